Background: an optimization exercise with open tools, aiming at small area and a short achievable clock period. Do not read the settings as production practice.
Where RTL was checked, it was by simulation tests only, not by an equivalence proof against the original.
The runs stand in the order in which they began. Some may have run side by side, so a run need not build on the results above it, and the first need not be the original design.
Not every run is shown, and edits may drop behaviour that the tests do not exercise.
Only the layout flow was run in runs 1 to 3 and 8; the RTL was not checked for function there.

==> flow/design.v <==
package usb_pkt_pkg;
    typedef logic [7:0] byte_t;        
    typedef logic [3:0] pid_t;         
    localparam pid_t PID_DATA0 = 4'd3;
    localparam pid_t PID_SOF   = 4'd5;  
    typedef enum logic {
        DIR_HOST   = 1'b0,
        DIR_DEVICE = 1'b1
    } dir_t;
    typedef logic [31:0] ts_t;         
    typedef logic [15:0] ts_short_t;   
    typedef logic [15:0] cnt16_t;      
    localparam int BYTE_W     = 8;
    localparam int TS_SHORT_W = 16;
    localparam int ENTRY_W = 3 + TS_SHORT_W + BYTE_W;
endpackage
package cap_regs_pkg;
    typedef logic [3:0]  reg_addr_t;
    typedef logic [15:0] pid_mask_t;   
    localparam reg_addr_t REG_CTRL    = 4'd0;  
    localparam reg_addr_t REG_MASK_LO = 4'd1;
    localparam reg_addr_t REG_MASK_HI = 4'd2;
    localparam reg_addr_t REG_PKT_LO  = 4'd3;  
    localparam reg_addr_t REG_PKT_HI  = 4'd4;
    localparam reg_addr_t REG_CRC_LO  = 4'd5;
    localparam reg_addr_t REG_STATUS  = 4'd6;  
    localparam reg_addr_t REG_SOF_LO  = 4'd7;
    localparam int CMD_WRITE_BIT = 7;
    localparam logic [7:0] CTRL_RESET = 8'h01;  
    localparam pid_mask_t  MASK_RESET = '0;
endpackage
module packet_capture (
    input  logic                    clk_120mhz,
    input  logic                    rst_n,
    input  usb_pkt_pkg::byte_t      host_data_i,
    input  logic                    host_valid_i,
    input  logic                    host_sop_i,
    input  logic                    host_eop_i,
    input  logic                    host_crc_ok_i,
    input  usb_pkt_pkg::byte_t      dev_data_i,
    input  logic                    dev_valid_i,
    input  logic                    dev_sop_i,
    input  logic                    dev_eop_i,
    input  logic                    dev_crc_ok_i,
    output logic                    wr_valid_o,    
    output usb_pkt_pkg::byte_t      wr_data_o,
    output logic                    wr_sop_o,
    output logic                    wr_eop_o,
    output usb_pkt_pkg::dir_t       wr_dir_o,
    output usb_pkt_pkg::ts_short_t  wr_ts_o,       
    input  logic                    cfg_capture_en_i,
    input  logic                    cfg_filter_en_i,
    input  cap_regs_pkg::pid_mask_t cfg_mask_i,
    input  usb_pkt_pkg::ts_t        ts_i,
    output logic                    sof_seen_o,
    output usb_pkt_pkg::cnt16_t     crc_err_count_o
);
    logic      beat_valid;
    usb_pkt_pkg::byte_t     beat_data;
    logic      beat_sop;
    logic      beat_eop;
    logic      beat_crc_ok;
    usb_pkt_pkg::dir_t      beat_dir;
    usb_pkt_pkg::pid_t      beat_pid;
    logic      keep_sop;     
    logic      keep_q;       
    logic      keep_beat;
    usb_pkt_pkg::ts_short_t ts_q;         
    assign beat_valid  = host_valid_i | dev_valid_i;
    assign beat_dir    = host_valid_i ? usb_pkt_pkg::DIR_HOST : usb_pkt_pkg::DIR_DEVICE;
    assign beat_data   = host_valid_i ? host_data_i   : dev_data_i;
    assign beat_sop    = host_valid_i ? host_sop_i    : dev_sop_i;
    assign beat_eop    = host_valid_i ? host_eop_i    : dev_eop_i;
    assign beat_crc_ok = host_valid_i ? host_crc_ok_i : dev_crc_ok_i;
    assign beat_pid    = beat_data[3:0];    
    assign keep_sop  = cfg_capture_en_i & ~(cfg_filter_en_i & cfg_mask_i[beat_pid]);
    assign keep_beat = beat_sop ? keep_sop : keep_q;
    always_ff @(posedge clk_120mhz or negedge rst_n) begin
        if (!rst_n) begin
            keep_q <= 1'b0;
        end else if (beat_valid && beat_sop) begin
            keep_q <= keep_sop;
        end
    end
    always_ff @(posedge clk_120mhz) begin
        if (beat_valid && beat_sop) begin
            ts_q <= ts_i[15:0];   
        end
    end
    always_ff @(posedge clk_120mhz or negedge rst_n) begin
        if (!rst_n) begin
            wr_valid_o <= 1'b0;
        end else begin
            wr_valid_o <= beat_valid & keep_beat;
        end
    end
    always_ff @(posedge clk_120mhz) begin
        wr_data_o <= beat_data;
        wr_sop_o  <= beat_sop;
        wr_eop_o  <= beat_eop;
        wr_dir_o  <= beat_dir;
        wr_ts_o   <= beat_sop ? ts_i[15:0] : ts_q;   
    end
    always_ff @(posedge clk_120mhz or negedge rst_n) begin
        if (!rst_n) begin
            sof_seen_o      <= 1'b0;
            crc_err_count_o <= '0;
        end else begin
            sof_seen_o <= host_valid_i & host_sop_i & (host_data_i[3:0] == usb_pkt_pkg::PID_SOF);
            if (beat_valid && beat_eop && !beat_crc_ok) begin
                crc_err_count_o <= crc_err_count_o + 1'b1;
            end
        end
    end
endmodule
module timestamp_counter #(
    parameter int TICK_DIV = 1
) (
    input  logic                clk_120mhz,
    input  logic                rst_n,
    input  logic                sof_seen_i,
    output usb_pkt_pkg::ts_t    ts_o,
    output usb_pkt_pkg::cnt16_t sof_count_o
);
    localparam int DIV_W = (TICK_DIV > 1) ? $clog2(TICK_DIV) : 1;
    logic [DIV_W-1:0] presc_q;
    logic             tick;      
    assign tick = (presc_q == DIV_W'(TICK_DIV - 1));
    always_ff @(posedge clk_120mhz or negedge rst_n) begin
        if (!rst_n) begin
            presc_q <= '0;
            ts_o    <= '0;
        end else begin
            presc_q <= tick ? '0 : presc_q + 1'b1;
            if (tick) begin
                ts_o <= ts_o + 1'b1;    
            end
        end
    end
    always_ff @(posedge clk_120mhz or negedge rst_n) begin
        if (!rst_n) begin
            sof_count_o <= '0;
        end else if (sof_seen_i) begin
            sof_count_o <= sof_count_o + 1'b1;
        end
    end
endmodule
module capture_fifo #(
    parameter int FIFO_ADDR_W = 6
) (
    input  logic                   clk_120mhz,
    input  logic                   rst_n,
    input  logic                   wr_valid_i,
    input  usb_pkt_pkg::byte_t     wr_data_i,
    input  logic                   wr_sop_i,
    input  logic                   wr_eop_i,
    input  usb_pkt_pkg::dir_t      wr_dir_i,
    input  usb_pkt_pkg::ts_short_t wr_ts_i,
    input  logic                   rd_req_i,
    output usb_pkt_pkg::byte_t     rd_data_o,
    output logic                   rd_sop_o,
    output logic                   rd_eop_o,
    output usb_pkt_pkg::dir_t      rd_dir_o,
    output usb_pkt_pkg::ts_short_t rd_ts_o,
    output logic                   rd_valid_o,
    output logic                   empty_o,
    output logic                   overflow_o,
    output usb_pkt_pkg::cnt16_t    pkt_count_o
);
    localparam int DEPTH = 1 << FIFO_ADDR_W;
    logic [usb_pkt_pkg::ENTRY_W-1:0]     mem [0:DEPTH-1];
    logic [usb_pkt_pkg::ENTRY_W-1:0]     rd_entry;    
    logic [FIFO_ADDR_W-1:0] wr_ptr;
    logic [FIFO_ADDR_W-1:0] rd_ptr;
    logic [FIFO_ADDR_W:0]   count_q;     
    logic                   full;
    logic                   drop_q;      
    logic                   wr_accept;
    logic                   rd_fire;
    assign full      = (count_q == (FIFO_ADDR_W + 1)'(DEPTH));
    assign empty_o   = (count_q == '0);
    assign wr_accept = wr_valid_i & ~full & (~drop_q | wr_sop_i);
    assign rd_fire   = rd_req_i & ~empty_o;    
    always_ff @(posedge clk_120mhz) begin
        if (wr_accept) begin
            mem[wr_ptr] <= {wr_dir_i, wr_sop_i, wr_eop_i, wr_ts_i, wr_data_i};
        end
        if (rd_fire) begin
            rd_entry <= mem[rd_ptr];
        end
    end
    assign rd_dir_o  = usb_pkt_pkg::dir_t'(rd_entry[usb_pkt_pkg::ENTRY_W-1]);
    assign rd_sop_o  = rd_entry[usb_pkt_pkg::ENTRY_W-2];
    assign rd_eop_o  = rd_entry[usb_pkt_pkg::ENTRY_W-3];
    assign rd_ts_o   = rd_entry[usb_pkt_pkg::BYTE_W +: usb_pkt_pkg::TS_SHORT_W];
    assign rd_data_o = rd_entry[usb_pkt_pkg::BYTE_W-1:0];
    always_ff @(posedge clk_120mhz or negedge rst_n) begin
        if (!rst_n) begin
            wr_ptr      <= '0;
            rd_ptr      <= '0;
            count_q     <= '0;
            drop_q      <= 1'b0;
            overflow_o  <= 1'b0;
            pkt_count_o <= '0;
            rd_valid_o  <= 1'b0;
        end else begin
            rd_valid_o <= rd_fire;
            if (wr_accept) begin
                wr_ptr <= wr_ptr + 1'b1;
            end
            if (rd_fire) begin
                rd_ptr <= rd_ptr + 1'b1;
            end
            case ({wr_accept, rd_fire})
                2'b10:   count_q <= count_q + 1'b1;
                2'b01:   count_q <= count_q - 1'b1;
                default: count_q <= count_q;    
            endcase
            if (wr_valid_i) begin
                if (full) begin
                    drop_q     <= 1'b1;
                    overflow_o <= 1'b1;    
                end else if (wr_sop_i) begin
                    drop_q <= 1'b0;
                end
            end
            if (wr_accept && wr_eop_i) begin
                pkt_count_o <= pkt_count_o + 1'b1;
            end
        end
    end
endmodule
module control_regs (
    input  logic                     clk_120mhz,
    input  logic                     rst_n,
    input  usb_pkt_pkg::byte_t       cmd_data_i,
    input  logic                     cmd_valid_i,
    input  usb_pkt_pkg::cnt16_t      pkt_count_i,
    input  usb_pkt_pkg::cnt16_t      crc_err_count_i,
    input  usb_pkt_pkg::cnt16_t      sof_count_i,
    input  logic                     overflow_i,
    input  logic                     empty_i,
    output usb_pkt_pkg::byte_t       resp_data_o,
    output logic                     resp_valid_o,
    output logic                     cfg_capture_en_o,
    output logic                     cfg_filter_en_o,
    output cap_regs_pkg::pid_mask_t  cfg_mask_o
);
    typedef enum logic {
        CMD_IDLE,
        CMD_WAIT_DATA       
    } cmd_state_t;
    cmd_state_t state_q;
    cap_regs_pkg::reg_addr_t  cmd_addr;
    cap_regs_pkg::reg_addr_t  addr_q;     
    logic [1:0] ctrl_q;     
    cap_regs_pkg::pid_mask_t  mask_q;
    usb_pkt_pkg::byte_t      rd_byte;
    assign cmd_addr         = cmd_data_i[3:0];
    assign cfg_capture_en_o = ctrl_q[0];
    assign cfg_filter_en_o  = ctrl_q[1];
    assign cfg_mask_o       = mask_q;
    always_comb begin
        case (cmd_addr)
            cap_regs_pkg::REG_CTRL:    rd_byte = {6'b0, ctrl_q};
            cap_regs_pkg::REG_MASK_LO: rd_byte = mask_q[7:0];
            cap_regs_pkg::REG_MASK_HI: rd_byte = mask_q[15:8];
            cap_regs_pkg::REG_PKT_LO:  rd_byte = pkt_count_i[7:0];
            cap_regs_pkg::REG_PKT_HI:  rd_byte = pkt_count_i[15:8];
            cap_regs_pkg::REG_CRC_LO:  rd_byte = crc_err_count_i[7:0];
            cap_regs_pkg::REG_STATUS:  rd_byte = {6'b0, empty_i, overflow_i};
            cap_regs_pkg::REG_SOF_LO:  rd_byte = sof_count_i[7:0];
            default:     rd_byte = '0;    
        endcase
    end
    always_ff @(posedge clk_120mhz or negedge rst_n) begin
        if (!rst_n) begin
            state_q      <= CMD_IDLE;
            resp_valid_o <= 1'b0;
            ctrl_q       <= cap_regs_pkg::CTRL_RESET[1:0];
            mask_q       <= cap_regs_pkg::MASK_RESET;
        end else begin
            resp_valid_o <= 1'b0;
            if (cmd_valid_i) begin
                case (state_q)
                    CMD_IDLE: begin
                        if (cmd_data_i[cap_regs_pkg::CMD_WRITE_BIT]) begin
                            state_q <= CMD_WAIT_DATA;
                        end else begin
                            resp_valid_o <= 1'b1;    
                        end
                    end
                    CMD_WAIT_DATA: begin
                        state_q <= CMD_IDLE;
                        case (addr_q)                
                            cap_regs_pkg::REG_CTRL:    ctrl_q       <= cmd_data_i[1:0];
                            cap_regs_pkg::REG_MASK_LO: mask_q[7:0]  <= cmd_data_i;
                            cap_regs_pkg::REG_MASK_HI: mask_q[15:8] <= cmd_data_i;
                            default:     ;
                        endcase
                    end
                    default: state_q <= CMD_IDLE;
                endcase
            end
        end
    end
    always_ff @(posedge clk_120mhz) begin
        if (cmd_valid_i && state_q == CMD_IDLE) begin
            addr_q      <= cmd_addr;
            resp_data_o <= rd_byte;
        end
    end
endmodule
module usb_capture_top #(
    parameter int FIFO_ADDR_W = 6,
    parameter int TICK_DIV    = 1
) (
    input  logic                   clk_120mhz,
    input  logic                   rst_n,
    input  usb_pkt_pkg::byte_t     host_data_i,
    input  logic                   host_valid_i,
    input  logic                   host_sop_i,
    input  logic                   host_eop_i,
    input  logic                   host_crc_ok_i,
    input  usb_pkt_pkg::byte_t     dev_data_i,
    input  logic                   dev_valid_i,
    input  logic                   dev_sop_i,
    input  logic                   dev_eop_i,
    input  logic                   dev_crc_ok_i,
    input  logic                   rd_req_i,
    output usb_pkt_pkg::byte_t     rd_data_o,
    output logic                   rd_sop_o,
    output logic                   rd_eop_o,
    output usb_pkt_pkg::dir_t      rd_dir_o,
    output usb_pkt_pkg::ts_short_t rd_ts_o,
    output logic                   rd_valid_o,
    output logic                   rd_empty_o,
    input  usb_pkt_pkg::byte_t     cmd_data_i,
    input  logic                   cmd_valid_i,
    output usb_pkt_pkg::byte_t     resp_data_o,
    output logic                   resp_valid_o
);
    logic      wr_valid;
    usb_pkt_pkg::byte_t     wr_data;
    logic      wr_sop;
    logic      wr_eop;
    usb_pkt_pkg::dir_t      wr_dir;
    usb_pkt_pkg::ts_short_t wr_ts;
    logic      cfg_capture_en;
    logic      cfg_filter_en;
    cap_regs_pkg::pid_mask_t cfg_mask;
    usb_pkt_pkg::ts_t       ts;
    logic      sof_seen;
    usb_pkt_pkg::cnt16_t    crc_err_count;
    usb_pkt_pkg::cnt16_t    sof_count;
    usb_pkt_pkg::cnt16_t    pkt_count;
    logic      overflow;
    packet_capture u_capture (
        .clk_120mhz      (clk_120mhz),
        .rst_n           (rst_n),
        .host_data_i     (host_data_i),
        .host_valid_i    (host_valid_i),
        .host_sop_i      (host_sop_i),
        .host_eop_i      (host_eop_i),
        .host_crc_ok_i   (host_crc_ok_i),
        .dev_data_i      (dev_data_i),
        .dev_valid_i     (dev_valid_i),
        .dev_sop_i       (dev_sop_i),
        .dev_eop_i       (dev_eop_i),
        .dev_crc_ok_i    (dev_crc_ok_i),
        .wr_valid_o      (wr_valid),
        .wr_data_o       (wr_data),
        .wr_sop_o        (wr_sop),
        .wr_eop_o        (wr_eop),
        .wr_dir_o        (wr_dir),
        .wr_ts_o         (wr_ts),
        .cfg_capture_en_i(cfg_capture_en),
        .cfg_filter_en_i (cfg_filter_en),
        .cfg_mask_i      (cfg_mask),
        .ts_i            (ts),
        .sof_seen_o      (sof_seen),
        .crc_err_count_o (crc_err_count)
    );
    timestamp_counter #(.TICK_DIV(TICK_DIV)) u_ts (
        .clk_120mhz (clk_120mhz),
        .rst_n      (rst_n),
        .sof_seen_i (sof_seen),
        .ts_o       (ts),
        .sof_count_o(sof_count)
    );
    capture_fifo #(.FIFO_ADDR_W(FIFO_ADDR_W)) u_fifo (
        .clk_120mhz (clk_120mhz),
        .rst_n      (rst_n),
        .wr_valid_i (wr_valid),
        .wr_data_i  (wr_data),
        .wr_sop_i   (wr_sop),
        .wr_eop_i   (wr_eop),
        .wr_dir_i   (wr_dir),
        .wr_ts_i    (wr_ts),
        .rd_req_i   (rd_req_i),
        .rd_data_o  (rd_data_o),
        .rd_sop_o   (rd_sop_o),
        .rd_eop_o   (rd_eop_o),
        .rd_dir_o   (rd_dir_o),
        .rd_ts_o    (rd_ts_o),
        .rd_valid_o (rd_valid_o),
        .empty_o    (rd_empty_o),
        .overflow_o (overflow),
        .pkt_count_o(pkt_count)
    );
    control_regs u_regs (
        .clk_120mhz      (clk_120mhz),
        .rst_n           (rst_n),
        .cmd_data_i      (cmd_data_i),
        .cmd_valid_i     (cmd_valid_i),
        .pkt_count_i     (pkt_count),
        .crc_err_count_i (crc_err_count),
        .sof_count_i     (sof_count),
        .overflow_i      (overflow),
        .empty_i         (rd_empty_o),
        .resp_data_o     (resp_data_o),
        .resp_valid_o    (resp_valid_o),
        .cfg_capture_en_o(cfg_capture_en),
        .cfg_filter_en_o (cfg_filter_en),
        .cfg_mask_o      (cfg_mask)
    );
endmodule
==> flow/run.sh <==
#!/bin/bash
# synth_recipe.tcl (not shown) runs the flow's synth.tcl, then flattens the netlist and writes it again
# the make line also repeats each setting of config.mk as NAME=value (left out here)
make -C /OpenROAD-flow-scripts/flow DESIGN_CONFIG=/design/flow/config.mk WORK_HOME=/design/flow/orfs CLKGATE_MAP_FILE= SYNTH_SCRIPT=/design/flow/synth_recipe.tcl finish
==> flow/config.mk <==
export PLATFORM = sky130hd
export DESIGN_NAME = usb_capture_top
export DESIGN_NICKNAME = usb_capture_top
export VERILOG_FILES = /design/flow/design.v
export SDC_FILE = /design/flow/constraint.sdc
export NUM_CORES = 4
export LEC_CHECK = 0
export CAP_MARGIN = 20
export CORE_MARGIN = 2
export CORE_UTILIZATION = 40
export SLEW_MARGIN = 20
==> flow/constraint.sdc <==
create_clock -name core_clock -period 4.0 [get_ports {clk_120mhz}]
set_input_delay 0.8000 -clock core_clock [delete_from_list [all_inputs] [get_ports {clk_120mhz}]]
set_output_delay 0.8000 -clock core_clock [all_outputs]
set_load 0.01 [all_outputs]
==> results.json, run 1 <==
{
  "port_buffers": 73,
  "first_pass_iters": 5,
  "critical_path.endpoint": "rd_empty_o",
  "gr-total-overflow": 0,
  "ant_nets": 0,
  "synth-edff-count": 1783,
  "slew_violations": 0,
  "cts_max_level": 4,
  "cts_setup_buffers": 0,
  "hold_viol": 0,
  "synth_top_area_share_pct": 73.4,
  "grt_max_degree": 73,
  "min_period_over_period_pct": 86.3,
  "status": "timing/DRC/antenna clean",
  "finClkSkew_ps": 39.4,
  "cts_tree": "built",
  "cts_buffer_depth": 3,
  "rsz0062_at_grt": "no",
  "synth_fp_nets": 3198,
  "crit_buf_inv": 2,
  "critical_path.cell_chain": "nor4_1 > nand3b_1 > inv_1 > clkdlybuf4s50_1",
  "gp_congestion": 0.821,
  "fin_nets": 3494,
  "numCtsBuffers": 182,
  "startpoint_type": "flop",
  "dp_hpwl_um": 101000,
  "synth_top_area_cell": "edfxtp_1",
  "crit_start": "u_fifo.count_q[3]$_DFFE_PN0P_",
  "min_path_type": "in2async",
  "worstSetupPathDepth": 4,
  "grt_pass1_wl_um": 253000,
  "max_freq_ghz": 0.290,
  "timing.rr.end": "u_fifo.count_q[5]$_DFFE_PN0P_",
  "grt_pass1_vias": 34800,
  "ctsHoldBuffers": 0,
  "yosys_warnings": 4,
  "synthFlopType": "edfxtp_1",
  "ys_ff_latch": 1903,
  "fp.dieW_um": 431,
  "cts_root_buffer": "clkbuf_16",
  "vias": 33700,
  "max_stage_delay_ps": 580,
  "viasPerCell": 5.64,
  "pin_count": 74,
  "synthTopCellsByArea": "edfxtp_1, mux4_2, dfrtp_1",
  "routedWlPerCell_um": 29.5,
  "timing.final.ws_setup_ps": 547,
  "num_rows": 156,
  "clock_latency_ps": 830,
  "syn_avg_cell_area_um2": 23.2,
  "antenna_cells": 0,
  "initialDrtViolationCount": 3657,
  "cp-end-kind": "output pin",
  "grt_util_all_layers_pct": 19.1,
  "slowest_stage": "nor4_1",
  "drive_gt1_share_pct": 31.7,
  "reg2regPathDepth": 10,
  "die_h_um": 431,
  "max_slew_margin_pct": 35.7,
  "timing.rr.start": "u_fifo.count_q[3]$_DFFE_PN0P_",
  "crit_family": "simple AND/OR/NAND/NOR gates",
  "finalSetupViolCount": 0,
  "cts.sinks": 1903,
  "core_area_um2": 181000,
  "cts.repair.resized": 0,
  "cp_data_arrival_time_ps": 2650,
  "yosysSeqAreaShare_pct": 77.4,
  "r2r_slack_ps": 680,
  "fp.dieArea_um2": 186000,
  "path_class": "reg2out",
  "synthArstFlopShare_pct": 4.89,
  "finalCriticalPeriod_ps": 3450,
  "synth_cells": 3149,
  "synth.distinct_cells": 58,
  "antenna_found_initial": 2,
  "maxCapViolCount": 0,
  "wl_um": 176000,
  "tns_ps": 0,
  "path_max_fanout": 3,
  "worst_pin_slew_ps": 965,
  "netlist_area_um2": 72900,
  "crit_required_ps": 3200,
  "start_util_pct": 40.3,
  "post-route-drc-count": 0,
  "dp_worst_setup_slack_ps": 635,
  "path_clk_slew_ps": 70,
  "syn2layout_area_growth_pct": 15.5
}
state kept, by name, summed over array words and instances (netlist names), 7 cells and up:
name,count
u_fifo.rd_entry,27
u_regs.mask_q,16
u_regs.resp_data_o,8
u_ts.ts_o,16
u_fifo.mem,1728
u_capture.crc_err_count_o,8
u_ts.sof_count_o,8
u_fifo.count_q,7
u_capture.wr_data_o,8
u_capture.ts_q,16
u_capture.wr_ts_o,16
u_fifo.pkt_count_o,16
worst min-delay path by stage:
stage                           startpoint                                       end
2_1_floorplan  u_capture.ts_q[0]$_DFFE_PP_              u_capture.wr_ts_o[0]$_DFF_P_
3_3_place_gp       u_ts.ts_o[12]$_DFF_PN0_              u_capture.ts_q[12]$_DFFE_PP_
3_5_place_dp       u_ts.ts_o[12]$_DFF_PN0_              u_capture.ts_q[12]$_DFFE_PP_
5_1_grt                              rst_n  u_capture.crc_err_count_o[1]$_DFFE_PN0P_
4_1_cts                              rst_n  u_capture.crc_err_count_o[1]$_DFFE_PN0P_
6_report                             rst_n  u_capture.crc_err_count_o[1]$_DFFE_PN0P_
cell usage after synthesis, types with 5 or more instances:
master / count
dfxtp_1: 27
a222oi_1: 5
nor3_1: 7
a21oi_1: 8
nor2_1: 83
nor2b_1: 13
mux2_1: 18
clkbuf_1: 78
mux4_2: 542
nand3b_1: 5
o21ai_0: 22
inv_1: 27
nand4_1: 12
buf_1: 32
o211ai_1: 23
edfxtp_1: 1783
dfrtp_1: 92
nand3_1: 48
xnor2_1: 40
and3_1: 6
buf_4: 5
a22oi_1: 10
ha_1: 12
xor2_1: 18
mux2_2: 29
mux2i_1: 31
nand2_1: 71
buf_2: 40
layout make-up:
class,count,area [µm²]
fill,14700,96700
sequential,1903,56500
multi-input combinational,1060,16200
clock buffer,248,5030
tap,2370,2970
timing repair buffer,271,2640
clock inverter,89,807
inverter,27,101
cell families after synthesis:
| kind of cell | count (synthesis) | synth area share (%) |
|---|---|---|
| flops | 1903 | 77.4 |
| buf+inv | 186 | 1.09 |
| simple gates | 273 | 1.78 |
| mux | 621 | 17.9 |
| xor+xnor | 58 | 0.697 |
| fa+ha+maj | 13 | 0.233 |
| compound gates | 95 | 0.901 |
metrics by stage:
| stage | area, µm² | hold slack, ps | util (%) | cells |
|---|---|---|---|---|
| after floorplan | 72900 | 418 | - | 3149 |
| after detailed placement | 78400 | 431 | 43.3 | 5631 |
| after global placement | 78400 | 427 | 43.3 | 5631 |
| after CTS | 84200 | 126 | 46.5 | 5968 |
| final | 84200 | 116 | 46.5 | 5968 |
| after global routing | 84200 | 171 | 46.5 | 5968 |
per-layer routing:
layer  vias to the layer above  share of wire (%)  track usage [%]
met1                     18400                 42             26.2
met5                         -                  0                0
met2                      1117                 50             31.5
met3                       231                5.7             2.76
met4                         0                3.0             6.21
li1                      13900                  -                -
cells in the final DEF, fill, tap and decap left out, types with 29 or more instances in the layout:
cell type / n
edfxtp_1: 1783
mux4_2: 542
buf_4: 165
clkinv_1: 29
dfrtp_1: 86
buf_12: 34
nand3_1: 48
xnor2_1: 40
clkbuf_1: 48
clkdlybuf4s50_1: 72
clkbuf_16: 186
mux2i_1: 31
mux2_2: 29
nand2_1: 71
nor2_4: 64
clkinv_2: 32
Power of run 1 is not shown: the default activity estimate is doubtful for this run.
==> run 2, diff against run 1 <==
--- a/flow/design.v
+++ b/flow/design.v
@@ -43,5 +43,5 @@
     input  logic                    dev_eop_i,
     input  logic                    dev_crc_ok_i,
-    output logic                    wr_valid_o,    
+    output logic                    wr_valid_o,
     output usb_pkt_pkg::byte_t      wr_data_o,
     output logic                    wr_sop_o,
@@ -52,45 +52,37 @@
     input  logic                    cfg_filter_en_i,
     input  cap_regs_pkg::pid_mask_t cfg_mask_i,
-    input  usb_pkt_pkg::ts_t        ts_i,
+    input  usb_pkt_pkg::ts_short_t  ts_i,
     output logic                    sof_seen_o,
-    output usb_pkt_pkg::cnt16_t     crc_err_count_o
+    output logic [7:0]              crc_err_count_o   
 );
-    logic      beat_valid;
+    logic                   beat_valid;
     usb_pkt_pkg::byte_t     beat_data;
-    logic      beat_sop;
-    logic      beat_eop;
-    logic      beat_crc_ok;
-    usb_pkt_pkg::dir_t      beat_dir;
+    logic                   beat_sop;
+    logic                   beat_eop;
+    logic                   beat_crc_ok;
     usb_pkt_pkg::pid_t      beat_pid;
-    logic      keep_sop;     
-    logic      keep_q;       
-    logic      keep_beat;
-    usb_pkt_pkg::ts_short_t ts_q;         
+    logic                   keep_sop;
+    logic                   keep_q;
     assign beat_valid  = host_valid_i | dev_valid_i;
-    assign beat_dir    = host_valid_i ? usb_pkt_pkg::DIR_HOST : usb_pkt_pkg::DIR_DEVICE;
     assign beat_data   = host_valid_i ? host_data_i   : dev_data_i;
     assign beat_sop    = host_valid_i ? host_sop_i    : dev_sop_i;
     assign beat_eop    = host_valid_i ? host_eop_i    : dev_eop_i;
     assign beat_crc_ok = host_valid_i ? host_crc_ok_i : dev_crc_ok_i;
-    assign beat_pid    = beat_data[3:0];    
-    assign keep_sop  = cfg_capture_en_i & ~(cfg_filter_en_i & cfg_mask_i[beat_pid]);
-    assign keep_beat = beat_sop ? keep_sop : keep_q;
+    assign beat_pid    = beat_data[3:0];
+    assign keep_sop = cfg_capture_en_i & ~(cfg_filter_en_i & cfg_mask_i[beat_pid]);
     always_ff @(posedge clk_120mhz or negedge rst_n) begin
         if (!rst_n) begin
-            keep_q <= 1'b0;
-        end else if (beat_valid && beat_sop) begin
-            keep_q <= keep_sop;
+            keep_q     <= 1'b0;
+            wr_valid_o <= 1'b0;
+        end else begin
+            if (beat_valid && beat_sop) begin
+                keep_q <= keep_sop;
+            end
+            wr_valid_o <= beat_valid & (beat_sop ? keep_sop : keep_q);
         end
     end
     always_ff @(posedge clk_120mhz) begin
         if (beat_valid && beat_sop) begin
-            ts_q <= ts_i[15:0];   
-        end
-    end
-    always_ff @(posedge clk_120mhz or negedge rst_n) begin
-        if (!rst_n) begin
-            wr_valid_o <= 1'b0;
-        end else begin
-            wr_valid_o <= beat_valid & keep_beat;
+            wr_ts_o <= ts_i;
         end
     end
@@ -99,6 +91,5 @@
         wr_sop_o  <= beat_sop;
         wr_eop_o  <= beat_eop;
-        wr_dir_o  <= beat_dir;
-        wr_ts_o   <= beat_sop ? ts_i[15:0] : ts_q;   
+        wr_dir_o  <= usb_pkt_pkg::dir_t'(~host_valid_i);
     end
     always_ff @(posedge clk_120mhz or negedge rst_n) begin
@@ -114,26 +105,16 @@
     end
 endmodule
-module timestamp_counter #(
-    parameter int TICK_DIV = 1
-) (
-    input  logic                clk_120mhz,
-    input  logic                rst_n,
-    input  logic                sof_seen_i,
-    output usb_pkt_pkg::ts_t    ts_o,
-    output usb_pkt_pkg::cnt16_t sof_count_o
+module timestamp_counter (
+    input  logic                   clk_120mhz,
+    input  logic                   rst_n,
+    input  logic                   sof_seen_i,
+    output usb_pkt_pkg::ts_short_t ts_o,          
+    output logic [7:0]             sof_count_o    
 );
-    localparam int DIV_W = (TICK_DIV > 1) ? $clog2(TICK_DIV) : 1;
-    logic [DIV_W-1:0] presc_q;
-    logic             tick;      
-    assign tick = (presc_q == DIV_W'(TICK_DIV - 1));
     always_ff @(posedge clk_120mhz or negedge rst_n) begin
         if (!rst_n) begin
-            presc_q <= '0;
-            ts_o    <= '0;
+            ts_o <= '0;
         end else begin
-            presc_q <= tick ? '0 : presc_q + 1'b1;
-            if (tick) begin
-                ts_o <= ts_o + 1'b1;    
-            end
+            ts_o <= ts_o + 1'b1;
         end
     end
@@ -146,7 +127,5 @@
     end
 endmodule
-module capture_fifo #(
-    parameter int FIFO_ADDR_W = 6
-) (
+module capture_fifo (
     input  logic                   clk_120mhz,
     input  logic                   rst_n,
@@ -168,36 +147,45 @@
     output usb_pkt_pkg::cnt16_t    pkt_count_o
 );
-    localparam int DEPTH = 1 << FIFO_ADDR_W;
-    logic [usb_pkt_pkg::ENTRY_W-1:0]     mem [0:DEPTH-1];
-    logic [usb_pkt_pkg::ENTRY_W-1:0]     rd_entry;    
-    logic [FIFO_ADDR_W-1:0] wr_ptr;
-    logic [FIFO_ADDR_W-1:0] rd_ptr;
-    logic [FIFO_ADDR_W:0]   count_q;     
-    logic                   full;
-    logic                   drop_q;      
-    logic                   wr_accept;
-    logic                   rd_fire;
-    assign full      = (count_q == (FIFO_ADDR_W + 1)'(DEPTH));
-    assign empty_o   = (count_q == '0);
+    localparam int DEPTH = 64;
+    localparam int W     = usb_pkt_pkg::ENTRY_W;
+    logic [W-1:0] row [0:DEPTH-1];
+    logic [W-1:0] wr_entry;
+    logic [6:0]   count_q;     
+    logic         shift_q;     
+    logic         full;
+    logic         wr_accept;
+    logic         rd_fire;
+    logic         drop_q;
+    logic [DEPTH-1:0] sel_w, sel_s, sel_h;
+    assign full      = count_q[6];
     assign wr_accept = wr_valid_i & ~full & (~drop_q | wr_sop_i);
-    assign rd_fire   = rd_req_i & ~empty_o;    
-    always_ff @(posedge clk_120mhz) begin
-        if (wr_accept) begin
-            mem[wr_ptr] <= {wr_dir_i, wr_sop_i, wr_eop_i, wr_ts_i, wr_data_i};
-        end
-        if (rd_fire) begin
-            rd_entry <= mem[rd_ptr];
+    assign rd_fire   = rd_req_i & ~empty_o;
+    assign wr_entry  = {wr_dir_i, wr_sop_i, wr_eop_i, wr_ts_i, wr_data_i};
+    always_comb begin
+        for (int i = 0; i < DEPTH; i++) begin
+            sel_w[i] = wr_accept & (count_q[5:0] == 6'(i));
+            sel_s[i] = ~sel_w[i] & shift_q;
+            sel_h[i] = ~sel_w[i] & ~shift_q;
         end
     end
-    assign rd_dir_o  = usb_pkt_pkg::dir_t'(rd_entry[usb_pkt_pkg::ENTRY_W-1]);
-    assign rd_sop_o  = rd_entry[usb_pkt_pkg::ENTRY_W-2];
-    assign rd_eop_o  = rd_entry[usb_pkt_pkg::ENTRY_W-3];
-    assign rd_ts_o   = rd_entry[usb_pkt_pkg::BYTE_W +: usb_pkt_pkg::TS_SHORT_W];
-    assign rd_data_o = rd_entry[usb_pkt_pkg::BYTE_W-1:0];
+    always_ff @(posedge clk_120mhz) begin
+        for (int i = 0; i < DEPTH - 1; i++) begin
+            row[i] <= ({W{sel_w[i]}} & wr_entry) |
+                      ({W{sel_s[i]}} & row[i+1]) |
+                      ({W{sel_h[i]}} & row[i]);
+        end
+        row[DEPTH-1] <= ({W{sel_w[DEPTH-1] | shift_q}} & wr_entry) |
+                        ({W{sel_h[DEPTH-1]}} & row[DEPTH-1]);
+    end
+    assign rd_dir_o  = usb_pkt_pkg::dir_t'(row[0][W-1]);
+    assign rd_sop_o  = row[0][W-2];
+    assign rd_eop_o  = row[0][W-3];
+    assign rd_ts_o   = row[0][usb_pkt_pkg::BYTE_W +: usb_pkt_pkg::TS_SHORT_W];
+    assign rd_data_o = row[0][usb_pkt_pkg::BYTE_W-1:0];
     always_ff @(posedge clk_120mhz or negedge rst_n) begin
         if (!rst_n) begin
-            wr_ptr      <= '0;
-            rd_ptr      <= '0;
             count_q     <= '0;
+            shift_q     <= 1'b0;
+            empty_o     <= 1'b1;
             drop_q      <= 1'b0;
             overflow_o  <= 1'b0;
@@ -206,19 +194,15 @@
         end else begin
             rd_valid_o <= rd_fire;
-            if (wr_accept) begin
-                wr_ptr <= wr_ptr + 1'b1;
-            end
-            if (rd_fire) begin
-                rd_ptr <= rd_ptr + 1'b1;
-            end
+            shift_q    <= rd_fire;
             case ({wr_accept, rd_fire})
                 2'b10:   count_q <= count_q + 1'b1;
                 2'b01:   count_q <= count_q - 1'b1;
-                default: count_q <= count_q;    
+                default: count_q <= count_q;
             endcase
+            empty_o <= ~wr_accept & (empty_o | (rd_req_i & (count_q == 7'd1)));
             if (wr_valid_i) begin
                 if (full) begin
                     drop_q     <= 1'b1;
-                    overflow_o <= 1'b1;    
+                    overflow_o <= 1'b1;
                 end else if (wr_sop_i) begin
                     drop_q <= 1'b0;
@@ -237,6 +221,6 @@
     input  logic                     cmd_valid_i,
     input  usb_pkt_pkg::cnt16_t      pkt_count_i,
-    input  usb_pkt_pkg::cnt16_t      crc_err_count_i,
-    input  usb_pkt_pkg::cnt16_t      sof_count_i,
+    input  logic [7:0]               crc_err_count_i,
+    input  logic [7:0]               sof_count_i,
     input  logic                     overflow_i,
     input  logic                     empty_i,
@@ -247,14 +231,10 @@
     output cap_regs_pkg::pid_mask_t  cfg_mask_o
 );
-    typedef enum logic {
-        CMD_IDLE,
-        CMD_WAIT_DATA       
-    } cmd_state_t;
-    cmd_state_t state_q;
+    logic                     wait_data_q;    
     cap_regs_pkg::reg_addr_t  cmd_addr;
-    cap_regs_pkg::reg_addr_t  addr_q;     
-    logic [1:0] ctrl_q;     
+    cap_regs_pkg::reg_addr_t  addr_q;         
+    logic [1:0]               ctrl_q;         
     cap_regs_pkg::pid_mask_t  mask_q;
-    usb_pkt_pkg::byte_t      rd_byte;
+    usb_pkt_pkg::byte_t       rd_byte;
     assign cmd_addr         = cmd_data_i[3:0];
     assign cfg_capture_en_o = ctrl_q[0];
@@ -268,52 +248,41 @@
             cap_regs_pkg::REG_PKT_LO:  rd_byte = pkt_count_i[7:0];
             cap_regs_pkg::REG_PKT_HI:  rd_byte = pkt_count_i[15:8];
-            cap_regs_pkg::REG_CRC_LO:  rd_byte = crc_err_count_i[7:0];
+            cap_regs_pkg::REG_CRC_LO:  rd_byte = crc_err_count_i;
             cap_regs_pkg::REG_STATUS:  rd_byte = {6'b0, empty_i, overflow_i};
-            cap_regs_pkg::REG_SOF_LO:  rd_byte = sof_count_i[7:0];
-            default:     rd_byte = '0;    
+            cap_regs_pkg::REG_SOF_LO:  rd_byte = sof_count_i;
+            default:                   rd_byte = '0;
         endcase
     end
     always_ff @(posedge clk_120mhz or negedge rst_n) begin
         if (!rst_n) begin
-            state_q      <= CMD_IDLE;
+            wait_data_q  <= 1'b0;
             resp_valid_o <= 1'b0;
             ctrl_q       <= cap_regs_pkg::CTRL_RESET[1:0];
             mask_q       <= cap_regs_pkg::MASK_RESET;
         end else begin
-            resp_valid_o <= 1'b0;
+            resp_valid_o <= cmd_valid_i & ~wait_data_q & ~cmd_data_i[cap_regs_pkg::CMD_WRITE_BIT];
             if (cmd_valid_i) begin
-                case (state_q)
-                    CMD_IDLE: begin
-                        if (cmd_data_i[cap_regs_pkg::CMD_WRITE_BIT]) begin
-                            state_q <= CMD_WAIT_DATA;
-                        end else begin
-                            resp_valid_o <= 1'b1;    
-                        end
-                    end
-                    CMD_WAIT_DATA: begin
-                        state_q <= CMD_IDLE;
-                        case (addr_q)                
-                            cap_regs_pkg::REG_CTRL:    ctrl_q       <= cmd_data_i[1:0];
-                            cap_regs_pkg::REG_MASK_LO: mask_q[7:0]  <= cmd_data_i;
-                            cap_regs_pkg::REG_MASK_HI: mask_q[15:8] <= cmd_data_i;
-                            default:     ;
-                        endcase
-                    end
-                    default: state_q <= CMD_IDLE;
-                endcase
+                if (!wait_data_q) begin
+                    wait_data_q <= cmd_data_i[cap_regs_pkg::CMD_WRITE_BIT];
+                end else begin
+                    wait_data_q <= 1'b0;
+                    case (addr_q)
+                        cap_regs_pkg::REG_CTRL:    ctrl_q       <= cmd_data_i[1:0];
+                        cap_regs_pkg::REG_MASK_LO: mask_q[7:0]  <= cmd_data_i;
+                        cap_regs_pkg::REG_MASK_HI: mask_q[15:8] <= cmd_data_i;
+                        default: ;
+                    endcase
+                end
             end
         end
     end
     always_ff @(posedge clk_120mhz) begin
-        if (cmd_valid_i && state_q == CMD_IDLE) begin
-            addr_q      <= cmd_addr;
-            resp_data_o <= rd_byte;
+        if (!wait_data_q) begin
+            addr_q <= cmd_addr;
         end
+        resp_data_o <= rd_byte;
     end
 endmodule
-module usb_capture_top #(
-    parameter int FIFO_ADDR_W = 6,
-    parameter int TICK_DIV    = 1
-) (
+module usb_capture_top (
     input  logic                   clk_120mhz,
     input  logic                   rst_n,
@@ -341,19 +310,19 @@
     output logic                   resp_valid_o
 );
-    logic      wr_valid;
-    usb_pkt_pkg::byte_t     wr_data;
-    logic      wr_sop;
-    logic      wr_eop;
-    usb_pkt_pkg::dir_t      wr_dir;
-    usb_pkt_pkg::ts_short_t wr_ts;
-    logic      cfg_capture_en;
-    logic      cfg_filter_en;
+    logic                    wr_valid;
+    usb_pkt_pkg::byte_t      wr_data;
+    logic                    wr_sop;
+    logic                    wr_eop;
+    usb_pkt_pkg::dir_t       wr_dir;
+    usb_pkt_pkg::ts_short_t  wr_ts;
+    logic                    cfg_capture_en;
+    logic                    cfg_filter_en;
     cap_regs_pkg::pid_mask_t cfg_mask;
-    usb_pkt_pkg::ts_t       ts;
-    logic      sof_seen;
-    usb_pkt_pkg::cnt16_t    crc_err_count;
-    usb_pkt_pkg::cnt16_t    sof_count;
-    usb_pkt_pkg::cnt16_t    pkt_count;
-    logic      overflow;
+    usb_pkt_pkg::ts_short_t  ts;
+    logic                    sof_seen;
+    logic [7:0]              crc_err_count;
+    logic [7:0]              sof_count;
+    usb_pkt_pkg::cnt16_t     pkt_count;
+    logic                    overflow;
     packet_capture u_capture (
         .clk_120mhz      (clk_120mhz),
@@ -382,5 +351,5 @@
         .crc_err_count_o (crc_err_count)
     );
-    timestamp_counter #(.TICK_DIV(TICK_DIV)) u_ts (
+    timestamp_counter u_ts (
         .clk_120mhz (clk_120mhz),
         .rst_n      (rst_n),
@@ -389,5 +358,5 @@
         .sof_count_o(sof_count)
     );
-    capture_fifo #(.FIFO_ADDR_W(FIFO_ADDR_W)) u_fifo (
+    capture_fifo u_fifo (
         .clk_120mhz (clk_120mhz),
         .rst_n      (rst_n),
--- a/flow/config.mk
+++ b/flow/config.mk
@@ -6,4 +6,5 @@
 export NUM_CORES = 4
 export LEC_CHECK = 0
+export ABC_AREA = 1
 export CAP_MARGIN = 20
 export CORE_MARGIN = 2
==> results.json, run 2 <==
{
  "die_h_um": 421,
  "antenna_found_initial": 2,
  "routedWlPerCell_um": 19.3,
  "multi_input_area_um2": 28200,
  "status": "timing/DRC/antenna clean",
  "synth_cells": 8163,
  "grt_pass1_wl_um": 320000,
  "cp-end-kind": "flop",
  "synthTopCellsByArea": "dfxtp_1, nand2_1, o211ai_1",
  "vias": 56900,
  "crit_buf_inv": 5,
  "crit_family": "simple AND/OR/NAND/NOR gates",
  "start_util_pct": 40.2,
  "largest_reg_flops": 1701,
  "cp_data_arrival_time_ps": 4130,
  "timing.rr.start": "u_fifo.count_q[0]$_DFFE_PN0P_",
  "cts_tree": "built",
  "grt_max_degree": 68,
  "dp_worst_setup_slack_ps": 648,
  "synth-edff-count": 47,
  "r2r_slack_ps": 540,
  "ant_nets": 0,
  "ys_ff_latch": 1849,
  "finalSetupViolCount": 0,
  "dp_hpwl_um": 127000,
  "netlist_area_um2": 69700,
  "wl_um": 202000,
  "slew_violations": 0,
  "core_area_um2": 173000,
  "yosysMostFrequentCell": "nand2_1",
  "min_path_type": "in2async",
  "critical_path.cell_chain": "inv_1 > ha_1 > inv_1 > nor2_1 > inv_1 > nor2_1 > inv_2 > nand2_1 > inv_2 > nand2_1 > o211ai_1",
  "final_common_cell": "nand2_1",
  "syn_avg_cell_area_um2": 8.53,
  "finClkSkew_ps": 58.8,
  "grt_util_all_layers_pct": 22.1,
  "yosysSeqAreaShare_pct": 54.4,
  "finalCriticalPeriod_ps": 3460,
  "crit_required_ps": 4670,
  "tns_ps": 0,
  "synthArstFlopShare_pct": 4.43,
  "startpoint_type": "flop",
  "port_buffers": 73,
  "post-route-drc-count": 0,
  "grt_pass1_vias": 55100,
  "synth.distinct_cells": 46,
  "regMostFlops": "u_fifo.row",
  "gr-total-overflow": 0,
  "fp.dieW_um": 421,
  "reg2regPathDepth": 11,
  "cts_setup_buffers": 0,
  "min_period_over_period_pct": 86.6,
  "timing.rr.end": "u_fifo.row[60][10]$_DFF_P_",
  "clock_latency_ps": 840,
  "crit_top_cell": "inv_1",
  "fill_cells": 17200,
  "maxCapViolCount": 0,
  "max_slew_margin_pct": 18.3,
  "fp.dieArea_um2": 178000,
  "cts_root_buffer": "clkbuf_16",
  "path_clk_slew_ps": 60,
  "syn2layout_area_growth_pct": 12.8,
  "synthFlopType": "dfxtp_1",
  "synth_fp_nets": 8208,
  "num_rows": 153,
  "timing.final.ws_setup_ps": 536,
  "max_freq_ghz": 0.289,
  "max_stage_delay_ps": 570,
  "hold_viol": 0,
  "cts_max_level": 4,
  "cts.sinks": 1849,
  "cts_buffer_depth": 3,
  "pin_count": 74,
  "path_max_fanout": 28,
  "fin_nets": 8023,
  "drive_gt1_share_pct": 7.95,
  "yosys-top-cells-count": "nand2_1, dfxtp_1, o211ai_1, clkbuf_1, o221ai_1",
  "yosys_warnings": 5,
  "slowest_stage": "nor2_1",
  "numCtsBuffers": 191,
  "cts.repair.resized": 0,
  "ctsHoldBuffers": 0,
  "hold-worst-slack_ps": 107,
  "viasPerCell": 5.44,
  "seqCellArea_um2": 37900,
  "initialDrtViolationCount": 4812,
  "rsz0062_at_grt": "no",
  "worst_pin_slew_ps": 1230,
  "synth_top_area_share_pct": 49.4,
  "path_class": "reg2reg",
  "final_cell_mix": "nand2_1, dfxtp_1, o211ai_1, o221ai_1, inv_1",
  "synth_top_area_cell": "dfxtp_1",
  "gp_congestion": 0.879,
  "first_pass_iters": 6
}
-- run 2: changes by cell type after synthesis, sizes merged, moves of 105 or more --
cell / previous run / this run
nand2: 71 / 3235
edfxtp: 1783 / 47
dfxtp: 27 / 1720
o211ai: 23 / 1408
mux4: 542 / 0
clkbuf: 78 / 394
inv: 27 / 339
o221ai: 0 / 294
buf: 81 / 186
nand3: 48 / 153
-- run 2: kinds of logic after synthesis --
family	after synthesis	share of synthesized area, %
buffers and inverters	923	5.36
flip-flops	1849	54.4
AND/OR/NAND/NOR	3557	19.9
AO/OA/AOI/OAI	1776	19.6
multiplexers	1	0.0162
XOR/XNOR	48	0.603
adder cells (fa/ha/maj)	9	0.162
-- run 2: area by class of cell --
class                           instances  share of cell area (%)
Antenna cell                            2                 0.00637
Clock buffer                          284                    7.17
Clock inverter                         66                    1.03
Inverter                              343                    1.69
Multi-Input combinational cell       5391                    35.9
Sequential cell                      1849                    48.2
Tap cell                             2325                    3.70
Timing Repair Buffer                  202                    2.23
-- run 2: metrics by stage --
step	std cells	cell area, µm²	utilization (%)
after floorplan	8163	69700	-
after CTS	10500	78500	45.2
after global routing	10500	78600	45.3
after detailed placement	10100	72000	41.5
final	10500	78600	45.3
after global placement	10100	71900	41.5
-- run 2: worst max-delay path by stage --
stage                                             start  depth (start not counted)  slack [ps]                    endpoint
after global placement      u_fifo.rd_valid_o$_DFF_PN0_                          5         810    u_fifo.row[3][7]$_DFF_P_
after floorplan           u_fifo.count_q[0]$_DFFE_PN0P_                          5         720                        flop
final                     u_fifo.count_q[0]$_DFFE_PN0P_                         11         540  u_fifo.row[60][10]$_DFF_P_
after global routing      u_fifo.count_q[1]$_DFFE_PN0P_                         11         410   u_fifo.row[60][2]$_DFF_P_
after detailed placement  u_fifo.count_q[0]$_DFFE_PN0P_                         11         650  u_fifo.row[60][10]$_DFF_P_
after CTS                 u_fifo.count_q[0]$_DFFE_PN0P_                         11         620  u_fifo.row[60][10]$_DFF_P_
-- run 2: worst register-to-register path: stages, from the launching register on --
cell	delay [ps]
dfrtp_1	440
inv_1	130
ha_1	240
inv_1	90
nor2_1	490
inv_1	270
nor2_1	570
inv_2	440
nand2_1	180
inv_2	230
nand2_1	140
o211ai_1	90
-- run 2: routing by layer --
| metal | track usage [%] | up-vias | wire, µm |
|---|---|---|---|
| met5 | 0 | - | 0 |
| met4 | 7.52 | 0 | 6360 |
| met3 | 3.25 | 333 | 10600 |
| met2 | 35.5 | 1465 | 91000 |
| met1 | 30.4 | 27400 | 93700 |
| li1 | - | 27700 | - |
Power of run 2 is not shown: the default activity estimate is doubtful for this run.
==> run 3, diff against run 2 <==
--- a/flow/design.v
+++ b/flow/design.v
@@ -151,5 +151,7 @@
     logic [W-1:0] row [0:DEPTH-1];
     logic [W-1:0] wr_entry;
-    logic [6:0]   count_q;     
+    logic [7:0]   lo_q;
+    logic [8:0]   hi_q;
+    logic         inc, dec;
     logic         shift_q;     
     logic         full;
@@ -158,11 +160,13 @@
     logic         drop_q;
     logic [DEPTH-1:0] sel_w, sel_s, sel_h;
-    assign full      = count_q[6];
+    assign full      = hi_q[8];
     assign wr_accept = wr_valid_i & ~full & (~drop_q | wr_sop_i);
     assign rd_fire   = rd_req_i & ~empty_o;
+    assign inc       = wr_accept & ~rd_fire;
+    assign dec       = rd_fire & ~wr_accept;
     assign wr_entry  = {wr_dir_i, wr_sop_i, wr_eop_i, wr_ts_i, wr_data_i};
     always_comb begin
         for (int i = 0; i < DEPTH; i++) begin
-            sel_w[i] = wr_accept & (count_q[5:0] == 6'(i));
+            sel_w[i] = hi_q[i / 8] & lo_q[i % 8];
             sel_s[i] = ~sel_w[i] & shift_q;
             sel_h[i] = ~sel_w[i] & ~shift_q;
@@ -185,5 +189,6 @@
     always_ff @(posedge clk_120mhz or negedge rst_n) begin
         if (!rst_n) begin
-            count_q     <= '0;
+            lo_q        <= 8'd1;
+            hi_q        <= 9'd1;
             shift_q     <= 1'b0;
             empty_o     <= 1'b1;
@@ -195,10 +200,12 @@
             rd_valid_o <= rd_fire;
             shift_q    <= rd_fire;
-            case ({wr_accept, rd_fire})
-                2'b10:   count_q <= count_q + 1'b1;
-                2'b01:   count_q <= count_q - 1'b1;
-                default: count_q <= count_q;
-            endcase
-            empty_o <= ~wr_accept & (empty_o | (rd_req_i & (count_q == 7'd1)));
+            if (inc) begin
+                lo_q <= {lo_q[6:0], lo_q[7]};
+                if (lo_q[7]) hi_q <= {hi_q[7:0], 1'b0};
+            end else if (dec) begin
+                lo_q <= {lo_q[0], lo_q[7:1]};
+                if (lo_q[0]) hi_q <= {1'b0, hi_q[8:1]};
+            end
+            empty_o <= ~wr_accept & (empty_o | (rd_req_i & hi_q[0] & lo_q[1]));
             if (wr_valid_i) begin
                 if (full) begin
--- a/flow/config.mk
+++ b/flow/config.mk
@@ -9,4 +9,6 @@
 export CAP_MARGIN = 20
 export CORE_MARGIN = 2
-export CORE_UTILIZATION = 40
+export CORE_UTILIZATION = 60
+export SETUP_SLACK_MARGIN = 1.8
 export SLEW_MARGIN = 20
+export TNS_END_PERCENT = 100
==> results.json, run 3 <==
{
  "startpoint_type": "flop",
  "synth_top_area_cell": "dfxtp_1",
  "ant_nets": 0,
  "start_util_pct": 60.3,
  "cts.sinks": 1859,
  "cts_root_buffer": "clkbuf_16",
  "multi_input_area_um2": 30000,
  "synth-edff-count": 47,
  "synthFlopType": "dfxtp_1",
  "final_cell_count_no_fill": 9837,
  "wl_um": 205000,
  "initialDrtViolationCount": 5393,
  "synth.distinct_cells": 41,
  "viasPerCell": 6.02,
  "cp_data_arrival_time_ps": 1510,
  "first_pass_iters": 8,
  "final_common_cell": "nand2_1",
  "final_cell_mix": "nand2_1, dfxtp_1, o211ai_1, nand3_1, clkbuf_16",
  "post-route-drc-count": 0,
  "crit_start": "u_fifo.empty_o$_DFF_PN1_",
  "rsz0062_at_grt": "yes",
  "port_buffers": 73,
  "max_stage_delay_ps": 600,
  "slew_violations": 0,
  "grt_max_degree": 107,
  "syn_avg_cell_area_um2": 8.54,
  "numCtsBuffers": 185,
  "slowest_stage": "dfstp_2",
  "dp_hpwl_um": 123000,
  "routedWlPerCell_um": 20.8,
  "finClkSkew_ps": 22.3,
  "synth_cells": 8296,
  "largest_reg_flops": 1701,
  "hold_viol": 0,
  "pin_count": 74,
  "yosys_warnings": 5,
  "highest_layer": "met4",
  "critical_path.cell_chain": "buf_6",
  "fin_nets": 8196,
  "synth_top_area_share_pct": 48.6,
  "clock_latency_ps": 800,
  "yosysSeqAreaShare_pct": 53.8,
  "yosys-top-cells-count": "nand2_1, dfxtp_1, o211ai_1, clkbuf_1, nand3_1",
  "antenna_cells": 0,
  "wl_met2_um": 94000,
  "core_area_um2": 118000,
  "synthTopCellsByArea": "dfxtp_1, o211ai_1, nand2_1",
  "crit_required_ps": 3200,
  "fill_cells": 10000,
  "crit_buf_inv": 1,
  "path_class": "reg2out",
  "min_path_type": "in2async",
  "path_max_fanout": 4,
  "cts_tree": "built",
  "status": "timing/DRC/antenna clean",
  "regMostFlops": "u_fifo.row",
  "synthArstFlopShare_pct": 4.95,
  "max_slew_margin_pct": 25.2,
  "max_freq_ghz": 0.433,
  "die_h_um": 348,
  "yosysMostFrequentCell": "nand2_1",
  "crit_family": "flip-flops",
  "worst_pin_slew_ps": 1120,
  "grt_pass1_wl_um": 320000,
  "vias": 59200,
  "gp_congestion": 0.894,
  "cp-end-kind": "output pin",
  "met1_length_um": 91600,
  "syn2layout_area_growth_pct": 11.6,
  "cts_buffer_depth": 3,
  "grt_util_all_layers_pct": 32.9,
  "fp.dieW_um": 348,
  "cts_max_level": 4,
  "tns_ps": 0,
  "synth_fp_nets": 8337,
  "timing.rr.start": "u_fifo.rd_valid_o$_DFF_PN0_",
  "fp.dieArea_um2": 121000,
  "maxCapViolCount": 0,
  "gr-total-overflow": 0,
  "min_period_over_period_pct": 57.7,
  "ys_ff_latch": 1859,
  "seqCellArea_um2": 38200,
  "post-place-cells": 9424,
  "path_clk_slew_ps": 70,
  "finalSetupViolCount": 0,
  "ctsHoldBuffers": 0,
  "drive_gt1_share_pct": 9.46,
  "grt_pass1_vias": 56800,
  "route.met3.wl_um": 13200,
  "antenna_found_initial": 0,
  "finalCriticalPeriod_ps": 2310,
  "netlist_area_um2": 70900,
  "num_rows": 126
}
run 3: what timing repair did:
| item | in CTS | in global routing |
|---|---|---|
| gates resized for setup | 178 | 52 |
| pin swaps | 22 | 33 |
| endpoints found under the setup margin | 966 | 943 |
| cloned | 20 | 25 |
| setup buffers | 10 | 25 |
run 3: path summary, 6_finish.rpt:
| path | endpoint | slack (ps) | depth (start not counted) |
|---|---|---|---|
| max | rd_empty_o | 1690 | 1 |
| max reg2reg | flop | 1740 | 5 |
| max in group asynchronous | u_ts.ts_o[3]$_DFF_PN0_ | 3120 | 2 |
| min | u_fifo.pkt_count_o[2]$_DFFE_PN0P_ | 60 | 1 |
| min in group core_clock | u_fifo.row[62][12]$_DFF_P_ | 460 | 2 |
| min reg2reg | u_fifo.row[62][12]$_DFF_P_ | 460 | 2 |
run 3: cells by family (layout without fill, tap and decap cells):
logic type | Yosys count | after routing | share of synthesized area (%)
mux | 1 | 1 | 0.0159
fa+ha+maj | 5 | 5 | 0.0883
xor+xnor | 41 | 41 | 0.507
buf+inv | 774 | 734 | 4.72
flops | 1859 | 1859 | 53.8
simple gates | 3819 | 3862 | 22.0
compound gates | 1797 | 1799 | 18.8
run 3: layer usage:
layer	track usage, %	vias up
met5	0	-
li1	-	28300
met4	11.4	0
met1	45.4	28600
met2	52.6	1832
met3	5.42	391
run 3: cell type report:
class,instances,area share (%)
clock buffers,293,7.12
clock inverters,40,0.482
well taps,1536,2.43
flip-flops and latches,1859,48.3
inverters,158,0.843
repair buffers,243,2.92
multi-input cells,5708,37.9
run 3: metrics by stage:
stage                     hold slack, ps  worst slack [ps]  cell area, µm²  utilization, %
final                               60.8              1690           79100            67.3
after global routing                87.5              1650           79100            67.3
after CTS                           38.2              1630           78400            66.7
after detailed placement             449               593           71900            61.1
after global placement               444               620           71900            61.1
after floorplan                      429              1810           70900               -
Power of run 3 is not shown: the default activity estimate is doubtful for this run.
==> run 4, diff against run 3 <==
--- a/flow/design.v
+++ b/flow/design.v
@@ -173,12 +173,26 @@
         end
     end
+    logic [W-1:0] wr_entry_n;
+    logic [DEPTH-1:0] sel_w_n;
+    logic [W-1:0] row_d [0:DEPTH-1];
+    assign wr_entry_n = ~wr_entry;
+    assign sel_w_n    = ~sel_w;
+    for (genvar i = 0; i < DEPTH; i++) begin : g_row
+        for (genvar j = 0; j < W; j++) begin : g_bit
+            capture_fifo_bit u_bit (
+                .hold_i   (sel_h[i]),
+                .own_i    (row[i][j]),
+                .shift_i  (sel_s[i]),
+                .upper_i  ((i == DEPTH - 1) ? wr_entry[j] : row[(i + 1) % DEPTH][j]),
+                .sel_w_n_i(sel_w_n[i]),
+                .wr_n_i   (wr_entry_n[j]),
+                .d_o      (row_d[i][j])
+            );
+        end
+    end
     always_ff @(posedge clk_120mhz) begin
-        for (int i = 0; i < DEPTH - 1; i++) begin
-            row[i] <= ({W{sel_w[i]}} & wr_entry) |
-                      ({W{sel_s[i]}} & row[i+1]) |
-                      ({W{sel_h[i]}} & row[i]);
+        for (int i = 0; i < DEPTH; i++) begin
+            row[i] <= row_d[i];
         end
-        row[DEPTH-1] <= ({W{sel_w[DEPTH-1] | shift_q}} & wr_entry) |
-                        ({W{sel_h[DEPTH-1]}} & row[DEPTH-1]);
     end
     assign rd_dir_o  = usb_pkt_pkg::dir_t'(row[0][W-1]);
@@ -222,4 +236,17 @@
     end
 endmodule
+module capture_fifo_bit (
+    input  logic hold_i,
+    input  logic own_i,
+    input  logic shift_i,
+    input  logic upper_i,
+    input  logic sel_w_n_i,
+    input  logic wr_n_i,
+    output logic d_o
+);
+    logic keep_n;
+    assign keep_n = ~((hold_i & own_i) | (shift_i & upper_i));
+    assign d_o    = ~((sel_w_n_i | wr_n_i) & keep_n);
+endmodule
 module control_regs (
     input  logic                     clk_120mhz,
--- a/flow/config.mk
+++ b/flow/config.mk
@@ -6,5 +6,4 @@
 export NUM_CORES = 4
 export LEC_CHECK = 0
-export ABC_AREA = 1
 export CAP_MARGIN = 20
 export CORE_MARGIN = 2
@@ -12,3 +11,4 @@
 export SETUP_SLACK_MARGIN = 1.8
 export SLEW_MARGIN = 20
+export SYNTH_HIERARCHICAL = 1
 export TNS_END_PERCENT = 100
==> results.json, run 4 <==
{
  "status": "timing/DRC/antenna clean",
  "ctsHoldBuffers": 0,
  "slew_violations": 0,
  "crit_required_ps": 3200,
  "min_period_over_period_pct": 57.0,
  "grt_pass1_vias": 48500,
  "critical_path.cell_chain": "buf_6",
  "antenna_found_initial": 2,
  "hold-worst-slack_ps": 69.2,
  "cts_max_level": 4,
  "grt_util_all_layers_pct": 33.7,
  "port_buffers": 73,
  "crit_buf_inv": 1,
  "syn_avg_cell_area_um2": 10.7,
  "final_cell_mix": "dfxtp_1, a22oi_1, o21ai_1, clkbuf_16, buf_4",
  "cts_root_buffer": "clkbuf_16",
  "first_pass_iters": 6,
  "cts_tree": "built",
  "synth_top_area_cell": "dfxtp_1",
  "gp_congestion": 0.878,
  "hold_viol": 0,
  "final_util_pct": 70.2,
  "fp.dieArea_um2": 108000,
  "ant_nets": 0,
  "cts.sinks": 1859,
  "largest_reg_flops": 1728,
  "yosys_warnings": 13,
  "rsz0062_at_grt": "yes",
  "max_slew_margin_pct": 23.2,
  "finClkSkew_ps": 20.7,
  "synthArstFlopShare_pct": 4.95,
  "yosysMostFrequentCell": "dfxtp_1",
  "initialDrtViolationCount": 6108,
  "netlist_area_um2": 63300,
  "fp.dieW_um": 329,
  "synth.distinct_cells": 60,
  "pin_count": 74,
  "regMostFlops": "u_fifo.row",
  "numCtsBuffers": 181,
  "cts_buffer_depth": 3,
  "final_cell_count_no_fill": 7818,
  "core_area_um2": 105000,
  "maxCapViolCount": 0,
  "post-route-drc-count": 0,
  "synth_top_area_share_pct": 55.2,
  "routedWlPerCell_um": 24.3,
  "slowest_stage": "dfstp_2",
  "worst_pin_slew_ps": 1150,
  "gr-total-overflow": 0,
  "post-place-cells": 7471,
  "die_h_um": 329,
  "finalCriticalPeriod_ps": 2280,
  "synthFlopType": "dfxtp_1",
  "syn2layout_area_growth_pct": 16.4,
  "path_max_fanout": 2,
  "final_common_cell": "dfxtp_1",
  "max_freq_ghz": 0.439,
  "vias": 52500,
  "wl_um": 190000,
  "drive_gt1_share_pct": 10.8,
  "cp-end-kind": "output pin",
  "yosys-top-cells-count": "dfxtp_1, a22oi_1, o21ai_1, nand2_1, dfrtp_1",
  "start_util_pct": 60.3,
  "clock_latency_ps": 780,
  "cp_data_arrival_time_ps": 1480,
  "fin_nets": 6330,
  "synth_cells": 5913,
  "synthTopCellsByArea": "dfxtp_1, a22oi_1, o21ai_1",
  "path_clk_slew_ps": 60,
  "synth_fp_nets": 5955,
  "max_stage_delay_ps": 590,
  "dp_hpwl_um": 115000,
  "viasPerCell": 6.71,
  "ys_ff_latch": 1859,
  "path_class": "reg2out",
  "startpoint_type": "flop",
  "tns_ps": 0,
  "synth-edff-count": 20,
  "grt_max_degree": 77,
  "num_rows": 119,
  "yosysSeqAreaShare_pct": 59.8,
  "grt_pass1_wl_um": 289000,
  "crit_family": "flip-flops",
  "finalSetupViolCount": 0,
  "min_path_type": "in2async"
}
## run 4: cell count changes after synthesis, sizes merged, moves of 30 or more
| cell | previous run | this run |
|---|---|---|
| a22oi | 0 | 1730 |
| clkbuf | 317 | 46 |
| o21ai | 50 | 1740 |
| inv | 158 | 46 |
| a21oi | 28 | 74 |
| nor2 | 142 | 24 |
| buf | 299 | 19 |
| and2 | 0 | 64 |
| mux2 | 1 | 31 |
| nand2 | 3356 | 89 |
| nand3 | 293 | 17 |
| o211ai | 1709 | 2 |
## run 4: area by class of cell
type | instances | area, µm²
antenna | 2 | 5.00
clock buffer | 280 | 5570
clock inverter | 40 | 397
fill | 7962 | 31300
inverter | 46 | 206
multi-input combinational | 3951 | 25800
sequential | 1859 | 37900
tap | 1391 | 1740
timing repair buffer | 249 | 2060
## run 4: path summary, 6_finish.rpt
check / startpoint / slack, ps / cells past startpoint / end
max: u_fifo.empty_o$_DFF_PN1_ / 1720 / 1 / rd_empty_o
min: rst_n / 70 / 1 / u_fifo.shift_q$_DFF_PN0_
max reg2reg: u_fifo.shift_q$_DFF_PN0_ / 1760 / 7 / u_fifo.row[15][26]$_DFF_P_
min reg2reg: u_regs.wait_data_q$_DFFE_PN0P_ / 480 / 1 / u_regs.resp_valid_o$_DFF_PN0_
max in group asynchronous: rst_n / 3240 / 2 / u_capture.keep_q$_DFFE_PN0P_
min in group core_clock: u_regs.wait_data_q$_DFFE_PN0P_ / 480 / 1 / u_regs.resp_valid_o$_DFF_PN0_
## run 4: per-module statistics from Yosys, one instance, submodules excluded, excerpt
| module | copies in the design | cells inside | area [µm²] | flops+latches |
|---|---|---|---|---|
| timestamp_counter | 1 | 84 | 1050 | 24 |
| packet_capture | 1 | 102 | 1490 | 38 |
| control_regs | 1 | 118 | 1600 | 32 |
| capture_fifo_bit | 1728 | 2 | 12.5 | 0 |
| capture_fifo | 1 | 2153 | 37600 | 1765 |
## run 4: cell families after synthesis
logic type	share of synthesized area, %
DFF	59.8
and+or+nand+nor	2.34
AOI/OAI and AO/OA	35.2
adders and majority gates	0.119
xor gates and xnor gates	0.595
buffers and inverters	0.715
muxes	1.25
## run 4: per-stage QoR
stage	setup slack [ps]	area, µm²
2_1_floorplan	1670	63400
3_3_place_gp	978	67000
3_5_place_dp	940	67100
4_1_cts	1590	73500
5_1_grt	1690	73700
6_report	1720	73700
## run 4: worst register-to-register path: stages (launching register included)
cell	delay, ps
dfrtp_4	450
buf_4	240
buf_12	390
buf_4	420
a21oi_2	50
buf_4	230
a22oi_1	240
o21ai_1	100
## run 4: per-layer routing
layer	GRT usage, %	vias to the layer above	wire length (µm)
met5	0	-	0
met4	11.5	0	5840
met3	4.73	408	12600
met2	54.1	2039	89600
met1	46.7	25600	81800
li1	-	24400	-
## run 4: what timing repair did
action	in CTS	in global routing
pin swaps	0	0
endpoints found under the setup margin	1677	938
gates cloned	0	8
setup buffers	11	6
gates resized for setup	174	74
Power of run 4 is not shown: the default activity estimate is doubtful for this run.
==> run 5, diff against run 4 <==
--- a/flow/design.v
+++ b/flow/design.v
@@ -154,4 +154,5 @@
     logic [8:0]   hi_q;
     logic         inc, dec;
+    logic         empty_next;
     logic         shift_q;     
     logic         full;
@@ -163,4 +164,5 @@
     assign wr_accept = wr_valid_i & ~full & (~drop_q | wr_sop_i);
     assign rd_fire   = rd_req_i & ~empty_o;
+    assign empty_next = ~wr_accept & (empty_o | (rd_req_i & hi_q[0] & lo_q[1]));
     assign inc       = wr_accept & ~rd_fire;
     assign dec       = rd_fire & ~wr_accept;
@@ -213,5 +215,5 @@
         end else begin
             rd_valid_o <= rd_fire;
-            shift_q    <= rd_fire;
+            shift_q    <= rd_fire | empty_next;
             if (inc) begin
                 lo_q <= {lo_q[6:0], lo_q[7]};
@@ -221,5 +223,5 @@
                 if (lo_q[0]) hi_q <= {1'b0, hi_q[8:1]};
             end
-            empty_o <= ~wr_accept & (empty_o | (rd_req_i & hi_q[0] & lo_q[1]));
+            empty_o <= empty_next;
             if (wr_valid_i) begin
                 if (full) begin
--- a/flow/config.mk
+++ b/flow/config.mk
@@ -9,4 +9,6 @@
 export CORE_MARGIN = 2
 export CORE_UTILIZATION = 60
+export CTS_CLUSTER_DIAMETER = 100
+export CTS_CLUSTER_SIZE = 30
 export SETUP_SLACK_MARGIN = 1.8
 export SLEW_MARGIN = 20
==> results.json, run 5 <==
{
  "clock_latency_ps": 700,
  "synth-edff-count": 20,
  "min_period_over_period_pct": 55.1,
  "cp_data_arrival_time_ps": 1410,
  "reg2regPathDepth": 3,
  "cts_max_level": 3,
  "syn2layout_area_growth_pct": 9.71,
  "path_class": "reg2out",
  "slowest_stage": "dfstp_2",
  "crit_start": "u_fifo.empty_o$_DFF_PN1_",
  "path_max_fanout": 2,
  "num_rows": 119,
  "ant_nets": 0,
  "path_clk_slew_ps": 120,
  "numCtsBuffers": 71,
  "ctsHoldBuffers": 0,
  "startpoint_type": "flop",
  "wl_um": 185000,
  "grt_util_all_layers_pct": 32.8,
  "route.met3.wl_um": 10400,
  "met1_length_um": 81900,
  "port_buffers": 73,
  "yosys-top-cells-count": "dfxtp_1, a22oi_1, o21ai_1, nand2_1, dfrtp_1",
  "synthArstFlopShare_pct": 5.00,
  "maxCapViolCount": 0,
  "crit_buf_inv": 1,
  "synthTopCellsByArea": "dfxtp_1, a22oi_1, o21ai_1",
  "die_h_um": 329,
  "final_cell_mix": "dfxtp_1, a22oi_1, o21ai_1, buf_4, nand2_1",
  "critical_path.cell_chain": "buf_6",
  "finalCriticalPeriod_ps": 2210,
  "largest_reg_flops": 1728,
  "cts.sinks": 1860,
  "crit_required_ps": 3200,
  "timing.rr.start": "u_capture.wr_ts_o[10]$_DFFE_PP_",
  "finalSetupViolCount": 0,
  "gp_congestion": 0.841,
  "min_path_type": "in2async",
  "drive_gt1_share_pct": 7.45,
  "max_freq_ghz": 0.453,
  "syn_avg_cell_area_um2": 10.7,
  "final_common_cell": "dfxtp_1",
  "synth.distinct_cells": 64,
  "post-route-drc-count": 0,
  "grt_pass1_wl_um": 282000,
  "max_stage_delay_ps": 610,
  "cts_root_buffer": "clkbuf_16",
  "initialDrtViolationCount": 6238,
  "pin_count": 74,
  "worstSetupPathDepth": 1,
  "finClkSkew_ps": 24.9,
  "yosys_warnings": 13,
  "start_util_pct": 60.3,
  "status": "timing/DRC/antenna clean",
  "highest_layer": "met5",
  "yosysMostFrequentCell": "dfxtp_1",
  "hold_viol": 0,
  "rsz0062_at_grt": "yes",
  "viasPerCell": 6.78,
  "wl_met2_um": 87600,
  "synth_top_area_cell": "dfxtp_1",
  "synth_cells": 5905,
  "tns_ps": 0,
  "worst_pin_slew_ps": 1170,
  "fp.dieArea_um2": 108000,
  "gr-total-overflow": 0,
  "netlist_area_um2": 63300,
  "grt_max_degree": 65,
  "fin_nets": 6205,
  "cts_tree": "built",
  "routedWlPerCell_um": 24.5,
  "vias": 51300,
  "first_pass_iters": 8,
  "fp.dieW_um": 329,
  "max_slew_margin_pct": 21.7,
  "synthFlopType": "dfxtp_1",
  "slew_violations": 0,
  "core_area_um2": 105000,
  "synth_top_area_share_pct": 55.2,
  "yosysSeqAreaShare_pct": 59.9,
  "critical_path.endpoint": "rd_empty_o",
  "cts_buffer_depth": 3,
  "ys_ff_latch": 1860,
  "r2r_slack_ps": 1800,
  "dp_hpwl_um": 114000,
  "cp-end-kind": "output pin",
  "timing.rr.end": "u_fifo.row[0][18]$_DFF_P_",
  "antenna_found_initial": 4,
  "crit_family": "flip-flops",
  "regMostFlops": "u_fifo.row",
  "synth_fp_nets": 5947,
  "grt_pass1_vias": 46800
}
run 5: cell types whose count changed after synthesis, moves of 2 or more:
cell,previous run,this run
clkbuf_1,46,37
buf_2,11,18
xnor2_1,20,26
xor2_1,23,17
inv_1,46,41
nand4_1,9,14
nor2_1,24,19
nor3_2,4,0
nand2_1,89,92
nor3_1,11,8
or3_1,5,2
nand3_1,15,17
run 5: cell type report:
class                           instances  area, µm²
Antenna cell                            1       2.50
Clock buffer                           83       1860
Fill cell                            8460      35500
Inverter                               41        190
Multi-Input combinational cell       3942      25600
Sequential cell                      1860      37900
Tap cell                             1391       1740
Timing Repair Buffer                  247       2090
run 5: logic make-up (layout without fill, tap and decap cells):
kind of cell / count (synthesis) / after routing / share of synthesized area [%]
xor gates and xnor gates: 43 / 43 / 0.595
DFF: 1860 / 1860 / 59.9
and+or+nand+nor: 257 / 257 / 2.31
muxes: 66 / 66 / 1.25
AOI/OAI and AO/OA: 3570 / 3570 / 35.2
adders and majority gates: 6 / 6 / 0.119
other: 0 / 1 / 0
buffers and inverters: 103 / 371 / 0.670
run 5: per-module statistics from Yosys, one instance, submodules excluded, excerpt:
module	copies in the design	cell area (µm²)	flip-flops and latches	cells inside
capture_fifo	1	37600	1766	2145
control_regs	1	1600	32	118
packet_capture	1	1490	38	102
timestamp_counter	1	1050	24	84
capture_fifo_bit	1728	12.5	0	2
run 5: worst reg2reg max path, stage by stage (launching register included):
cell	delay [ps]
edfxtp_1	440
clkinv_2	840
buf_4	630
o21ai_1	220
run 5: routing by layer:
metal | track usage [%] | vias up
met4 | 10.7 | 4
met5 | 0 | -
met3 | 3.47 | 290
met1 | 46.4 | 25300
li1 | - | 24000
met2 | 52.8 | 1674
run 5: timing repair:
| action | in CTS | in global routing |
|---|---|---|
| gates cloned | 0 | 0 |
| hold endpoints to repair | 0 | 0 |
| setup buffers | 4 | 9 |
| resized for setup | 144 | 50 |
| endpoints found under the setup margin | 1715 | 829 |
run 5: how the worst min path moves through the flow:
stage | end | depth (start not counted)
3_5_place_dp | u_regs.resp_valid_o$_DFF_PN0_ | 1
5_1_grt | u_regs.wait_data_q$_DFFE_PN0P_ | 1
2_1_floorplan | u_regs.resp_valid_o$_DFF_PN0_ | 1
6_report | u_regs.resp_valid_o$_DFF_PN0_ | 1
3_3_place_gp | u_regs.resp_valid_o$_DFF_PN0_ | 1
4_1_cts | u_regs.resp_valid_o$_DFF_PN0_ | 1
run 5: metrics by stage:
step | setup slack, ps | instances | area, µm² | hold WS (ps) | util [%]
after global placement | 1070 | 7466 | 67000 | 447 | 63.9
after detailed placement | 1010 | 7466 | 67100 | 440 | 63.9
final | 1790 | 7565 | 69500 | 123 | 66.2
after floorplan | 1770 | 5905 | 63300 | 420 | -
after global routing | 1740 | 7564 | 69500 | 161 | 66.2
after CTS | 1720 | 7553 | 69200 | 128 | 65.9
Power of run 5 is not shown: the default activity estimate is doubtful for this run.
==> run 6, diff against run 5 <==
--- a/flow/design.v
+++ b/flow/design.v
@@ -144,4 +144,5 @@
     output logic                   rd_valid_o,
     output logic                   empty_o,
+    output logic                   empty_int_o,   
     output logic                   overflow_o,
     output usb_pkt_pkg::cnt16_t    pkt_count_o
@@ -155,5 +156,10 @@
     logic         inc, dec;
     logic         empty_next;
-    logic         shift_q;     
+    logic         shift_next;  
+    logic         empty;
+    logic         nonempty_q;  
+    logic [7:0]   lo_next;
+    logic [8:0]   hi_next;
+    logic [DEPTH-1:0] move_q;  
     logic         full;
     logic         wr_accept;
@@ -163,14 +169,29 @@
     assign full      = hi_q[8];
     assign wr_accept = wr_valid_i & ~full & (~drop_q | wr_sop_i);
-    assign rd_fire   = rd_req_i & ~empty_o;
-    assign empty_next = ~wr_accept & (empty_o | (rd_req_i & hi_q[0] & lo_q[1]));
+    assign empty     = hi_q[0] & lo_q[0];
+    assign rd_fire   = rd_req_i & ~empty;
+    assign empty_next = ~wr_accept & (empty | (rd_req_i & hi_q[0] & lo_q[1]));
+    assign shift_next = rd_fire | empty_next;
+    assign empty_o   = ~nonempty_q;
+    assign empty_int_o = empty;
     assign inc       = wr_accept & ~rd_fire;
     assign dec       = rd_fire & ~wr_accept;
     assign wr_entry  = {wr_dir_i, wr_sop_i, wr_eop_i, wr_ts_i, wr_data_i};
     always_comb begin
+        lo_next = lo_q;
+        hi_next = hi_q;
+        if (inc) begin
+            lo_next = {lo_q[6:0], lo_q[7]};
+            if (lo_q[7]) hi_next = {hi_q[7:0], 1'b0};
+        end else if (dec) begin
+            lo_next = {lo_q[0], lo_q[7:1]};
+            if (lo_q[0]) hi_next = {1'b0, hi_q[8:1]};
+        end
+    end
+    always_comb begin
         for (int i = 0; i < DEPTH; i++) begin
             sel_w[i] = hi_q[i / 8] & lo_q[i % 8];
-            sel_s[i] = ~sel_w[i] & shift_q;
-            sel_h[i] = ~sel_w[i] & ~shift_q;
+            sel_s[i] = move_q[i];
+            sel_h[i] = ~sel_w[i] & ~move_q[i];
         end
     end
@@ -207,6 +228,6 @@
             lo_q        <= 8'd1;
             hi_q        <= 9'd1;
-            shift_q     <= 1'b0;
-            empty_o     <= 1'b1;
+            move_q      <= '0;
+            nonempty_q  <= 1'b0;
             drop_q      <= 1'b0;
             overflow_o  <= 1'b0;
@@ -215,13 +236,10 @@
         end else begin
             rd_valid_o <= rd_fire;
-            shift_q    <= rd_fire | empty_next;
-            if (inc) begin
-                lo_q <= {lo_q[6:0], lo_q[7]};
-                if (lo_q[7]) hi_q <= {hi_q[7:0], 1'b0};
-            end else if (dec) begin
-                lo_q <= {lo_q[0], lo_q[7:1]};
-                if (lo_q[0]) hi_q <= {1'b0, hi_q[8:1]};
+            lo_q       <= lo_next;
+            hi_q       <= hi_next;
+            for (int i = 0; i < DEPTH; i++) begin
+                move_q[i] <= shift_next & ~(hi_next[i / 8] & lo_next[i % 8]);
             end
-            empty_o <= empty_next;
+            nonempty_q <= ~empty_next;
             if (wr_valid_i) begin
                 if (full) begin
@@ -361,4 +379,5 @@
     usb_pkt_pkg::cnt16_t     pkt_count;
     logic                    overflow;
+    logic                    empty;
     packet_capture u_capture (
         .clk_120mhz      (clk_120mhz),
@@ -411,4 +430,5 @@
         .rd_valid_o (rd_valid_o),
         .empty_o    (rd_empty_o),
+        .empty_int_o(empty),
         .overflow_o (overflow),
         .pkt_count_o(pkt_count)
@@ -423,5 +443,5 @@
         .sof_count_i     (sof_count),
         .overflow_i      (overflow),
-        .empty_i         (rd_empty_o),
+        .empty_i         (empty),
         .resp_data_o     (resp_data_o),
         .resp_valid_o    (resp_valid_o),
--- a/flow/config.mk
+++ b/flow/config.mk
@@ -9,7 +9,7 @@
 export CORE_MARGIN = 2
 export CORE_UTILIZATION = 60
-export CTS_CLUSTER_DIAMETER = 100
-export CTS_CLUSTER_SIZE = 30
-export SETUP_SLACK_MARGIN = 1.8
+export CTS_CLUSTER_DIAMETER = 80
+export CTS_CLUSTER_SIZE = 24
+export SETUP_SLACK_MARGIN = 2.0
 export SLEW_MARGIN = 20
 export SYNTH_HIERARCHICAL = 1
==> results.json, run 6 <==
{
  "num_rows": 120,
  "yosysMostFrequentCell": "dfxtp_1",
  "fin_nets": 6284,
  "final_cell_mix": "a22oi_1, o21ai_1, dfxtp_1, dfrtp_1, buf_4",
  "first_pass_iters": 9,
  "max_slew_margin_pct": 22.5,
  "yosys-top-cells-count": "dfxtp_1, a22oi_1, o21ai_1, dfrtp_1, a21oi_1",
  "slew_violations": 0,
  "status": "timing/DRC/antenna clean",
  "slowest_stage": "dfrtp_2",
  "largest_reg_flops": 1728,
  "synthFlopType": "dfxtp_1",
  "fp.dieArea_um2": 111000,
  "wl_um": 179000,
  "crit_buf_inv": 1,
  "synth.distinct_cells": 70,
  "synth_fp_nets": 6034,
  "finalCriticalPeriod_ps": 2140,
  "cts_buffer_depth": 3,
  "ant_nets": 0,
  "worst_pin_slew_ps": 1160,
  "fp.dieW_um": 333,
  "netlist_area_um2": 65100,
  "antenna_found_initial": 2,
  "synthTopCellsByArea": "dfxtp_1, a22oi_1, o21ai_1",
  "cp_data_arrival_time_ps": 1340,
  "cts_max_level": 3,
  "reg2regPathDepth": 4,
  "grt_pass1_vias": 48900,
  "routedWlPerCell_um": 23.3,
  "path_clk_slew_ps": 100,
  "ys_ff_latch": 1923,
  "numCtsBuffers": 90,
  "ctsHoldBuffers": 0,
  "die_h_um": 333,
  "regMostFlops": "u_fifo.row",
  "fill_cells": 8654,
  "yosysSeqAreaShare_pct": 60.6,
  "synth_top_area_share_pct": 53.7,
  "initialDrtViolationCount": 5344,
  "syn_avg_cell_area_um2": 10.9,
  "post-route-drc-count": 0,
  "cts_root_buffer": "clkbuf_16",
  "pin_count": 74,
  "cts_tree": "built",
  "cts.sinks": 1923,
  "grt_max_degree": 82,
  "multi_input_area_um2": 26100,
  "crit_required_ps": 3200,
  "hold_viol": 0,
  "path_class": "reg2out",
  "syn2layout_area_growth_pct": 10.7,
  "antenna_cells": 0,
  "viasPerCell": 6.76,
  "clock_latency_ps": 710,
  "start_util_pct": 60.7,
  "critical_path.cell_chain": "buf_6",
  "gr-total-overflow": 0,
  "gp_congestion": 0.860,
  "core_area_um2": 107000,
  "r2r_slack_ps": 2020,
  "min_period_over_period_pct": 53.6,
  "startpoint_type": "flop",
  "dp_hpwl_um": 112000,
  "max_freq_ghz": 0.467,
  "port_buffers": 73,
  "cp-end-kind": "output pin",
  "tns_ps": 0,
  "largestRegisters": "u_fifo.row: 1728 flops, u_fifo.move_q: 64 flops",
  "synth_top_area_cell": "dfxtp_1",
  "rsz0062_at_grt": "yes",
  "finClkSkew_ps": 24.1,
  "synthArstFlopShare_pct": 8.11,
  "grt_pass1_wl_um": 276000,
  "maxCapViolCount": 0,
  "yosys_warnings": 13,
  "synth_cells": 5994,
  "drive_gt1_share_pct": 8.73,
  "synth-edff-count": 20,
  "timing.rr.end": "u_fifo.row[1][24]$_DFF_P_",
  "finalSetupViolCount": 0,
  "timing.rr.start": "u_fifo.lo_q[1]$_DFF_PN0_",
  "min_path_type": "in2async",
  "max_stage_delay_ps": 490,
  "seqCellArea_um2": 39600,
  "vias": 51900,
  "crit_family": "flip-flops",
  "path_max_fanout": 1,
  "grt_util_all_layers_pct": 30.2
}
[run 6: changes by cell type in the layout (fill, tap and decap cells not counted), sizes merged, moves of 10 or more]
cell	before	now
and2	64	0
buf	176	163
mux2i	29	13
inv	16	26
a21oi	74	170
dfrtp	89	153
dlygate4sd2	35	2
clkbuf	83	114
[run 6: kinds of logic after synthesis]
kind of cell             Yosys count  share of synthesized area (%)
AO/OA/AOI/OAI                   3677                           35.3
flip-flops                      1923                           60.6
AND/OR/NAND/NOR                  182                           1.55
buffers and inverters            115                          0.878
multiplexers                      50                          0.967
XOR/XNOR                          43                          0.578
adder cells (fa/ha/maj)            4                         0.0769
[run 6: worst max path at each step]
stage,start,endpoint,cells past startpoint
finish,u_fifo.rd_valid_o$_DFF_PN0_,rd_valid_o,1
global route,u_fifo.rd_valid_o$_DFF_PN0_,rd_valid_o,1
CTS,u_fifo.rd_valid_o$_DFF_PN0_,rd_valid_o,1
detailed placement,rd_req_i,u_fifo.move_q[41]$_DFF_PN0_,7
global placement,host_valid_i,u_capture.wr_valid_o$_DFF_PN0_,5
floorplan,host_valid_i,u_capture.keep_q$_DFFE_PN0P_,4
[run 6: layout make-up]
class,count,share of cell area [%]
sequential,1923,54.9
inverter,50,0.337
timing repair buffer,200,2.68
multi-input combinational,3979,36.2
tap,1403,2.44
clock inverter,2,0.0538
clock buffer,113,3.39
[run 6: metrics by stage]
stage / area [µm²] / hold slack, ps / util [%] / worst slack, ps / instances
final: 72100 / 99.6 / 67.1 / 1860 / 7670
after global routing: 72100 / 135 / 67.1 / 1830 / 7670
after CTS: 71500 / 105 / 66.6 / 1670 / 7635
after detailed placement: 68300 / 449 / 63.7 / 1050 / 7501
after global placement: 68300 / 447 / 63.6 / 1070 / 7500
after floorplan: 65400 / 420 / - / 1770 / 5994
[run 6: what timing repair did]
item                       4_1_cts  5_1_grt
pin swaps                        4        5
cloned                           5       21
setup endpoints to repair     1653      979
setup buffers                   14       12
gates resized for setup        322       58
[run 6: Yosys stat by module, one instance, submodules excluded, excerpt]
module,area [µm²],flip-flops and latches
control_regs,1600,32
timestamp_counter,1050,24
capture_fifo_bit,12.5,0
packet_capture,1490,38
capture_fifo,39400,1829
[run 6: routing by layer]
metal / GRT usage [%] / share of wire (%) / up-vias
met5: 0 / 0 / -
met4: 5.77 / 1.6 / 0
met3: 5.83 / 6.5 / 191
met2: 48.5 / 46 / 1517
met1: 42.7 / 46 / 25700
li1: - / - / 24400
Power of run 6 is not shown: the default activity estimate is doubtful for this run.
==> run 7, diff against run 6 <==
--- a/flow/config.mk
+++ b/flow/config.mk
@@ -8,7 +8,7 @@
 export CAP_MARGIN = 20
 export CORE_MARGIN = 2
-export CORE_UTILIZATION = 60
-export CTS_CLUSTER_DIAMETER = 80
-export CTS_CLUSTER_SIZE = 24
+export CORE_UTILIZATION = 70
+export CTS_CLUSTER_DIAMETER = 90
+export CTS_CLUSTER_SIZE = 28
 export SETUP_SLACK_MARGIN = 2.0
 export SLEW_MARGIN = 20
==> results.json, run 7 <==
{
  "cp_data_arrival_time_ps": 1320,
  "ant_nets": 0,
  "maxCapViolCount": 0,
  "synthTopCellsByArea": "dfxtp_1, a22oi_1, o21ai_1",
  "synth-simple-area-share_pct": 1.55,
  "grt_max_degree": 116,
  "first_pass_iters": 9,
  "core_area_um2": 91900,
  "gp_congestion": 0.892,
  "synth_top_area_cell": "dfxtp_1",
  "fp.dieArea_um2": 95500,
  "ys_ff_latch": 1923,
  "hold-worst-slack_ps": 473,
  "antenna_found_initial": 0,
  "crit_buf_inv": 1,
  "post-route-drc-count": 0,
  "drive_gt1_share_pct": 8.72,
  "cp-end-kind": "output pin",
  "finalCriticalPeriod_ps": 2120,
  "vias": 53300,
  "clock_latency_ps": 700,
  "synth_top_area_share_pct": 53.7,
  "synth_fp_nets": 6034,
  "path_max_fanout": 1,
  "fill_cells": 6330,
  "worst_pin_slew_ps": 1190,
  "fp.dieW_um": 309,
  "status": "timing/DRC/antenna clean",
  "syn2layout_area_growth_pct": 9.79,
  "max_freq_ghz": 0.472,
  "wl_um": 181000,
  "num_rows": 111,
  "grt_util_all_layers_pct": 35.8,
  "grt_pass1_vias": 50500,
  "gr-total-overflow": 0,
  "final_cell_mix": "a22oi_1, o21ai_1, dfxtp_1, dfrtp_1, buf_4",
  "routedWlPerCell_um": 24.1,
  "critical_path.cell_chain": "buf_6",
  "grtUsageMet1_pct": 49.1,
  "synth-xor-area-share_pct": 0.578,
  "largestRegisters": "u_fifo.row: 1728 flops, u_fifo.move_q: 64 flops",
  "cts_root_buffer": "clkbuf_16",
  "min_path_type": "reg2reg",
  "slowest_stage": "dfrtp_2",
  "cts_buffer_depth": 3,
  "cts.sinks": 1923,
  "synth_cells": 5994,
  "synthFlopType": "dfxtp_1",
  "yosysSeqAreaShare_pct": 60.6,
  "finClkSkew_ps": 25.3,
  "grt_pass1_wl_um": 279000,
  "viasPerCell": 7.09,
  "crit_family": "flip-flops",
  "die_h_um": 309,
  "synth.distinct_cells": 70,
  "top_usage_layer": "met2",
  "synthArstFlopShare_pct": 8.11,
  "yosys_warnings": 13,
  "max_stage_delay_ps": 490,
  "cts_max_level": 3,
  "syn_avg_cell_area_um2": 10.9,
  "path_class": "reg2out",
  "pin_count": 74,
  "port_buffers": 73,
  "startpoint_type": "flop",
  "crit_required_ps": 3200,
  "synth-edff-count": 20,
  "yosys.area_share.adder_pct": 0.0769,
  "numCtsBuffers": 78,
  "initialDrtViolationCount": 6887,
  "regMostFlops": "u_fifo.row",
  "synth_compound_area_share_pct": 35.3,
  "rsz0062_at_grt": "yes",
  "min_period_over_period_pct": 53.0,
  "antenna_cells": 0,
  "synth_comb_area_leader": "compound AO/OA/AOI/OAI gates",
  "max_slew_margin_pct": 20.9,
  "dp_hpwl_um": 112000,
  "finalSetupViolCount": 0,
  "start_util_pct": 70.8,
  "tns_ps": 0,
  "yosysMostFrequentCell": "dfxtp_1",
  "met3_usage_pct": 6.01,
  "yosys-top-cells-count": "dfxtp_1, a22oi_1, o21ai_1, dfrtp_1, a21oi_1",
  "grt_use_met2_pct": 58.4,
  "hold_viol": 0,
  "fin_nets": 6289,
  "slew_violations": 0,
  "path_clk_slew_ps": 110,
  "largest_reg_flops": 1728,
  "netlist_area_um2": 65100,
  "cts_tree": "built",
  "muxShareOfSynthArea_pct": 0.967
}
-- run 7: cell counts after synthesis --
No cell type changed its count.
-- run 7: layout make-up --
type	count	area [µm²]	share of cell area (%)
Sequential cell	1923	39600	55.4
Multi-Input combinational cell	3979	26100	36.6
Clock buffer	96	2100	2.94
Timing Repair Buffer	217	1850	2.59
Tap cell	1243	1560	2.18
Inverter	50	206	0.289
Clock inverter	5	42.5	0.0595
-- run 7: per-layer routing --
layer	part of all wire [%]	vias up
met3	8.6	356
met4	2.7	0
met1	42	26200
li1	-	24400
met5	0	-
met2	47	2333
-- run 7: worst paths after layout --
check	slack, ps	startpoint	depth (start not counted)	to
min in group asynchronous	610	rst_n	2	u_ts.sof_count_o[0]$_DFFE_PN0P_
min reg2reg	470	u_fifo.row[0][4]$_DFF_P_	2	u_fifo.row[0][4]$_DFF_P_
max	1880	u_fifo.rd_valid_o$_DFF_PN0_	1	rd_valid_o
max in group asynchronous	2650	rst_n	3	u_fifo.lo_q[4]$_DFF_PN0_
max reg2reg	1880	u_fifo.lo_q[6]$_DFF_PN0_	3	u_fifo.row[22][9]$_DFF_P_
min	470	u_fifo.row[0][4]$_DFF_P_	2	u_fifo.row[0][4]$_DFF_P_
-- run 7: through the flow --
step	util (%)	instance area [µm²]	std cells	setup WS, ps
CTS	77.1	70900	7485	1690
floorplan	-	65400	5994	1770
detailed placement	74.3	68300	7361	915
finish	77.8	71500	7513	1880
global placement	74.2	68200	7358	1030
global route	77.8	71500	7513	1860
-- run 7: repair_timing --
| action | in CTS | in global routing |
|---|---|---|
| gates resized for setup | 287 | 71 |
| pin swaps | 5 | 17 |
| setup buffers | 22 | 4 |
| endpoints found under the hold margin | 0 | 27 |
| endpoints found under the setup margin | 1419 | 963 |
| hold buffers | 0 | 1 |
| gates cloned | 1 | 22 |
-- run 7: logic make-up after synthesis --
kind of cell    after synthesis
flops                      1923
xor+xnor                     43
mux                          50
fa+ha+maj                     4
simple gates                182
compound gates             3677
buf+inv                     115
-- run 7: modules after synthesis, one instance, submodules excluded, excerpt --
module             cell area, µm²  flops+latches
capture_fifo                39400           1829
capture_fifo_bit             12.5              0
control_regs                 1600             32
packet_capture               1490             38
timestamp_counter            1050             24
Power of run 7 is not shown: the default activity estimate is doubtful for this run.
==> run 8, diff against run 7 <==
--- a/flow/design.v
+++ b/flow/design.v
@@ -162,4 +162,5 @@
     logic [8:0]   hi_next;
     logic [DEPTH-1:0] move_q;  
+    logic [DEPTH-1:0] hold_q;  
     logic         full;
     logic         wr_accept;
@@ -189,9 +190,15 @@
         end
     end
+    always_ff @(posedge clk_120mhz) begin
+        for (int i = 0; i < DEPTH; i++) begin
+            move_q[i] <= shift_next & ~(hi_next[i / 8] & lo_next[i % 8]);
+            hold_q[i] <= ~shift_next & ~(hi_next[i / 8] & lo_next[i % 8]);
+        end
+    end
     always_comb begin
         for (int i = 0; i < DEPTH; i++) begin
-            sel_w[i] = hi_q[i / 8] & lo_q[i % 8];
+            sel_w[i] = ~(move_q[i] | hold_q[i]);
             sel_s[i] = move_q[i];
-            sel_h[i] = ~sel_w[i] & ~move_q[i];
+            sel_h[i] = hold_q[i];
         end
     end
@@ -228,5 +235,4 @@
             lo_q        <= 8'd1;
             hi_q        <= 9'd1;
-            move_q      <= '0;
             nonempty_q  <= 1'b0;
             drop_q      <= 1'b0;
@@ -238,7 +244,4 @@
             lo_q       <= lo_next;
             hi_q       <= hi_next;
-            for (int i = 0; i < DEPTH; i++) begin
-                move_q[i] <= shift_next & ~(hi_next[i / 8] & lo_next[i % 8]);
-            end
             nonempty_q <= ~empty_next;
             if (wr_valid_i) begin
--- a/flow/config.mk
+++ b/flow/config.mk
@@ -8,5 +8,5 @@
 export CAP_MARGIN = 20
 export CORE_MARGIN = 2
-export CORE_UTILIZATION = 70
+export CORE_UTILIZATION = 60
 export CTS_CLUSTER_DIAMETER = 90
 export CTS_CLUSTER_SIZE = 28
==> results.json, run 8 <==
{
  "status": "timing/DRC/antenna clean",
  "yosysMostFrequentCell": "dfxtp_1",
  "pin_count": 74,
  "max_freq_ghz": 0.463,
  "initialDrtViolationCount": 6915,
  "cts_buffer_depth": 3,
  "max_stage_delay_ps": 460,
  "syn_avg_cell_area_um2": 11.0,
  "synth-edff-count": 20,
  "grt_max_degree": 65,
  "startpoint_type": "flop",
  "core_area_um2": 109000,
  "cp-end-kind": "output pin",
  "largest_reg_flops": 1728,
  "ys_ff_latch": 1987,
  "path_class": "reg2out",
  "yosysSeqAreaShare_pct": 61.0,
  "dp_hpwl_um": 123000,
  "antenna_cells": 0,
  "drive_gt1_share_pct": 8.22,
  "grt_util_all_layers_pct": 33.9,
  "critical_path.cell_chain": "inv_1 > buf_2",
  "synth_top_area_share_pct": 56.6,
  "grt_pass1_wl_um": 301000,
  "fin_nets": 6359,
  "yosys_warnings": 13,
  "synth_top_area_cell": "dfxtp_1",
  "synthFlopType": "dfxtp_1",
  "synth.distinct_cells": 73,
  "crit_required_ps": 3200,
  "final_cell_count_no_fill": 7812,
  "dp_worst_setup_slack_ps": 907,
  "cp_data_arrival_time_ps": 1360,
  "gr-total-overflow": 0,
  "path_max_fanout": 1,
  "synthTopCellsByArea": "dfxtp_1, a22oi_1, o21ai_1",
  "clock_latency_ps": 710,
  "path_clk_slew_ps": 110,
  "grt_pass1_vias": 48200,
  "finClkSkew_ps": 18.9,
  "wl_um": 202000,
  "timing.final.ws_setup_ps": 1840,
  "first_pass_iters": 7,
  "viasPerCell": 6.82,
  "numCtsBuffers": 80,
  "vias": 53300,
  "gp_congestion": 0.857,
  "grtUsageMet1_pct": 49.9,
  "largestRegisters": "u_fifo.row: 1728 flops, u_fifo.hold_q: 64 flops, u_fifo.move_q: 64 flops",
  "cts_root_buffer": "clkbuf_16",
  "synthArstFlopShare_pct": 4.63,
  "post-route-drc-count": 0,
  "finalCriticalPeriod_ps": 2160,
  "grt_use_met2_pct": 52.0,
  "port_buffers": 73,
  "cts_tree": "built",
  "finalSetupViolCount": 0,
  "synth_cells": 6042,
  "min_period_over_period_pct": 54.0,
  "max_slew_margin_pct": 32.2,
  "die_h_um": 336,
  "met3_usage_pct": 4.93,
  "post-place-cells": 7685,
  "final_cell_mix": "dfxtp_1, a22oi_1, o21ai_1, buf_4, a21oi_1",
  "worst_pin_slew_ps": 1020,
  "rsz0062_at_grt": "yes",
  "slowest_stage": "dfrtp_2",
  "tns_ps": 0,
  "routedWlPerCell_um": 25.8,
  "slew_violations": 0,
  "ant_nets": 0,
  "maxCapViolCount": 0,
  "synth_fp_nets": 6082,
  "netlist_area_um2": 66300,
  "cts.sinks": 1987,
  "hold-worst-slack_ps": 69.7,
  "fp.dieW_um": 336,
  "hold_viol": 0,
  "syn2layout_area_growth_pct": 9.37,
  "min_path_type": "in2async",
  "final_common_cell": "dfxtp_1",
  "fp.dieArea_um2": 113000,
  "antenna_found_initial": 1,
  "num_rows": 121,
  "top_usage_layer": "met2",
  "regMostFlops": "u_fifo.row",
  "start_util_pct": 60.7,
  "cts_max_level": 3,
  "yosys-top-cells-count": "dfxtp_1, a22oi_1, o21ai_1, a21oi_1, dfrtp_1"
}
[run 8: cell types whose count changed after synthesis, moves of 10 or more]
cell / delta
a21oi_1: -21
dfrtp_1: -64
dfxtp_1: +128
nand2_1: -60
buf_1: -10
a21oi_2: +16
clkbuf_1: -19
or2_2: +64
[run 8: worst max-delay path: cells and delay by family (launching register included)]
| kind | cells | cell delay, ps |
|---|---|---|
| DFF | 1 | 460 |
| buffers and inverters | 2 | 180 |
[run 8: path summary, 6_finish.rpt]
check | from | to | slack, ps | depth (start not counted)
worst max-delay path | u_fifo.nonempty_q$_DFF_PN0_ | rd_empty_o | 1840 | 2
worst min-delay path | rst_n | u_capture.crc_err_count_o[1]$_DFFE_PN0P_ | 70 | 1
worst max register to register | u_capture.wr_sop_o$_DFF_P_ | u_fifo.row[46][25]$_DFF_P_ | 2010 | 3
worst min register to register | u_ts.sof_count_o[7]$_DFFE_PN0P_ | u_ts.sof_count_o[7]$_DFFE_PN0P_ | 490 | 1
max in group asynchronous | rst_n | u_fifo.hi_q[0]$_DFF_PN1_ | 3110 | 2
min in group core_clock | u_ts.sof_count_o[7]$_DFFE_PN0P_ | u_ts.sof_count_o[7]$_DFFE_PN0P_ | 490 | 1
[run 8: logic make-up after synthesis]
| group | share of synthesized area, % |
|---|---|
| buf+inv | 0.891 |
| mux | 1.06 |
| flops | 61.0 |
| xor+xnor | 0.568 |
| compound gates | 34.6 |
| fa+ha+maj | 0.0755 |
| simple gates | 1.76 |
[run 8: stage by stage]
stage               area [µm²]  util [%]
detailed placement       69600      63.7
floorplan                66300         -
CTS                      72300      66.1
global route             72500      66.3
finish                   72500      66.3
global placement         69600      63.7
[run 8: layer usage]
layer | vias up | part of all wire, % | wire (µm)
met1 | 26300 | 44 | 89200
met2 | 2068 | 45 | 90800
met4 | 2 | 3.0 | 6010
li1 | 24600 | - | -
met3 | 286 | 7.7 | 15600
met5 | - | 0.0060 | 12
[run 8: timing repair]
item,CTS,global route
cloned,1,8
setup buffers,15,3
gates resized for setup,292,38
endpoints found under the setup margin,228,391
hold buffers,0,0
endpoints found under the hold margin,0,0
pin swaps,3,9
[run 8: area by class of cell]
type / count / area (µm²)
Timing Repair Buffer: 242 / 2180
Tap cell: 1476 / 1850
Fill cell: 8848 / 36800
Clock buffer: 97 / 2170
Multi-Input combinational cell: 3966 / 25600
Clock inverter: 2 / 17.5
Sequential cell: 1987 / 40500
Inverter: 42 / 223
[run 8: Yosys stat by module, one instance, submodules excluded, excerpt]
module,cells,flops+latches,cell area (µm²),copies in the design
capture_fifo,2285,1893,40600,1
control_regs,118,32,1600,1
packet_capture,102,38,1490,1
timestamp_counter,81,24,1020,1
capture_fifo_bit,2,0,12.5,1728
Power of run 8 is not shown: the default activity estimate is doubtful for this run.
==> run 9, diff against run 8 <==
--- a/flow/design.v
+++ b/flow/design.v
@@ -162,5 +162,4 @@
     logic [8:0]   hi_next;
     logic [DEPTH-1:0] move_q;  
-    logic [DEPTH-1:0] hold_q;  
     logic         full;
     logic         wr_accept;
@@ -193,12 +192,11 @@
         for (int i = 0; i < DEPTH; i++) begin
             move_q[i] <= shift_next & ~(hi_next[i / 8] & lo_next[i % 8]);
-            hold_q[i] <= ~shift_next & ~(hi_next[i / 8] & lo_next[i % 8]);
         end
     end
     always_comb begin
         for (int i = 0; i < DEPTH; i++) begin
-            sel_w[i] = ~(move_q[i] | hold_q[i]);
+            sel_w[i] = hi_q[i / 8] & lo_q[i % 8];
             sel_s[i] = move_q[i];
-            sel_h[i] = hold_q[i];
+            sel_h[i] = ~sel_w[i] & ~move_q[i];
         end
     end
--- a/flow/config.mk
+++ b/flow/config.mk
@@ -11,5 +11,5 @@
 export CTS_CLUSTER_DIAMETER = 90
 export CTS_CLUSTER_SIZE = 28
-export SETUP_SLACK_MARGIN = 2.0
+export SETUP_SLACK_MARGIN = 2.3
 export SLEW_MARGIN = 20
 export SYNTH_HIERARCHICAL = 1
==> results.json, run 9 <==
{
  "synthTopCellsByArea": "dfxtp_1, a22oi_1, o21ai_1",
  "yosysSeqAreaShare_pct": 60.5,
  "synthArstFlopShare_pct": 4.78,
  "min_period_over_period_pct": 54.0,
  "cts_tree": "built",
  "finClkSkew_ps": 30.5,
  "antenna_cells": 0,
  "core_area_um2": 107000,
  "fp.dieArea_um2": 111000,
  "numCtsBuffers": 78,
  "port_buffers": 73,
  "max_slew_margin_pct": 36.2,
  "synth_cells": 5994,
  "crit_required_ps": 3200,
  "tns_ps": 0,
  "largestRegisters": "u_fifo.row: 1728 flops, u_fifo.move_q: 64 flops",
  "synth_fp_nets": 6034,
  "largest_reg_flops": 1728,
  "drive_gt1_share_pct": 15.3,
  "initialDrtViolationCount": 7196,
  "routedWlPerCell_um": 26.3,
  "regMostFlops": "u_fifo.row",
  "syn_avg_cell_area_um2": 10.8,
  "min_path_type": "in2async",
  "finalSetupViolCount": 0,
  "maxCapViolCount": 0,
  "synth_top_area_share_pct": 56.0,
  "synth_top_area_cell": "dfxtp_1",
  "cp-end-kind": "output pin",
  "start_util_pct": 60.5,
  "syn2layout_area_growth_pct": 17.0,
  "status": "timing/DRC/antenna clean",
  "path_class": "reg2out",
  "antenna_found_initial": 0,
  "dp_hpwl_um": 116000,
  "final_common_cell": "dfxtp_1",
  "netlist_area_um2": 64800,
  "final_cell_mix": "dfxtp_1, o21ai_1, a22oi_1, buf_4, a22oi_2",
  "met3_usage_pct": 5.12,
  "timing.rr.start": "u_fifo.lo_q[0]$_DFF_PN1_",
  "grt_pass1_vias": 49100,
  "grt_pass1_wl_um": 307000,
  "cp_data_arrival_time_ps": 1360,
  "fill_cells": 8005,
  "finalCriticalPeriod_ps": 2160,
  "viasPerCell": 7.00,
  "first_pass_iters": 7,
  "ant_nets": 0,
  "max_freq_ghz": 0.463,
  "vias": 55100,
  "cts.sinks": 1923,
  "pin_count": 74,
  "timing.rr.end": "u_fifo.move_q[14]$_DFF_P_",
  "worst_pin_slew_ps": 957,
  "ys_ff_latch": 1923,
  "top_usage_layer": "met1",
  "die_h_um": 333,
  "synthFlopType": "dfxtp_1",
  "path_max_fanout": 1,
  "grt_util_all_layers_pct": 34.6,
  "yosys_warnings": 13,
  "fp.dieW_um": 333,
  "post-place-cells": 7513,
  "final_cell_count_no_fill": 7875,
  "path_clk_slew_ps": 110,
  "grt_max_degree": 66,
  "yosysMostFrequentCell": "dfxtp_1",
  "gp_congestion": 0.859,
  "fin_nets": 6494,
  "wl_um": 207000,
  "yosys-top-cells-count": "dfxtp_1, a22oi_1, o21ai_1, a21oi_1, dfrtp_1",
  "synth-edff-count": 20,
  "rsz0062_at_grt": "yes",
  "r2r_slack_ps": 2040,
  "post-route-drc-count": 0,
  "slew_violations": 0,
  "grt_use_met2_pct": 51.6,
  "grtUsageMet1_pct": 52.2,
  "synth.distinct_cells": 69,
  "reg2regPathDepth": 6,
  "cts_max_level": 3,
  "cts_root_buffer": "clkbuf_16",
  "clock_latency_ps": 700,
  "hold_viol": 0,
  "cts_buffer_depth": 3,
  "num_rows": 120,
  "gr-total-overflow": 0,
  "startpoint_type": "flop"
}
## run 9: repair_timing
item / 4_1_cts / 5_1_grt
hold buffers: 0 / 0
endpoints found under the hold margin: 0 / 0
setup buffers: 111 / 72
gates cloned: 49 / 32
pin swaps: 107 / 141
resized for setup: 574 / 204
endpoints found under the setup margin: 1863 / 1355
## run 9: layer usage
metal  share of wire [%]  routed length (µm)
met1                  44               91700
met5                   0                   0
met3                 8.6               17700
met4                 2.9                5920
met2                  44               91700
## run 9: worst max-delay path by stage
stage	cells after the start	to	from	slack, ps
global route	2	rd_empty_o	u_fifo.nonempty_q$_DFF_PN0_	1790
global placement	7	u_fifo.move_q[18]$_DFF_P_	rd_req_i	830
detailed placement	7	u_fifo.move_q[10]$_DFF_P_	rd_req_i	800
finish	2	rd_empty_o	u_fifo.nonempty_q$_DFF_PN0_	1840
CTS	2	rd_empty_o	u_fifo.nonempty_q$_DFF_PN0_	1830
floorplan	4	u_capture.keep_q$_DFFE_PN0P_	host_valid_i	1770
## run 9: logic make-up after synthesis
family / Yosys count / share of synthesized area [%]
AO/OA/AOI/OAI: 3677 / 35.5
XOR/XNOR: 43 / 0.581
adder cells (fa/ha/maj): 4 / 0.0773
buffers and inverters: 115 / 0.877
flip-flops: 1923 / 60.5
multiplexers: 50 / 0.972
AND/OR/NAND/NOR: 182 / 1.56
## run 9: critical path, stage by stage (launching register included)
cell     delay [ps]
dfrtp_1         470
inv_1            70
buf_2           120
## run 9: stage by stage
stage	area (µm²)	setup slack [ps]	utilization [%]	hold slack, ps
after CTS	73700	1830	68.8	119
after global placement	68500	826	64.0	459
after global routing	75800	1790	70.8	162
after floorplan	65500	1770	-	420
after detailed placement	68500	797	64.0	458
final	75800	1840	70.8	122
## run 9: modules after synthesis, one instance, submodules excluded, a selection
module | cells inside | area [µm²]
capture_fifo | 2234 | 39000
control_regs | 118 | 1600
packet_capture | 102 | 1490
timestamp_counter | 84 | 1050
capture_fifo_bit | 2 | 12.5
## run 9: layout make-up
| class | count | area [µm²] | area share [%] |
|---|---|---|---|
| Clock buffer | 97 | 2090 | 2.75 |
| Clock inverter | 1 | 11.3 | 0.0149 |
| Inverter | 50 | 333 | 0.439 |
| Multi-Input combinational cell | 4021 | 28100 | 37.1 |
| Sequential cell | 1923 | 39300 | 51.9 |
| Tap cell | 1403 | 1760 | 2.32 |
| Timing Repair Buffer | 380 | 4210 | 5.56 |
Power of run 9 is not shown: the default activity estimate is doubtful for this run.
==> run 10, diff against run 9 <==
--- a/flow/config.mk
+++ b/flow/config.mk
@@ -11,5 +11,5 @@
 export CTS_CLUSTER_DIAMETER = 90
 export CTS_CLUSTER_SIZE = 28
-export SETUP_SLACK_MARGIN = 2.3
+export SETUP_SLACK_MARGIN = 2.0
 export SLEW_MARGIN = 20
 export SYNTH_HIERARCHICAL = 1
==> results.json, run 10 <==
{
  "fp.dieArea_um2": 111000,
  "slowest_stage": "dfrtp_2",
  "largest_reg_flops": 1728,
  "max_freq_ghz": 0.465,
  "finalCriticalPeriod_ps": 2150,
  "multi_input_area_um2": 25800,
  "grt_pass1_vias": 49100,
  "fill_cells": 8651,
  "worst_pin_slew_ps": 1100,
  "gp_congestion": 0.955,
  "fin_nets": 6293,
  "finalSetupViolCount": 0,
  "synth-edff-count": 20,
  "max_stage_delay_ps": 490,
  "synth_top_area_share_pct": 56.0,
  "numCtsBuffers": 78,
  "seqCellArea_um2": 39300,
  "finClkSkew_ps": 26.8,
  "critical_path.cell_chain": "buf_6",
  "maxCapViolCount": 0,
  "final_common_cell": "dfxtp_1",
  "status": "timing/DRC/antenna clean",
  "tns_ps": 0,
  "num_rows": 120,
  "ant_nets": 0,
  "crit_required_ps": 3200,
  "synth_cells": 5994,
  "yosysSeqAreaShare_pct": 60.5,
  "hold_viol": 0,
  "cts_tree": "built",
  "yosys_warnings": 13,
  "wl_um": 197000,
  "start_util_pct": 60.5,
  "antenna_found_initial": 1,
  "pin_count": 74,
  "rsz0062_at_grt": "yes",
  "grt_max_degree": 65,
  "gr-total-overflow": 0,
  "crit_family": "flip-flops",
  "syn2layout_area_growth_pct": 10.1,
  "min_path_type": "in2async",
  "min_period_over_period_pct": 53.8,
  "timing.final.ws_setup_ps": 1850,
  "final_cell_mix": "dfxtp_1, a22oi_1, o21ai_1, buf_4, a21oi_1",
  "path_max_fanout": 1,
  "syn_avg_cell_area_um2": 10.8,
  "netlist_area_um2": 64800,
  "viasPerCell": 6.85,
  "cts_max_level": 3,
  "yosysMostFrequentCell": "dfxtp_1",
  "path_clk_slew_ps": 110,
  "synth_top_area_cell": "dfxtp_1",
  "yosys-top-cells-count": "dfxtp_1, a22oi_1, o21ai_1, a21oi_1, dfrtp_1",
  "dp_worst_setup_slack_ps": 941,
  "dp_hpwl_um": 122000,
  "synthArstFlopShare_pct": 4.78,
  "clock_latency_ps": 710,
  "grt_util_all_layers_pct": 33.7,
  "ctsHoldBuffers": 0,
  "timing.rr.start": "u_fifo.lo_q[1]$_DFF_PN0_",
  "core_area_um2": 107000,
  "largestRegisters": "u_fifo.row: 1728 flops, u_fifo.move_q: 64 flops",
  "synth_fp_nets": 6034,
  "die_h_um": 333,
  "max_slew_margin_pct": 26.5,
  "timing.rr.end": "u_fifo.row[25][20]$_DFF_P_",
  "post_dp_cell_area_um2": 68200,
  "startpoint_type": "flop",
  "drive_gt1_share_pct": 9.09,
  "post-route-drc-count": 0,
  "final_cell_count_no_fill": 7672,
  "vias": 52500,
  "grt_pass1_wl_um": 296000,
  "cp_data_arrival_time_ps": 1350,
  "reg2regPathDepth": 5,
  "cp-end-kind": "output pin",
  "routedWlPerCell_um": 25.7,
  "synthFlopType": "dfxtp_1",
  "post-place-cells": 7528,
  "initialDrtViolationCount": 5685,
  "ys_ff_latch": 1923,
  "fin_area_um2": 71300,
  "first_pass_iters": 7,
  "crit_buf_inv": 1,
  "cts.sinks": 1923,
  "synth.distinct_cells": 69,
  "fp.dieW_um": 333,
  "port_buffers": 73,
  "cts_root_buffer": "clkbuf_16",
  "r2r_slack_ps": 1980,
  "slew_violations": 0,
  "cts_buffer_depth": 3,
  "synthTopCellsByArea": "dfxtp_1, a22oi_1, o21ai_1",
  "regMostFlops": "u_fifo.row",
  "path_class": "reg2out"
}
run 10: changes by cell type in the layout (fill, tap and decap cells not counted), moves of 17 or more:
cell / change
a22oi_1: +97
nand2_2: +24
a21oi_1: +74
buf_6: -51
a21oi_4: -54
clkinv_2: +17
clkinv_4: -17
nand2_4: -25
a22oi_2: -97
buf_4: -42
buf_12: -42
a21oi_2: -58
run 10: final cells by class:
type                       count  share of cell area (%)
inverter                      50                   0.375
clock inverter                 1                  0.0105
timing repair buffer         235                    2.91
antenna                        1                 0.00351
multi-input combinational   3965                    36.2
tap                         1403                    2.46
clock buffer                  94                    2.94
sequential                  1923                    55.1
run 10: Yosys stat by module (local to each module, per instance), a selection:
| module | cells inside | cell area, µm² |
|---|---|---|
| timestamp_counter | 84 | 1050 |
| capture_fifo_bit | 2 | 12.5 |
| control_regs | 118 | 1600 |
| packet_capture | 102 | 1490 |
| capture_fifo | 2234 | 39000 |
run 10: routing by layer:
metal  wire (µm)  part of all wire, %  global-route usage (%)  vias to the layer above
li1            -                    -                       -                    24400
met5           0                    0                       0                        -
met2       93000                   47                    55.6                     1818
met4        8620                  4.4                    13.7                        0
met1       83100                   42                    44.9                    25900
met3       12200                  6.2                    4.39                      409
run 10: worst max-delay path by stage:
stage | startpoint | to | slack, ps | cells past startpoint
floorplan | host_valid_i | u_capture.keep_q$_DFFE_PN0P_ | 1770 | 4
global placement | rd_req_i | u_fifo.move_q[0]$_DFF_P_ | 990 | 7
detailed placement | rd_req_i | u_fifo.move_q[34]$_DFF_P_ | 940 | 7
CTS | u_fifo.lo_q[4]$_DFF_PN0_ | u_fifo.row[60][11]$_DFF_P_ | 1830 | 4
global route | u_fifo.rd_valid_o$_DFF_PN0_ | rd_valid_o | 1840 | 1
finish | u_fifo.rd_valid_o$_DFF_PN0_ | rd_valid_o | 1850 | 1
run 10: what timing repair did:
item	in CTS	in global routing
gates cloned	1	9
pin swaps	1	15
endpoints found under the setup margin	1691	657
gates resized for setup	318	43
setup buffers	13	23
run 10: per-stage QoR:
| step | util [%] | hold slack (ps) |
|---|---|---|
| CTS | 66.2 | 89.2 |
| finish | 66.6 | 97.8 |
| detailed placement | 63.7 | 447 |
| global route | 66.6 | 126 |
| global placement | 63.6 | 440 |
| floorplan | - | 420 |
run 10: logic make-up after synthesis:
| family | after synthesis | share of synthesized area, % |
|---|---|---|
| AND/OR/NAND/NOR | 182 | 1.56 |
| AO/OA/AOI/OAI | 3677 | 35.5 |
| multiplexers | 50 | 0.972 |
| adder cells (fa/ha/maj) | 4 | 0.0773 |
| buffers and inverters | 115 | 0.877 |
| flip-flops | 1923 | 60.5 |
| XOR/XNOR | 43 | 0.581 |
run 10: worst register-to-register path: stages (launching register included):
cell	delay, ps
dfrtp_4	680
buf_4	430
a21oi_4	160
buf_4	270
a22oi_1	240
o21ai_1	110
Power of run 10 is not shown: the default activity estimate is doubtful for this run.
==> run 11, diff against run 10 <==
--- a/flow/config.mk
+++ b/flow/config.mk
@@ -11,5 +11,5 @@
 export CTS_CLUSTER_DIAMETER = 90
 export CTS_CLUSTER_SIZE = 28
-export SETUP_SLACK_MARGIN = 2.0
+export SETUP_SLACK_MARGIN = 1.9
 export SLEW_MARGIN = 20
 export SYNTH_HIERARCHICAL = 1
==> results.json, run 11 <==
{
  "port_buffers": 73,
  "multi_input_area_um2": 25800,
  "path_clk_slew_ps": 110,
  "cp_data_arrival_time_ps": 1370,
  "ctsHoldBuffers": 0,
  "gp_congestion": 0.872,
  "clock_latency_ps": 710,
  "yosys_warnings": 13,
  "cts.sinks": 1923,
  "min_path_type": "in2async",
  "synth_top_area_share_pct": 56.0,
  "initialDrtViolationCount": 6789,
  "yosysMostFrequentCell": "dfxtp_1",
  "tns_ps": 0,
  "final_common_cell": "dfxtp_1",
  "fill_cells": 8554,
  "reg2regPathDepth": 3,
  "fp.dieW_um": 333,
  "grt_pass1_vias": 48100,
  "rsz0062_at_grt": "yes",
  "crit_buf_inv": 2,
  "hold_viol": 0,
  "finalCriticalPeriod_ps": 2170,
  "numCtsBuffers": 78,
  "r2r_slack_ps": 1920,
  "core_area_um2": 107000,
  "die_h_um": 333,
  "synth_fp_nets": 6034,
  "finClkSkew_ps": 30.3,
  "grt_max_degree": 65,
  "synth-edff-count": 20,
  "path_max_fanout": 1,
  "yosys-top-cells-count": "dfxtp_1, a22oi_1, o21ai_1, a21oi_1, dfrtp_1",
  "drive_gt1_share_pct": 8.37,
  "timing.rr.end": "u_fifo.row[5][9]$_DFF_P_",
  "largest_reg_flops": 1728,
  "gr-total-overflow": 0,
  "finalSetupViolCount": 0,
  "ys_ff_latch": 1923,
  "synthFlopType": "dfxtp_1",
  "antenna_found_initial": 0,
  "grt_util_all_layers_pct": 32.7,
  "worst_pin_slew_ps": 1140,
  "wl_um": 190000,
  "fp.dieArea_um2": 111000,
  "netlist_area_um2": 64800,
  "viasPerCell": 6.88,
  "regMostFlops": "u_fifo.row",
  "antenna_cells": 0,
  "critical_path.cell_chain": "inv_2 > buf_6",
  "slowest_stage": "dfrtp_2",
  "grt_pass1_wl_um": 291000,
  "vias": 52600,
  "post-route-drc-count": 0,
  "status": "timing/DRC/antenna clean",
  "worstSetupPathDepth": 2,
  "syn_avg_cell_area_um2": 10.8,
  "max_stage_delay_ps": 480,
  "dp_hpwl_um": 117000,
  "start_util_pct": 60.5,
  "maxCapViolCount": 0,
  "synthTopCellsByArea": "dfxtp_1, a22oi_1, o21ai_1",
  "cts_max_level": 3,
  "final_cell_mix": "dfxtp_1, a22oi_1, o21ai_1, buf_4, a21oi_1",
  "max_freq_ghz": 0.461,
  "crit_start": "u_fifo.nonempty_q$_DFF_PN0_",
  "seqCellArea_um2": 39300,
  "critical_path.endpoint": "rd_empty_o",
  "syn2layout_area_growth_pct": 9.59,
  "cts_tree": "built",
  "routedWlPerCell_um": 24.9,
  "synth.distinct_cells": 69,
  "yosysSeqAreaShare_pct": 60.5,
  "largestRegisters": "u_fifo.row: 1728 flops, u_fifo.move_q: 64 flops",
  "cts_buffer_depth": 3,
  "synthArstFlopShare_pct": 4.78,
  "crit_family": "flip-flops",
  "first_pass_iters": 6,
  "timing.rr.start": "u_fifo.lo_q[5]$_DFF_PN0_",
  "slew_violations": 0,
  "cp-end-kind": "output pin",
  "path_class": "reg2out",
  "cts_root_buffer": "clkbuf_16",
  "synth_top_area_cell": "dfxtp_1",
  "fin_nets": 6264,
  "synth_cells": 5994,
  "ant_nets": 0,
  "num_rows": 120,
  "max_slew_margin_pct": 24.1,
  "crit_required_ps": 3200,
  "startpoint_type": "flop",
  "pin_count": 74,
  "min_period_over_period_pct": 54.2
}
-- run 11: cell counts after synthesis --
Identical to the previous run, type by type.
-- run 11: layer usage --
layer	global-route usage (%)	vias to the layer above	part of all wire [%]
met5	0	-	0
met4	8.72	0	2.3
met3	5.24	260	8.1
met2	48.3	2207	44
met1	49.5	25800	46
li1	-	24400	-
-- run 11: worst min-delay path by stage --
| stage | to |
|---|---|
| floorplan | u_regs.resp_valid_o$_DFF_PN0_ |
| global placement | u_regs.resp_valid_o$_DFF_PN0_ |
| detailed placement | u_regs.resp_valid_o$_DFF_PN0_ |
| CTS | u_fifo.pkt_count_o[14]$_DFFE_PN0P_ |
| global route | u_fifo.pkt_count_o[14]$_DFFE_PN0P_ |
| finish | u_fifo.pkt_count_o[6]$_DFFE_PN0P_ |
-- run 11: layout make-up --
type                            count  share of cell area [%]
Clock buffer                       96                    2.93
Clock inverter                      5                  0.0617
Inverter                           50                   0.331
Multi-Input combinational cell   3960                    36.4
Sequential cell                  1923                    55.3
Tap cell                         1403                    2.47
Timing Repair Buffer              211                    2.54
-- run 11: stage by stage --
| step | instances | hold slack [ps] | cell area [µm²] | util [%] | worst slack, ps |
|---|---|---|---|---|---|
| 6_report | 7648 | 105 | 71000 | 66.3 | 1830 |
| 3_3_place_gp | 7524 | 439 | 68100 | 63.6 | 907 |
| 3_5_place_dp | 7526 | 444 | 68200 | 63.7 | 851 |
| 2_1_floorplan | 5994 | 420 | 64900 | - | 1730 |
| 4_1_cts | 7634 | 106 | 70600 | 66.0 | 1670 |
| 5_1_grt | 7648 | 128 | 71000 | 66.3 | 1790 |
-- run 11: Yosys stat by module (local to each module, per instance), a selection --
module,area (µm²),times used,cells,flip-flops and latches
control_regs,1600,1,118,32
capture_fifo_bit,12.5,1728,2,0
timestamp_counter,1050,1,84,24
capture_fifo,39000,1,2234,1829
packet_capture,1490,1,102,38
-- run 11: cell families (layout without fill, tap and decap cells) --
family                   Yosys count  after routing  synth area share [%]
multiplexers                      50             50                 0.972
AO/OA/AOI/OAI                   3677           3681                  35.5
flip-flops                      1923           1923                  60.5
buffers and inverters            115            362                 0.877
adder cells (fa/ha/maj)            4              4                0.0773
XOR/XNOR                          43             43                 0.581
AND/OR/NAND/NOR                  182            182                  1.56
-- run 11: what timing repair did --
| action | 4_1_cts | 5_1_grt |
|---|---|---|
| cloned | 0 | 4 |
| gates resized for setup | 238 | 66 |
| pin swaps | 1 | 8 |
| endpoints found under the setup margin | 1462 | 867 |
| setup buffers | 7 | 9 |
Power of run 11 is not shown: the default activity estimate is doubtful for this run.

[what the ideal ports hide]
The results above use ideal ports. As a check the final layouts listed here were re-extracted and re-timed, cells and wires unchanged. Step 1 (the two cells are an assumption about what drives the block):
set clk [get_ports {clk_120mhz}]
set_driving_cell -lib_cell sky130_fd_sc_hd__clkbuf_16 $clk
set_driving_cell -lib_cell sky130_fd_sc_hd__buf_2 [delete_from_list [all_inputs] $clk]
Step 2 also shifts input and output timing later by t, the mid clock arrival at the registers, as if the neighbouring blocks saw the same clock. a / b / c = no drivers / after step 1 / after step 2; a / b = the first two.
| run | shift t [ns] | setup WS [ns] | latest minus earliest clock arrival (ns) | worst register clock-pin slew, ns | cell pins on the clock port's net |
|---|---|---|---|---|---|
| run 1 | 0.895 | 0.547 / 0.463 / 0.631 | 0.042 / 0.042 | 0.07 / 0.07 | 1 |
| run 2 | 0.895 | 0.536 / 0.536 / 0.536 | 0.063 / 0.063 | 0.07 / 0.07 | 1 |
| run 3 | 0.869 | 1.693 / 1.615 / 0.978 | 0.023 / 0.024 | 0.07 / 0.07 | 1 |
| run 4 | 0.839 | 1.720 / 1.649 / 1.096 | 0.021 / 0.021 | 0.07 / 0.07 | 1 |
| run 5 | 0.762 | 1.795 / 1.719 / 1.156 | 0.028 / 0.029 | 0.12 / 0.12 | 1 |
| run 6 | 0.772 | 1.857 / 1.780 / 1.383 | 0.029 / 0.030 | 0.10 / 0.10 | 1 |
| run 7 | 0.760 | 1.879 / 1.809 / 1.300 | 0.033 / 0.033 | 0.11 / 0.11 | 1 |
| run 8 | 0.777 | 1.842 / 1.770 / 1.221 | 0.032 / 0.032 | 0.11 / 0.11 | 1 |
| run 9 | 0.766 | 1.840 / 1.763 / 1.517 | 0.032 / 0.031 | 0.12 / 0.12 | 1 |
| run 10 | 0.766 | 1.848 / 1.777 / 1.317 | 0.027 / 0.027 | 0.11 / 0.11 | 1 |
| run 11 | 0.766 | 1.833 / 1.762 / 1.240 | 0.032 / 0.032 | 0.11 / 0.11 | 1 |
After both steps setup and hold are still met in every run listed. For run 3, which loses most, drivers alone change the setup slack by -0.078 ns; drivers and shift together by -0.715 ns.
